Background: an optimization exercise with open tools, aiming at a short achievable clock period and few clock cycles per item. Do not read the settings as production practice.
Only simulation tests tie the RTL to the original design; equivalence was not proved.
The runs stand in the order in which they began. Some may have run side by side, so a run need not build on the results above it, and the first need not be the original design.
Some runs may be left out. An edit can pass the tests and still lose a function that they never use.
Power is estimated from default activity; no workload was simulated.

<file path="flow/config.mk">
export PLATFORM = sky130hd
export DESIGN_NAME = rv_core
export DESIGN_NICKNAME = rv_core
export VERILOG_FILES = /design/flow/design.v
export SDC_FILE = /design/flow/constraint.sdc
export NUM_CORES = 4
export LEC_CHECK = 0
export ABC_CLOCK_PERIOD_IN_PS = 2500
export CAP_MARGIN = 20
export CORE_MARGIN = 2
export CORE_UTILIZATION = 30
export PLACE_DENSITY = 0.5
export SETUP_SLACK_MARGIN = 4.0
export SLEW_MARGIN = 20
</file>
<file path="flow/constraint.sdc">
create_clock -name core_clock -period 6.5 [get_ports {clk}]
set_input_delay 1.3000 -clock core_clock [delete_from_list [all_inputs] [get_ports {clk}]]
set_output_delay 1.3000 -clock core_clock [all_outputs]
set_load 0.01 [all_outputs]
</file>
<file path="flow/design.v">
`default_nettype none
package rv_core_pkg;
    typedef struct packed {
        logic [6:0] funct7;
        logic [4:0] rs2;
        logic [4:0] rs1;
        logic [2:0] funct3;
        logic [4:0] rd;
        logic [6:0] opcode;
    } r_fmt_t;
    typedef struct packed {
        logic [11:0] imm_11_0;
        logic [4:0]  rs1;
        logic [2:0]  funct3;
        logic [4:0]  rd;
        logic [6:0]  opcode;
    } i_fmt_t;
    typedef struct packed {
        logic [6:0] imm_11_5;
        logic [4:0] rs2;
        logic [4:0] rs1;
        logic [2:0] funct3;
        logic [4:0] imm_4_0;
        logic [6:0] opcode;
    } s_fmt_t;
    typedef struct packed {
        logic       imm_12;
        logic [5:0] imm_10_5;
        logic [4:0] rs2;
        logic [4:0] rs1;
        logic [2:0] funct3;
        logic [3:0] imm_4_1;
        logic       imm_11;
        logic [6:0] opcode;
    } b_fmt_t;
    typedef struct packed {
        logic [32-1:12] imm_31_12;
        logic [4:0]           rd;
        logic [6:0]           opcode;
    } u_fmt_t;
    typedef struct packed {
        logic       imm_20;
        logic [9:0] imm_10_1;
        logic       imm_11;
        logic [7:0] imm_19_12;
        logic [4:0] rd;
        logic [6:0] opcode;
    } j_fmt_t;
    typedef union packed {
        r_fmt_t r_fmt;
        i_fmt_t i_fmt;
        s_fmt_t s_fmt;
        b_fmt_t b_fmt;
        u_fmt_t u_fmt;
        j_fmt_t j_fmt;
    } instr_u;
    typedef enum logic [3:0] {
        ALU_ADD, ALU_SUB, ALU_AND, ALU_OR, ALU_XOR,
        ALU_SLL, ALU_SRL, ALU_SRA, ALU_SLT, ALU_SLTU
    } alu_op_e;
    typedef enum logic [3:0] {
        BR_NONE, BR_EQ, BR_NE, BR_LT, BR_GE,
        BR_LTU, BR_GEU, BR_JAL, BR_JALR
    } br_cond_e;
    typedef enum logic [1:0] {
        SRC_A_RS1, SRC_A_PC, SRC_A_ZERO
    } src_a_e;
    typedef enum logic {
        SRC_B_RS2, SRC_B_IMM
    } src_b_e;
endpackage
`default_nettype wire
`timescale 1ns/1ps
`default_nettype none
module rv_core (
    input  wire logic                clk,
    input  wire logic                rst_n_i,
    output logic      [32-1:0] imem_addr_o,
    input  wire logic [32-1:0] imem_data_i,
    output logic                     retire_valid_o,
    output logic      [32-1:0] retire_pc_o,
    output logic               [4:0] retire_rd_o,
    output logic      [32-1:0] retire_data_o
);
    function automatic logic [31:0] ks_add(input logic [31:0] a, input logic [31:0] b,
                                           input logic cin);
        logic [31:0] g, p, p0;
        p0 = a ^ b;
        g  = a & b;
        p  = p0;
        g[0] = g[0] | (p[0] & cin);
        for (int s = 1; s < 32; s = s * 2) begin
            for (int i = 31; i >= s; i--) begin
                g[i] = g[i] | (p[i] & g[i-s]);
                p[i] = p[i] & p[i-s];
            end
        end
        ks_add = p0 ^ {g[30:0], cin};
    endfunction
    function automatic logic lt_tree(input logic [31:0] a, input logic [31:0] b);
        logic [31:0] l, e;
        l = ~a & b;
        e = ~(a ^ b);
        for (int s = 1; s < 32; s = s * 2) begin
            for (int i = 0; i + s < 32; i += 2 * s) begin
                l[i] = l[i+s] | (e[i+s] & l[i]);
                e[i] = e[i+s] & e[i];
            end
        end
        lt_tree = l[0];
    endfunction
    logic [31:0] pc_q;
    logic        f_valid, f_kill, f_pred;
    logic [31:0] f_pc, f_ir;
    logic [31:1] f_sel1, f_sel2;     
    logic        f_fwd1, f_fwd2;     
    logic        f_byp1, f_byp2;     
    logic        e_valid, e_kill, e_is_jalr, e_br;
    logic        e_m_eq, e_m_ne, e_m_lt, e_m_ge, e_m_ltu, e_m_geu;
    logic [31:0] e_pc, e_pc4, e_tgt, e_const;
    logic [31:0] e_a, e_b, e_sha, e_ca, e_cb;
    logic  [4:0] e_shamt;
    logic        e_sel_add, e_sel_sub, e_sel_and, e_sel_or, e_sel_xor, e_sel_sll,
                 e_sel_srl, e_sra, e_sel_slt, e_sel_sltu, e_sel_const, e_is_const;
    logic  [4:0] e_rd;    
    logic        w_valid;
    logic [31:0] w_pc, w_data;
    logic  [4:0] w_rd;
    logic [31:1] w_sel;   
    logic [31:0] regs_q [1:31];
    logic [31:1] reg_ok;   
    logic [31:0] in_w;
    logic [4:0]  in_rs1, in_rs2;
    logic        in_jal, in_br, in_uses2, in_st;
    logic [31:0] in_tgt_j, in_tgt_b;
    assign imem_addr_o = pc_q;
    assign in_w     = imem_data_i;
    assign in_rs1   = in_w[19:15];
    assign in_rs2   = in_w[24:20];
    assign in_jal   = in_w[6:0] == 7'b1101111;
    assign in_br    = in_w[6:0] == 7'b1100011;
    assign in_uses2 = in_w[6:0] == 7'b0110011 || in_br;
    assign in_st    = in_jal || (in_br && in_w[31]);
    assign in_tgt_j = ks_add(pc_q, {{12{in_w[31]}}, in_w[19:12], in_w[20], in_w[30:21], 1'b0}, 1'b0);
    assign in_tgt_b = ks_add(pc_q, {{20{in_w[31]}}, in_w[7], in_w[30:25], in_w[11:8], 1'b0}, 1'b0);
    logic        d_valid;
    logic [6:0]  d_op;
    logic [2:0]  d_f3;
    logic [4:0]  d_rs1, d_rs2, d_rd, d_rd_eff;
    logic [31:0] imm_i, imm_u, imm_b;
    logic        d_is_op, d_is_opi, d_is_alu, d_is_lui, d_is_auipc, d_is_jal, d_is_jalr,
                 d_is_br, d_wen, d_redirect, d_jalr_early, d_pred;
    logic [31:0] d_tgt_b, d_tgt_r, d_pc4, d_auipc;
    logic [31:0] rd1, rd2, d_rs1v, d_rs2v, d_rs2_or_imm;
    logic [4:0]  e_rd_eff;
    assign d_valid = f_valid && !f_kill;
    assign d_op  = f_ir[6:0];
    assign d_f3  = f_ir[14:12];
    assign d_rs1 = f_ir[19:15];
    assign d_rs2 = f_ir[24:20];
    assign d_rd  = f_ir[11:7];
    assign imm_i = {{20{f_ir[31]}}, f_ir[31:20]};
    assign imm_u = {f_ir[31:12], 12'b0};
    assign imm_b = {{20{f_ir[31]}}, f_ir[7], f_ir[30:25], f_ir[11:8], 1'b0};
    assign d_is_op    = d_op == 7'b0110011;
    assign d_is_opi   = d_op == 7'b0010011;
    assign d_is_alu   = d_is_op | d_is_opi;
    assign d_is_lui   = d_op == 7'b0110111;
    assign d_is_auipc = d_op == 7'b0010111;
    assign d_is_jal   = d_op == 7'b1101111;
    assign d_is_jalr  = d_op == 7'b1100111;
    assign d_is_br    = d_op == 7'b1100011;
    assign d_wen      = (d_is_alu | d_is_lui | d_is_auipc | d_is_jal | d_is_jalr)
                        && d_rd != 5'd0;
    assign d_rd_eff   = (d_valid && d_wen) ? d_rd : 5'd0;
    assign e_rd_eff = e_kill ? 5'd0 : e_rd;
    assign d_jalr_early = d_is_jalr && e_is_const && f_fwd1;
    assign d_redirect   = d_valid && d_jalr_early;
    assign d_pred       = f_pred || d_jalr_early;
    assign d_tgt_b  = ks_add(f_pc, imm_b, 1'b0);
    assign d_tgt_r  = ks_add(e_const, imm_i, 1'b0) & 32'hffff_fffe;
    assign d_pc4    = f_pc + 32'd4;
    assign d_auipc  = f_pc + imm_u;
    always_comb begin
        rd1 = '0;
        rd2 = '0;
        for (int i = 1; i < 32; i++) begin
            rd1 = rd1 | ({32{f_sel1[i]}} & regs_q[i]);
            rd2 = rd2 | ({32{f_sel2[i]}} & regs_q[i]);
        end
    end
    assign d_rs1v = f_byp1 ? w_data : rd1;
    assign d_rs2v = f_byp2 ? w_data : rd2;
    assign d_rs2_or_imm = (d_is_op || d_is_br) ? d_rs2v : imm_i;
    logic [31:0] sum, diff, shl, shr, result;
    logic        eq, lt, ltu, ltu31, mispredict;
    logic [31:0] e_redirect_pc;
    assign sum   = ks_add(e_a, e_b, 1'b0);
    assign diff  = ks_add(e_a, ~e_b, 1'b1);
    assign eq    = e_ca == e_cb;
    assign ltu31 = lt_tree({1'b0, e_ca[30:0]}, {1'b0, e_cb[30:0]});
    assign ltu   = (e_ca[31] == e_cb[31]) ? ltu31 : e_cb[31];
    assign lt    = (e_ca[31] == e_cb[31]) ? ltu31 : e_ca[31];
    assign shl   = e_sha << e_shamt;
    assign shr   = 32'($signed({e_sra & e_sha[31], e_sha}) >>> e_shamt);
    assign result = ({32{e_sel_add}}  & sum)
                  | ({32{e_sel_sub}}  & diff)
                  | ({32{e_sel_and}}  & (e_a & e_b))
                  | ({32{e_sel_or}}   & (e_a | e_b))
                  | ({32{e_sel_xor}}  & (e_a ^ e_b))
                  | ({32{e_sel_sll}}  & shl)
                  | ({32{e_sel_srl}}  & shr)
                  | {31'd0, (e_sel_slt & lt) | (e_sel_sltu & ltu)}
                  | ({32{e_sel_const}} & e_const);
    assign mispredict = ((e_m_eq & eq) | (e_m_ne & !eq) | (e_m_lt & lt) | (e_m_ge & !lt)
                       | (e_m_ltu & ltu) | (e_m_geu & !ltu) | e_is_jalr) & !e_kill;
    assign e_redirect_pc = e_is_jalr ? {sum[31:1], 1'b0} : e_br ? e_tgt : e_pc4;
    logic br_live;
    logic [2:0] bf;
    logic d_shift, d_cmp;
    logic [31:0] d_opa_n, d_opb_n;
    assign br_live = d_valid && d_is_br && imm_b != 32'd4;
    assign bf      = d_f3;
    assign d_shift = d_is_alu && (d_f3 == 3'b001 || d_f3 == 3'b101);
    assign d_cmp   = d_is_br || (d_is_alu && (d_f3 == 3'b010 || d_f3 == 3'b011));
    assign d_opa_n = f_fwd1 ? result : d_rs1v;
    assign d_opb_n = f_fwd2 ? result : d_rs2_or_imm;
    always_ff @(posedge clk or negedge rst_n_i) begin
        if (!rst_n_i) begin
            pc_q      <= 32'h0000_0000;
            f_valid   <= 1'b0;
            f_kill    <= 1'b0;
            e_valid   <= 1'b0;
            e_kill    <= 1'b0;
            e_rd      <= 5'd0;
            e_is_jalr <= 1'b0;
            e_m_eq    <= 1'b0;
            e_m_ne    <= 1'b0;
            e_m_lt    <= 1'b0;
            e_m_ge    <= 1'b0;
            e_m_ltu   <= 1'b0;
            e_m_geu   <= 1'b0;
            w_valid   <= 1'b0;
            w_rd      <= 5'd0;
            w_sel     <= '0;
            reg_ok    <= '0;
        end else begin
            if (mispredict)      pc_q <= e_redirect_pc;
            else if (d_redirect) pc_q <= d_tgt_r;
            else if (in_st)      pc_q <= in_jal ? in_tgt_j : in_tgt_b;
            else                 pc_q <= pc_q + 32'd4;
            f_valid <= !d_redirect;
            f_kill  <= mispredict;
            e_valid   <= d_valid;
            e_kill    <= mispredict;
            e_rd      <= d_rd_eff;
            e_is_jalr <= d_valid && d_is_jalr && !d_jalr_early;
            e_m_eq    <= br_live && ((bf == 3'b000 && !d_pred) || (bf == 3'b001 && d_pred));
            e_m_ne    <= br_live && ((bf == 3'b001 && !d_pred) || (bf == 3'b000 && d_pred));
            e_m_lt    <= br_live && ((bf == 3'b100 && !d_pred) || (bf == 3'b101 && d_pred));
            e_m_ge    <= br_live && ((bf == 3'b101 && !d_pred) || (bf == 3'b100 && d_pred));
            e_m_ltu   <= br_live && ((bf == 3'b110 && !d_pred) || (bf == 3'b111 && d_pred));
            e_m_geu   <= br_live && ((bf == 3'b111 && !d_pred) || (bf == 3'b110 && d_pred)
                                     || ((bf == 3'b010 || bf == 3'b011) && d_pred));
            w_valid <= e_valid && !e_kill;
            w_rd    <= e_rd_eff;
            for (int i = 1; i < 32; i++) w_sel[i] <= e_rd_eff == 5'(i);
            reg_ok  <= reg_ok | w_sel;
        end
    end
    always_ff @(posedge clk) begin
        f_ir   <= in_w;
        f_pc   <= pc_q;
        f_pred <= in_st;
        for (int i = 1; i < 32; i++) begin
            f_sel1[i] <= in_rs1 == 5'(i) && (reg_ok[i] || w_sel[i]);
            f_sel2[i] <= in_rs2 == 5'(i) && (reg_ok[i] || w_sel[i]);
        end
        f_fwd1 <= d_rd_eff != 5'd0 && d_rd_eff == in_rs1;
        f_fwd2 <= d_rd_eff != 5'd0 && d_rd_eff == in_rs2 && in_uses2;
        f_byp1 <= e_rd_eff != 5'd0 && e_rd_eff == in_rs1;
        f_byp2 <= e_rd_eff != 5'd0 && e_rd_eff == in_rs2;
        e_pc      <= f_pc;
        e_pc4     <= d_pc4;
        e_tgt     <= d_tgt_b;
        e_br      <= !d_pred;
        e_a       <= d_opa_n;
        e_b       <= d_opb_n;
        e_sha     <= d_shift ? d_opa_n : 32'd0;
        e_shamt   <= d_shift ? d_opb_n[4:0] : 5'd0;
        e_ca      <= d_cmp ? d_opa_n : 32'd0;
        e_cb      <= d_cmp ? d_opb_n : 32'd0;
        e_const   <= d_is_lui ? imm_u : d_is_auipc ? d_auipc : d_pc4;
        e_is_const  <= d_is_lui | d_is_auipc | d_is_jal | d_is_jalr;
        e_sel_const <= d_is_lui | d_is_auipc | d_is_jal | d_is_jalr;
        e_sel_add <= d_is_alu && d_f3 == 3'b000 && !(d_is_op && f_ir[30]);
        e_sel_sub <= d_is_op && d_f3 == 3'b000 && f_ir[30];
        e_sel_sll <= d_is_alu && d_f3 == 3'b001;
        e_sel_slt <= d_is_alu && d_f3 == 3'b010;
        e_sel_sltu<= d_is_alu && d_f3 == 3'b011;
        e_sel_xor <= d_is_alu && d_f3 == 3'b100;
        e_sel_srl <= d_is_alu && d_f3 == 3'b101;
        e_sra     <= f_ir[30];
        e_sel_or  <= d_is_alu && d_f3 == 3'b110;
        e_sel_and <= d_is_alu && d_f3 == 3'b111;
        w_pc   <= e_pc;
        w_data <= (e_rd != 5'd0) ? result : 32'd0;
        for (int i = 1; i < 32; i++) if (w_sel[i]) regs_q[i] <= w_data;
    end
    assign retire_valid_o = w_valid;
    assign retire_pc_o    = w_pc;
    assign retire_rd_o    = w_rd;
    assign retire_data_o  = w_data;
endmodule
`default_nettype wire
</file>
<file path="flow/run.sh">
#!/bin/bash
# synth_recipe.tcl (not shown) runs the flow's synth.tcl, then flattens the netlist and writes it again
# the make line also repeats each setting of config.mk as NAME=value (left out here)
make -C /OpenROAD-flow-scripts/flow DESIGN_CONFIG=/design/flow/config.mk WORK_HOME=/design/flow/orfs CLKGATE_MAP_FILE= SYNTH_SCRIPT=/design/flow/synth_recipe.tcl finish
</file>
==> results of run 1 <==
==> synth_stat cells, types with 61 or more instances <==
cell      number  area share (%)
a211oi_1      63            0.63
a21oi_1      382             2.5
a221oi_1     296             3.4
a22o_1       273             3.2
a22oi_1      448             4.5
and2_1        61            0.51
clkbuf_1     329             1.6
dfrtp_1      115             3.8
dfxtp_1      497              13
edfxtp_1     992              40
ha_1         250             4.1
inv_1        266             1.3
mux2i_1       87             1.2
mux4_2        66             2.0
nand2_1      265             1.3
nand3_1      162             1.1
nand4_1      161             1.3
nor2_1       432             2.2
nor3_1       143            0.95
o21ai_0      185             1.2
xnor2_1      140             1.6
xor2_1        75            0.87
==> repair_timing <==
action,in CTS,in global routing
setup buffers,351,138
hold buffers,0,0
gates resized for setup,1499,346
cloned,37,2
setup endpoints to repair,383,363
pin swaps,201,164
==> power breakdown <==
group,internal (mW),total [mW],leakage [nW],switching [mW]
logic,3.52,7.77,18.2,4.26
registers,11.5,12.2,14.5,0.744
clock network,5.62,10.1,2.82,4.50
total,20.6,30.1,35.5,9.50
==> cells by family after synthesis <==
kind of cell / synth area share [%]
adder cells (fa/ha/maj): 4.33
multiplexers: 3.53
AND/OR/NAND/NOR: 9.38
AO/OA/AOI/OAI: 20.3
XOR/XNOR: 2.50
buffers and inverters: 3.44
flip-flops: 56.5
==> routing by layer <==
layer	up-vias	global-route usage [%]	share of wire, %
met5	-	0	0.072
met4	28	18.0	7.9
met3	1743	10.6	13
met2	5884	44.6	43
met1	34000	36.4	36
li1	26700	-	-
==> sequential cells by signal, summed over array words and instances (netlist names), 32 cells and up <==
register  cells
e_const      32
e_sha        32
f_ir         32
f_pc         32
e_a          32
regs_q      992
e_ca         32
pc_q         32
w_data       32
e_cb         32
w_pc         32
e_b          32
e_tgt        32
==> cell type report <==
type | count | area [um^2]
fill | 23600 | 152000
sequential | 1604 | 43100
multi-input combinational | 4207 | 35000
timing repair buffer | 894 | 9310
clock buffer | 241 | 4910
tap | 3348 | 4190
inverter | 273 | 1090
clock inverter | 82 | 858
antenna | 10 | 25.0
timing repair inverter | 2 | 12.5
==> metrics by stage <==
step                      utilization (%)  std cells  instance area [um^2]
after floorplan                         -       6478                 76500
after global routing                 39.3      10700                 98400
after global placement               32.8       9799                 82300
final                                39.3      10700                 98400
after CTS                            38.2      10500                 95800
after detailed placement             32.8       9799                 82300
==> worst max-delay path by stage <==
| stage | endpoint | slack [ns] | depth (start not counted) |
|---|---|---|---|
| global route | e_sha[22] | 2.79 | 14 |
| finish | e_sha[20] | 2.83 | 10 |
| global placement | pc_q[27] | 1.22 | 15 |
| floorplan | pc_q[29] | 2.70 | 14 |
| CTS | e_sha[22] | 2.84 | 15 |
| detailed placement | pc_q[27] | 1.27 | 15 |
==> worst max-delay path, stage by stage (launching register included) <==
cell and delay (ns):
dfxtp_1 1.01, inv_1 0.62, a21oi_2 0.53, a221oi_4 0.15, nand3_2 0.16, a31oi_4 0.04, o21ai_2 0.14, o31ai_4 0.11
buf_6 0.15, mux2_4 0.34, nor2_4 0.24
==> summary.txt, run 1 <==
Outcome
  • Status: timing/DRC/antenna clean

Detailed routing
  • Routed Wire Length: around 400,000 um
  • Vias/cell: 6.42
  • DRT iter0 DRCs: between 10,000 and 15,000
  • Final ANT Viol Nets: 0
  • Vias: approximately 70,000
  • 1st-pass router iterations: 8
  • Wirelength per Cell: between 30 and 40 um
  • Drt drc: 0

Setup path
  • R2R cell count: 10
  • CP max FO: 14
  • Worst path required time: 7.16 ns
  • Worst r2r dst: e_sha[20]
  • Worst setup path class: reg2reg
  • Setup crit end kind: flop
  • Critical path launch point type: flop
  • Crit path arrival time: between 4 and 5 ns
  • FF-to-FF setup slack: approximately 2.8 ns
  • FF-to-FF Start: e_sel_srl
  • Critical path launch point: e_sel_srl

Power and ir drop
  • Leakage dissipation: ~36 nW
  • PwrDens: 306 nW/um^2
  • Maximum vdd drop: between 0.2 and 0.3 mV
  • Pwr Total: about 30 mW

Floorplanning
  • DIE AREA: roughly 260,000 um^2
  • Io pins: about 140
  • CORE AREA: approximately 250,000 um^2
  • Die span in y: 505 um
  • Chip width: slightly above 500 um
  • Initial Util: between 30% and 40%
  • Row count: between 150 and 200

Clock tree
  • Register clock-pin slew on the reported worst setup and hold paths: 0.06 ns
  • CTS root buf: clkbuf_16
  • H-Tree Depth: 4
  • TritonCTS Buffers: approximately 170
  • CTS Buffer Depth: 3
  • CTS tree: built
  • Clock latency at the later pin of the worst-skew pair: 0.87 ns
  • CTS Sinks: roughly 1,600

STA
  • Skew final: between 0.1 and 0.15 ns
  • Hold_ws: approximately 0.33 ns
  • Final hold vios: 0
  • Post-route clock period utilization: 56.5%
  • Final-report setup violation count: 0
  • Minimum clock period: between 3 and 4 ns
  • Worst-Margin Slew: 1.26 ns
  • Fin worst setup slack: between 2 and 3 ns
  • Final setup TNS: 0 ns
  • Final Max Tran Viols: 0
  • RSZ-0062 raised after global routing: true
  • Max Clk Rate: approximately 0.27 GHz
  • Max-slew headroom: roughly 16%

Placement
  • HPWL after DPL: around 230,000 um
  • GPL Wtd Cong: 0.950
  • Place WS: around 1.3 ns
  • Port-buffer cells: about 140

Min path
  • HP Class: reg2reg
  • Hold Path End: w_pc[30]
  • Min-Delay Startpoint: e_pc[30]
  • Worst hold stages: 0

Cells and area
  • Most frequent cells in the layout: 992 x edfxtp_1, 497 x buf_4, 446 x a22oi_1
  • Area added between synthesis and finish: 30.6%
  • Nets: approximately 7,400
  • Most common cell after layout, fill and taps aside: edfxtp_1
  • Share of cells above drive strength 1: between 20 and 30%

Logic synthesis
  • Number of distinct library cells after synthesis: 96
  • Post-synth EDFFs: around 990
  • Most used DFF post-synth: edfxtp_1
  • Flops & latches, synth: 1,604
  • Synth Instances: ~6,500
  • Post-synth ARST share: under 10%
  • Mapped Area: 75,400 um^2
  • Sequential element share of the synthesized area: 56.5%
  • Ys Warns: 2
  • Syn avg cell area: about 12 um^2

Global route
  • GRT overflow: 0
  • Initial antenna violation count: 25
  • Number of global-route vias before repair: roughly 64,000
  • First-pass GRT wire length: about 530,000 um
  • Largest net degree at the start of global routing: roughly 120
  • GRT Overall Usage: just under 30%

Job
  • Max-cap violations: 0
Testbench counts, summed over its fixed seeds: cycles 37,401, items 32,339.
==> run 2: changes to the inputs <==
==> flow/design.v (replaced) <==
`default_nettype none
package rv_core_pkg;
    typedef struct packed {
        logic [6:0] funct7;
        logic [4:0] rs2;
        logic [4:0] rs1;
        logic [2:0] funct3;
        logic [4:0] rd;
        logic [6:0] opcode;
    } r_fmt_t;
    typedef struct packed {
        logic [11:0] imm_11_0;
        logic [4:0]  rs1;
        logic [2:0]  funct3;
        logic [4:0]  rd;
        logic [6:0]  opcode;
    } i_fmt_t;
    typedef struct packed {
        logic [6:0] imm_11_5;
        logic [4:0] rs2;
        logic [4:0] rs1;
        logic [2:0] funct3;
        logic [4:0] imm_4_0;
        logic [6:0] opcode;
    } s_fmt_t;
    typedef struct packed {
        logic       imm_12;
        logic [5:0] imm_10_5;
        logic [4:0] rs2;
        logic [4:0] rs1;
        logic [2:0] funct3;
        logic [3:0] imm_4_1;
        logic       imm_11;
        logic [6:0] opcode;
    } b_fmt_t;
    typedef struct packed {
        logic [32-1:12] imm_31_12;
        logic [4:0]           rd;
        logic [6:0]           opcode;
    } u_fmt_t;
    typedef struct packed {
        logic       imm_20;
        logic [9:0] imm_10_1;
        logic       imm_11;
        logic [7:0] imm_19_12;
        logic [4:0] rd;
        logic [6:0] opcode;
    } j_fmt_t;
    typedef union packed {
        r_fmt_t r_fmt;
        i_fmt_t i_fmt;
        s_fmt_t s_fmt;
        b_fmt_t b_fmt;
        u_fmt_t u_fmt;
        j_fmt_t j_fmt;
    } instr_u;
    typedef enum logic [3:0] {
        ALU_ADD, ALU_SUB, ALU_AND, ALU_OR, ALU_XOR,
        ALU_SLL, ALU_SRL, ALU_SRA, ALU_SLT, ALU_SLTU
    } alu_op_e;
    typedef enum logic [3:0] {
        BR_NONE, BR_EQ, BR_NE, BR_LT, BR_GE,
        BR_LTU, BR_GEU, BR_JAL, BR_JALR
    } br_cond_e;
    typedef enum logic [1:0] {
        SRC_A_RS1, SRC_A_PC, SRC_A_ZERO
    } src_a_e;
    typedef enum logic {
        SRC_B_RS2, SRC_B_IMM
    } src_b_e;
endpackage
`default_nettype wire
`timescale 1ns/1ps
`default_nettype none
module rv_core (
    input  wire logic                clk,
    input  wire logic                rst_n_i,
    output logic      [32-1:0] imem_addr_o,
    input  wire logic [32-1:0] imem_data_i,
    output logic                     retire_valid_o,
    output logic      [32-1:0] retire_pc_o,
    output logic               [4:0] retire_rd_o,
    output logic      [32-1:0] retire_data_o
);
    logic [31:0] pc_q;
    logic        f_valid, f_kill, f_pred;
    logic [31:0] f_pc, f_ir;
    logic [31:1] f_sel1, f_sel2;     
    logic        f_fwd1, f_fwd2;     
    logic        f_byp1, f_byp2;     
    logic        e_valid, e_kill, e_is_jalr, e_br;
    logic        e_m_eq, e_m_ne, e_m_lt, e_m_ge, e_m_ltu, e_m_geu;
    logic        e_skip1;   
    logic [31:0] e_pc, e_pc4, e_tgt, e_const;
    logic        e_slow;    
    logic [31:0] e_a, e_b, e_sha, e_ca, e_cb, e_ja, e_jimm;
    logic  [4:0] e_shamt;
    logic        e_sel_add, e_cin, e_sel_and, e_sel_or, e_sel_xor, e_sel_sll,
                 e_sel_srl, e_sra, e_sel_slt, e_sel_sltu, e_sel_const, e_is_const;
    logic  [4:0] e_rd;    
    logic        w_valid;
    logic [31:0] w_pc, w_data;
    logic  [4:0] w_rd;
    logic [31:1] w_sel;   
    logic [31:0] regs_q [1:31];
    logic [31:1] reg_ok;   
    logic [31:0] in_w;
    logic [4:0]  in_rs1, in_rs2;
    logic        in_jal, in_br, in_uses1, in_uses2, in_st;
    logic [31:0] in_tgt_j, in_tgt_b, in_pc4, in_auipc;
    logic [31:0] f_tgt_b, f_pc4, f_auipc;
    assign imem_addr_o = pc_q;
    assign in_w     = imem_data_i;
    assign in_rs1   = in_w[19:15];
    assign in_rs2   = in_w[24:20];
    assign in_jal   = in_w[6:0] == 7'b1101111;
    assign in_br    = in_w[6:0] == 7'b1100011;
    assign in_uses1 = in_w[6:0] == 7'b0110011 || in_w[6:0] == 7'b0010011 || in_br
                      || in_w[6:0] == 7'b1100111;
    assign in_uses2 = in_w[6:0] == 7'b0110011 || in_br;
    assign in_st    = in_jal || (in_br && in_w[31]);
    rv_add32 add_in_j (.a(pc_q), .b({{12{in_w[31]}}, in_w[19:12], in_w[20], in_w[30:21], 1'b0}),
                       .cin(1'b0), .s(in_tgt_j));
    rv_add32 add_in_b (.a(pc_q), .b({{20{in_w[31]}}, in_w[7], in_w[30:25], in_w[11:8], 1'b0}),
                       .cin(1'b0), .s(in_tgt_b));
    rv_add32 add_in_u (.a(pc_q), .b({in_w[31:12], 12'b0}), .cin(1'b0), .s(in_auipc));
    assign in_pc4 = pc_q + 32'd4;
    logic        d_valid;
    logic [6:0]  d_op;
    logic [2:0]  d_f3;
    logic [4:0]  d_rs1, d_rs2, d_rd, d_rd_eff;
    logic [31:0] imm_i, imm_u, imm_b;
    logic        d_is_op, d_is_opi, d_is_alu, d_is_lui, d_is_auipc, d_is_jal, d_is_jalr,
                 d_is_br, d_wen, d_redirect, d_jalr_early, d_pred;
    logic [31:0] d_tgt_b, d_tgt_r, d_pc4, d_auipc;
    logic [31:0] rd1, rd2, d_rs1v, d_rs2v, d_rs2_or_imm;
    logic [4:0]  e_rd_eff;
    assign d_valid = f_valid && !f_kill;
    assign d_op  = f_ir[6:0];
    assign d_f3  = f_ir[14:12];
    assign d_rs1 = f_ir[19:15];
    assign d_rs2 = f_ir[24:20];
    assign d_rd  = f_ir[11:7];
    assign imm_i = {{20{f_ir[31]}}, f_ir[31:20]};
    assign imm_u = {f_ir[31:12], 12'b0};
    assign imm_b = {{20{f_ir[31]}}, f_ir[7], f_ir[30:25], f_ir[11:8], 1'b0};
    assign d_is_op    = d_op == 7'b0110011;
    assign d_is_opi   = d_op == 7'b0010011;
    assign d_is_alu   = d_is_op | d_is_opi;
    assign d_is_lui   = d_op == 7'b0110111;
    assign d_is_auipc = d_op == 7'b0010111;
    assign d_is_jal   = d_op == 7'b1101111;
    assign d_is_jalr  = d_op == 7'b1100111;
    assign d_is_br    = d_op == 7'b1100011;
    assign d_wen      = (d_is_alu | d_is_lui | d_is_auipc | d_is_jal | d_is_jalr)
                        && d_rd != 5'd0;
    assign d_rd_eff   = (d_valid && d_wen) ? d_rd : 5'd0;
    assign e_rd_eff = e_kill ? 5'd0 : e_rd;
    logic        in_jr_ok;
    logic [31:0] in_tgt_r;
    assign in_jr_ok = in_w[6:0] == 7'b1100111 && d_valid && (d_is_lui || d_is_auipc)
                      && d_rd != 5'd0 && d_rd == in_rs1;
    rv_add32 add_in_r (.a(d_is_lui ? imm_u : f_auipc), .b({{20{in_w[31]}}, in_w[31:20]}),
                       .cin(1'b0), .s(in_tgt_r));
    assign d_jalr_early = d_is_jalr && !f_pred && e_is_const && f_fwd1 && !e_kill;
    assign d_redirect   = d_valid && d_jalr_early && !stall;
    assign d_pred       = f_pred || d_jalr_early;
    logic [31:0] d_tgt_r_sum;
    assign d_tgt_b  = f_tgt_b;
    rv_add32 add_d_r (.a(e_const), .b(imm_i), .cin(1'b0), .s(d_tgt_r_sum));
    assign d_tgt_r  = {d_tgt_r_sum[31:1], 1'b0};
    assign d_pc4    = f_pc4;
    assign d_auipc  = f_auipc;
    always_comb begin
        rd1 = '0;
        rd2 = '0;
        for (int i = 1; i < 32; i++) begin
            rd1 = rd1 | ({32{f_sel1[i]}} & regs_q[i]);
            rd2 = rd2 | ({32{f_sel2[i]}} & regs_q[i]);
        end
    end
    assign d_rs1v = f_byp1 ? w_data : rd1;
    assign d_rs2v = f_byp2 ? w_data : rd2;
    assign d_rs2_or_imm = (d_is_op || d_is_br) ? d_rs2v : imm_i;
    logic [31:0] sum, shl, shr, result;
    logic        eq, lt, ltu, mispredict;
    logic [31:0] e_redirect_pc;
    rv_add32 add_e_sum  (.a(e_a), .b(e_b), .cin(e_cin), .s(sum));
    rv_cmp32 cmp_e (.a(e_ca), .b(e_cb), .eq(eq), .lt(lt), .ltu(ltu));
    assign shl   = e_sha << e_shamt;
    assign shr   = 32'($signed({e_sra & e_sha[31], e_sha}) >>> e_shamt);
    assign result = ({32{e_sel_add}}  & sum)
                  | ({32{e_sel_and}}  & (e_a & e_b))
                  | ({32{e_sel_or}}   & (e_a | e_b))
                  | ({32{e_sel_xor}}  & (e_a ^ e_b))
                  | ({32{e_sel_sll}}  & shl)
                  | ({32{e_sel_srl}}  & shr)
                  | {31'd0, (e_sel_slt & lt) | (e_sel_sltu & ltu)}
                  | ({32{e_sel_const}} & e_const);
    logic wrong, skip_ok;
    assign wrong      = (e_m_eq & eq) | (e_m_ne & !eq) | (e_m_lt & lt) | (e_m_ge & !lt)
                      | (e_m_ltu & ltu) | (e_m_geu & !ltu);
    assign skip_ok    = e_skip1 && d_valid && !f_pred && !d_redirect;
    assign mispredict = ((wrong & !skip_ok) | e_is_jalr) & !e_kill;
    logic [31:0] jalr_sum;
    rv_add32 add_e_jalr (.a(e_ja), .b(e_jimm), .cin(1'b0), .s(jalr_sum));
    assign e_redirect_pc = e_is_jalr ? {jalr_sum[31:1], 1'b0} : e_br ? e_tgt : e_pc4;
    logic br_live;
    logic [2:0] bf;
    logic d_shift, d_cmp;
    logic [31:0] d_opa_n, d_opb_n;
    assign br_live = d_valid && d_is_br && imm_b != 32'd4;
    assign bf      = d_f3;
    assign d_shift = d_is_alu && (d_f3 == 3'b001 || d_f3 == 3'b101);
    assign d_cmp   = d_is_br || (d_is_alu && (d_f3 == 3'b010 || d_f3 == 3'b011));
    logic fw1, fw2, stall, d_sub;
    assign d_sub   = d_is_op && d_f3 == 3'b000 && f_ir[30];
    logic [31:0] fast;
    assign fw1     = f_fwd1 && !e_kill;
    assign fw2     = f_fwd2 && !e_kill;
    assign stall   = d_valid && e_slow && (fw1 || fw2);
    assign fast    = ({32{e_sel_add}} & sum)
                   | ({32{e_sel_const}} & e_const);
    assign d_opa_n = fw1 ? fast : d_rs1v;
    assign d_opb_n = fw2 ? fast : d_rs2_or_imm;
    always_ff @(posedge clk or negedge rst_n_i) begin
        if (!rst_n_i) begin
            pc_q      <= 32'h0000_0000;
            f_valid   <= 1'b0;
            f_kill    <= 1'b0;
            e_valid   <= 1'b0;
            e_kill    <= 1'b0;
            e_skip1   <= 1'b0;
            e_slow    <= 1'b0;
            e_rd      <= 5'd0;
            e_is_jalr <= 1'b0;
            e_m_eq    <= 1'b0;
            e_m_ne    <= 1'b0;
            e_m_lt    <= 1'b0;
            e_m_ge    <= 1'b0;
            e_m_ltu   <= 1'b0;
            e_m_geu   <= 1'b0;
            w_valid   <= 1'b0;
            w_rd      <= 5'd0;
            w_sel     <= '0;
            reg_ok    <= '0;
        end else begin
            if (mispredict)      pc_q <= e_redirect_pc;
            else if (stall)      pc_q <= pc_q;
            else if (d_redirect) pc_q <= d_tgt_r;
            else if (in_jr_ok)   pc_q <= {in_tgt_r[31:1], 1'b0};
            else if (in_st)      pc_q <= in_jal ? in_tgt_j : in_tgt_b;
            else                 pc_q <= in_pc4;
            if (!stall) f_valid <= !d_redirect;
            f_kill  <= mispredict;
            e_valid   <= d_valid && !stall;
            e_kill    <= mispredict || (wrong && skip_ok && !e_kill);
            e_skip1   <= br_live && !stall && !d_pred && imm_b == 32'd8;
            e_rd      <= stall ? 5'd0 : d_rd_eff;
            e_slow    <= d_is_alu && d_f3 != 3'b000;
            e_is_jalr <= d_valid && !stall && d_is_jalr && !d_jalr_early && !f_pred;
            e_m_eq    <= br_live && !stall && ((bf == 3'b000 && !d_pred) || (bf == 3'b001 && d_pred));
            e_m_ne    <= br_live && !stall && ((bf == 3'b001 && !d_pred) || (bf == 3'b000 && d_pred));
            e_m_lt    <= br_live && !stall && ((bf == 3'b100 && !d_pred) || (bf == 3'b101 && d_pred));
            e_m_ge    <= br_live && !stall && ((bf == 3'b101 && !d_pred) || (bf == 3'b100 && d_pred));
            e_m_ltu   <= br_live && !stall && ((bf == 3'b110 && !d_pred) || (bf == 3'b111 && d_pred));
            e_m_geu   <= br_live && !stall && ((bf == 3'b111 && !d_pred) || (bf == 3'b110 && d_pred)
                                               || ((bf == 3'b010 || bf == 3'b011) && d_pred));
            w_valid <= e_valid && !e_kill;
            w_rd    <= e_rd_eff;
            for (int i = 1; i < 32; i++) w_sel[i] <= e_rd_eff == 5'(i);
            reg_ok  <= reg_ok | w_sel;
        end
    end
    always_ff @(posedge clk) begin
        if (!stall) begin
            f_ir    <= in_w;
            f_pc    <= pc_q;
            f_pc4   <= in_pc4;
            f_tgt_b <= in_tgt_b;
            f_auipc <= in_auipc;
            f_pred  <= in_st || in_jr_ok;
            for (int i = 1; i < 32; i++) begin
                f_sel1[i] <= in_rs1 == 5'(i) && (reg_ok[i] || w_sel[i]);
                f_sel2[i] <= in_rs2 == 5'(i) && (reg_ok[i] || w_sel[i]);
            end
            f_fwd1 <= d_rd_eff != 5'd0 && d_rd_eff == in_rs1 && in_uses1;
            f_fwd2 <= d_rd_eff != 5'd0 && d_rd_eff == in_rs2 && in_uses2;
            f_byp1 <= e_rd_eff != 5'd0 && e_rd_eff == in_rs1;
            f_byp2 <= e_rd_eff != 5'd0 && e_rd_eff == in_rs2;
        end else begin
            for (int i = 1; i < 32; i++) begin
                f_sel1[i] <= d_rs1 == 5'(i) && (reg_ok[i] || w_sel[i]);
                f_sel2[i] <= d_rs2 == 5'(i) && (reg_ok[i] || w_sel[i]);
            end
            f_fwd1 <= 1'b0;
            f_fwd2 <= 1'b0;
            f_byp1 <= e_rd_eff != 5'd0 && e_rd_eff == d_rs1;
            f_byp2 <= e_rd_eff != 5'd0 && e_rd_eff == d_rs2;
        end
        e_pc      <= f_pc;
        e_pc4     <= d_pc4;
        e_tgt     <= d_tgt_b;
        e_br      <= !d_pred;
        e_a       <= d_opa_n;
        e_b       <= d_opb_n ^ {32{d_sub}};
        e_sha     <= (fw1 && d_shift) ? fast : (d_shift ? d_rs1v : 32'd0);
        e_shamt   <= (fw2 && d_shift) ? fast[4:0] : (d_shift ? d_rs2_or_imm[4:0] : 5'd0);
        e_ca      <= (fw1 && d_cmp) ? fast : (d_cmp ? d_rs1v : 32'd0);
        e_ja      <= (fw1 && d_is_jalr) ? fast : (d_is_jalr ? d_rs1v : 32'd0);
        e_jimm    <= d_is_jalr ? imm_i : 32'd0;
        e_cb      <= (fw2 && d_cmp) ? fast : (d_cmp ? d_rs2_or_imm : 32'd0);
        e_const   <= d_is_lui ? imm_u : d_is_auipc ? d_auipc : d_pc4;
        e_is_const  <= d_is_lui | d_is_auipc | d_is_jal | d_is_jalr;
        e_sel_const <= d_is_lui | d_is_auipc | d_is_jal | d_is_jalr;
        e_sel_add <= d_is_alu && d_f3 == 3'b000;
        e_cin     <= d_sub;
        e_sel_sll <= d_is_alu && d_f3 == 3'b001;
        e_sel_slt <= d_is_alu && d_f3 == 3'b010;
        e_sel_sltu<= d_is_alu && d_f3 == 3'b011;
        e_sel_xor <= d_is_alu && d_f3 == 3'b100;
        e_sel_srl <= d_is_alu && d_f3 == 3'b101;
        e_sra     <= f_ir[30];
        e_sel_or  <= d_is_alu && d_f3 == 3'b110;
        e_sel_and <= d_is_alu && d_f3 == 3'b111;
        w_pc   <= e_pc;
        w_data <= (e_rd != 5'd0) ? result : 32'd0;
        for (int i = 1; i < 32; i++) if (w_sel[i]) regs_q[i] <= w_data;
    end
    assign retire_valid_o = w_valid;
    assign retire_pc_o    = w_pc;
    assign retire_rd_o    = w_rd;
    assign retire_data_o  = w_data;
endmodule
module rv_add32 (
    input  wire logic [31:0] a,
    input  wire logic [31:0] b,
    input  wire logic        cin,
    output logic      [31:0] s
);
    logic [31:0] g, p, p0;
    always_comb begin
        p0 = a ^ b;
        g  = a & b;
        p  = p0;
        g[0] = g[0] | (p[0] & cin);
        for (int k = 1; k < 32; k = k * 2) begin
            for (int i = 31; i >= k; i--) begin
                g[i] = g[i] | (p[i] & g[i-k]);
                p[i] = p[i] & p[i-k];
            end
        end
        s = p0 ^ {g[30:0], cin};
    end
endmodule
module rv_cmp32 (
    input  wire logic [31:0] a,
    input  wire logic [31:0] b,
    output logic             eq,
    output logic             lt,
    output logic             ltu
);
    logic [31:0] l, e;
    always_comb begin
        l = ~a & b;
        e = ~(a ^ b);
        l[31] = 1'b0;
        e[31] = 1'b1;
        for (int k = 1; k < 32; k = k * 2) begin
            for (int i = 0; i + k < 32; i += 2 * k) begin
                l[i] = l[i+k] | (e[i+k] & l[i]);
                e[i] = e[i+k] & e[i];
            end
        end
    end
    assign eq  = (a == b);
    assign ltu = (a[31] == b[31]) ? l[0] : b[31];
    assign lt  = (a[31] == b[31]) ? l[0] : a[31];
endmodule
`default_nettype wire
--- a/flow/config.mk
+++ b/flow/config.mk
@@ -5,7 +5,6 @@
 export SDC_FILE = /design/flow/constraint.sdc
 export NUM_CORES = 4
 export LEC_CHECK = 0
-export ABC_CLOCK_PERIOD_IN_PS = 2500
 export CAP_MARGIN = 20
 export CORE_MARGIN = 2
 export CORE_UTILIZATION = 30
==> run 2 against run 1 <==
Net effect:
- via count up 7.3%
- clock skew down 0.013 ns
- setup slack worse by 0.12 ns
- synthesized cell count up 7.2%
- non-clock buffer count up 147
- fmax down 3.2%
- critical endpoint is now pc_q[24]
- largest power group unchanged
- highest routed layer unchanged
==> summary.txt, run 2 <==
Outcome
  • Status: timing/DRC/antenna clean

Logic synthesis
  • Most used DFF post-synth: edfxtp_1
  • Synth top area share: between 40 and 50%
  • Flops & latches, synth: 1,732
  • Yosys top cell by area: edfxtp_1
  • Mapped Area: roughly 81,000 um^2
  • Syn avg cell area: approximately 12 um^2
  • Sequential element share of the synthesized area: a little under three fifths
  • Synth Instances: just under 7,000
  • Number of distinct library cells after synthesis: around 110
  • Top-count cell post-synth: edfxtp_1
  • Post-synth EDFFs: ~1,100
  • Synth top cells by count: 1,138 x edfxtp_1, 476 x dfxtp_1, 450 x a22oi_1
  • Synth area leaders: edfxtp_1 42%, dfxtp_1 12%, a22oi_1 4.2%
  • Ys Warns: 4
  • Post-synth ARST share: between 6 and 7%

Detailed routing
  • Vias/cell: 6.39
  • DRT iter0 DRCs: ~14,000
  • Vias: 73,400
  • Wirelength per Cell: roughly 38 um
  • Routed Wire Length: roughly 430,000 um
  • Drt drc: 0
  • 1st-pass router iterations: 7
  • Final ANT Viol Nets: 0

STA
  • Final-report setup violation count: 0
  • Worst-Margin Slew: roughly 1.3 ns
  • Final setup TNS: 0 ns
  • Post-route clock period utilization: between 50% and 60%
  • Minimum clock period: between 3 and 4 ns
  • Fin worst setup slack: 2.71 ns
  • Max Clk Rate: 0.264 GHz
  • Hold_ws: between 0.3 and 0.4 ns
  • Final hold vios: 0
  • Final Max Tran Viols: 0
  • RSZ-0062 raised after global routing: true
  • Max-slew headroom: roughly 15%
  • Skew final: 0.0976 ns

Floorplanning
  • CORE AREA: ~270,000 um^2
  • Chip width: between 500 and 600 um
  • Row count: between 150 and 200
  • DIE AREA: ~270,000 um^2
  • Die span in y: ~520 um
  • Initial Util: a little under a third
  • Io pins: between 100 and 150

Cells and area
  • Nets: 8,040
  • Most frequent cells in the layout: 1,138 x edfxtp_1, 564 x buf_4, 428 x a22oi_1
  • Storage cell area: roughly 47,000 um^2
  • Number of flip-flops in the largest register: slightly below 1,000
  • Filler Cell Count: roughly 25,000
  • Most common cell after layout, fill and taps aside: edfxtp_1
  • Multi-input logic area: roughly 37,000 um^2
  • Area added between synthesis and finish: 32.9%
  • Share of cells above drive strength 1: roughly 30%
  • Largest Register: regs_q
  • Design area: 108,000 um^2

Clock tree
  • CTS tree: built
  • CTS Sinks: 1,732
  • Clock latency at the later pin of the worst-skew pair: between 0.9 and 1 ns
  • CTS root buf: clkbuf_16
  • H-Tree Depth: 4
  • Register clock-pin slew on the reported worst setup and hold paths: about 0.060 ns
  • Hold Buf Count CTS: 0
  • CTS Buffer Depth: 4
  • TritonCTS Buffers: slightly below 200

Setup path
  • Worst path required time: roughly 7.2 ns
  • R2R cell count: 19
  • FF-to-FF setup slack: about 2.7 ns
  • CP max stage delay: between 0.3 and 0.4 ns
  • Crit path buf inv count: 3
  • CP max FO: 5
  • Worst r2r dst: pc_q[24]
  • Critical path launch point: f_ir[3]
  • Crit path arrival time: between 4 and 5 ns
  • FF-to-FF Start: f_ir[3]
  • Worst setup path end: pc_q[24]
  • Critical path, cell by cell: and4b_2, nand3_4, buf_12, buf_4, and2_4, nand2_2, fa_2, nor2b_4, o31a_1, a21o_4, o2111ai_4, a21boi_4, buf_6, a211o_1, a21oi_2, xor2_2, o21ai_1, a21oi_1, o22ai_1
  • Critical path depth: 19
  • Worst setup path class: reg2reg
  • Top delay family on crit path: compound AO/OA/AOI/OAI gates
  • Setup crit end kind: flop
  • Critical path launch point type: flop
  • CP max stage cell: edfxtp_1

Power and ir drop
  • Maximum vdd drop: 0.232 mV
  • Leakage dissipation: between 30 and 40 nW
  • PwrDens: around 320 nW/um^2

Global route
  • GRT Overall Usage: 30.1%
  • Number of global-route vias before repair: approximately 70,000
  • Largest net degree at the start of global routing: 86
  • GRT overflow: 0
  • Initial antenna violation count: 23
  • First-pass GRT wire length: ~570,000 um

Job
  • Max-cap violations: 0

Placement
  • Port-buffer cells: ~140
  • Place WS: 1.16 ns
  • Post-Place Cell Area: approximately 88,000 um^2
  • HPWL after DPL: approximately 250,000 um
  • GPL Wtd Cong: approximately 0.94

Min path
  • HP Class: reg2reg
  • Worst hold stages: 0
  • Min-Delay Startpoint: f_tgt_b[5]
[run 2: cell types whose count changed after synthesis, sizes merged, moves of 18 or more]
cell	before	now
a21o	58	89
a21oi	384	434
and2	61	36
buf	68	87
dfxtp	497	476
edfxtp	992	1138
mux2i	87	164
mux4	66	29
nand2	265	369
nand2b	42	60
nor2	432	414
nor2b	35	70
o21ai	203	267
o22ai	14	32
[run 2: kinds of logic (layout without fill, tap and decap cells)]
group	count (synthesis)	in the layout	share of synthesized area (%)
flip-flops	1732	1732	57.6
multiplexers	220	220	3.21
AND/OR/NAND/NOR	1569	1570	9.41
adder cells (fa/ha/maj)	248	248	3.90
other	0	13	0
AO/OA/AOI/OAI	2237	2237	20.0
buffers and inverters	697	1671	3.34
XOR/XNOR	239	239	2.58
[run 2: cell type report]
cell class                 instances  area share (%)
sequential                      1732            43.7
antenna                           13          0.0302
clock inverter                    90            1.07
timing repair inverter             3          0.0349
clock buffer                     269            5.18
multi-input combinational       4514            34.2
inverter                         268           0.986
tap                             3552            4.13
timing repair buffer            1041            10.6
[run 2: repair_timing]
action / 4_1_cts / 5_1_grt
gates resized for setup: 1636 / 442
cloned: 44 / 4
setup buffers: 458 / 133
pin swaps: 267 / 230
endpoints found under the setup margin: 565 / 533
[run 2: layer usage]
metal  part of all wire [%]  wire length (um)  GRT usage [%]  vias to the layer above
met5                  0.074               322          0.208                        -
met4                    7.5             32400           17.7                       24
met3                     14             62300           10.3                     1585
met2                     41            175000           42.8                     6593
met1                     37            162000           39.5                    36500
li1                       -                 -              -                    28700
[run 2: how the worst min path moves through the flow]
stage	end	slack, ns
after floorplan	w_pc[10]	0.31
after global placement	w_pc[26]	0.31
after detailed placement	w_pc[16]	0.31
after CTS	e_tgt[5]	0.30
after global routing	e_tgt[5]	0.31
final	e_tgt[5]	0.30
[run 2: power by group]
part | switching [mW] | internal (mW)
registers | 0.837 | 12.8
clock network | 4.86 | 6.97
logic | 5.09 | 4.02
[run 2: worst reg2reg max path, delay by kind of cell, from the launching register on]
| kind | cells | cell delay, ns |
|---|---|---|
| AOI/OAI and AO/OA | 9 | 1.64 |
| and+or+nand+nor | 5 | 0.73 |
| buffers and inverters | 3 | 0.45 |
| DFF | 1 | 0.39 |
| adders and majority gates | 1 | 0.23 |
| xor gates and xnor gates | 1 | 0.19 |
[run 2: per-stage QoR]
step / std cells / power, mW / utilization (%)
after floorplan: 6942 / 17.8 / -
after global placement: 10500 / 20.5 / 32.9
after detailed placement: 10500 / 20.5 / 32.9
after CTS: 11300 / 33.7 / 39.0
after global routing: 11500 / 35.5 / 40.1
final: 11500 / 34.6 / 40.1
Testbench counts for the RTL of run 2, summed over its fixed seeds: cycles 36,226, items 32,339.
==> run 3: changes to the inputs <==
==> flow/flow/run.sh (new file) <==
#!/bin/bash
set -o pipefail
export BUFFER_PORTS_ARGS="-buffer_cell sky130_fd_sc_hd__buf_8"
bash standard.sh 2>&1 | tee standard.log
==> flow/standard.sh (new file) <==
#!/bin/bash
# synth_recipe.tcl (not shown) runs the flow's synth.tcl, then flattens the netlist and writes it again
# the make line also repeats each setting of config.mk as NAME=value (left out here)
make -C /OpenROAD-flow-scripts/flow DESIGN_CONFIG=/design/flow/config.mk WORK_HOME=/design/flow/orfs CLKGATE_MAP_FILE= SYNTH_SCRIPT=/design/flow/synth_recipe.tcl "${@:-finish}"
removed: flow/run.sh
==> run 3 against run 2 <==
Net effect:
- combinational power decreased by 2.2%
- still clean on timing, DRC and antenna
- synthesized area unchanged
- die area unchanged
- setup slack got worse by 0.014 ns
- worst hold slack gained 0.0079 ns
- largest cell class unchanged
==> summary.txt, run 3 <==
Logic synthesis
  • Synth Instances: between 6,000 and 7,000
  • Synth top area share: roughly 42%
  • Most used DFF post-synth: edfxtp_1
  • Mapped Area: 81,000 um^2
  • Number of distinct library cells after synthesis: 107
  • Synth top cells by count: 1,138 x edfxtp_1, 476 x dfxtp_1, 450 x a22oi_1
  • Sequential element share of the synthesized area: about 58%
  • Synth area leaders: edfxtp_1 42%, dfxtp_1 12%, a22oi_1 4.2%
  • Ys Warns: 4
  • Post-synth ARST share: under 10%
  • Top-count cell post-synth: edfxtp_1
  • Post-synth EDFFs: ~1,100
  • Yosys top cell by area: edfxtp_1
  • Syn avg cell area: around 12 um^2
  • Flops & latches, synth: approximately 1,700

Detailed routing
  • Vias/cell: around 6.5
  • Wirelength per Cell: roughly 38 um
  • Final ANT Viol Nets: 0
  • DRT iter0 DRCs: ~14,000
  • Routed Wire Length: 434,000 um
  • Vias: approximately 74,000
  • Drt drc: 0
  • 1st-pass router iterations: 9

Cells and area
  • Share of cells above drive strength 1: 29.9%
  • Nets: between 7,000 and 8,000
  • Filler Cell Count: ~25,000
  • Number of flip-flops in the largest register: roughly 990
  • Most common cell after layout, fill and taps aside: edfxtp_1
  • Largest Register: regs_q
  • Area added between synthesis and finish: 32.9%
  • Utilization of the core after routing: roughly 40%
  • Most frequent cells in the layout: 1,138 x edfxtp_1, 461 x buf_4, 432 x a22oi_1

STA
  • Final-report setup violation count: 0
  • Minimum clock period: between 3 and 4 ns
  • Max-slew headroom: approximately 11%
  • Skew final: 0.0984 ns
  • RSZ-0062 raised after global routing: true
  • Post-route clock period utilization: approximately three fifths
  • Worst-Margin Slew: 1.33 ns
  • Final hold vios: 0
  • Hold_ws: roughly 0.31 ns
  • Max Clk Rate: 0.263 GHz
  • Final setup TNS: 0 ns
  • Final Max Tran Viols: 0

Clock tree
  • H-Tree Depth: 4
  • CTS Sinks: approximately 1,700
  • Hold Buf Count CTS: 0
  • Register clock-pin slew on the reported worst setup and hold paths: around 0.06 ns
  • TritonCTS Buffers: approximately 200
  • CTS root buf: clkbuf_16
  • CTS Buffer Depth: 4
  • CTS tree: built
  • Clock latency at the later pin of the worst-skew pair: approximately 0.91 ns

Power and ir drop
  • PwrDens: ~320 nW/um^2
  • NetSw: about 11 mW
  • Sw frac: 31.6%
  • Clk network pwr share: 33.5%
  • Internal Power: between 20 and 25 mW
  • Pwr Total: approximately 34 mW
  • Seq pwr share: about two fifths
  • Comb pwr share: 26.1%
  • Maximum vdd drop: between 0.2 and 0.25 mV
  • Leakage dissipation: just under 40 nW

Floorplanning
  • Initial Util: between 30% and 40%
  • CORE AREA: 268,000 um^2
  • Die span in y: approximately 520 um
  • Row count: 190
  • Io pins: around 140
  • Chip width: about 520 um
  • DIE AREA: between 200,000 and 300,000 um^2

Placement
  • GPL Wtd Cong: roughly 0.96
  • Port-buffer cells: between 100 and 150
  • HPWL after DPL: 254,000 um

Global route
  • Largest net degree at the start of global routing: 80
  • GRT overflow: 0
  • First-pass GRT wire length: between 500,000 and 600,000 um
  • Initial antenna violation count: 23
  • Number of global-route vias before repair: 68,300
  • GRT Overall Usage: 30.2%

Setup path
  • Critical path launch point type: flop
  • Worst path required time: just over 7 ns
  • FF-to-FF setup slack: 2.70 ns
  • Worst setup path class: reg2reg
  • Setup crit end kind: flop
  • Crit path arrival time: around 4.5 ns
  • CP max FO: 5

Min path
  • HP Class: reg2reg

Outcome
  • Status: timing/DRC/antenna clean

Job
  • Max-cap violations: 0
[run 3: cell types whose count changed in the layout (fill, tap and decap cells not counted), sizes merged, moves of 3 or more]
cell	before	now
buf	978	898
clkinv	51	63
clkbuf	278	268
diode	13	23
inv	276	267
dlygate4sd2	8	0
bufinv	24	17
clkdlybuf4s15	5	0
clkinvlp	10	13
[run 3: logic make-up (layout without fill, tap and decap cells)]
logic type	count (synthesis)	in the layout	synth area share [%]
AO/OA/AOI/OAI	2237	2237	20.0
flip-flops	1732	1732	57.6
AND/OR/NAND/NOR	1569	1570	9.41
buffers and inverters	697	1565	3.34
adder cells (fa/ha/maj)	248	248	3.90
XOR/XNOR	239	239	2.58
multiplexers	220	220	3.21
other	0	23	0
[run 3: worst paths after layout]
kind / from / to / depth (start not counted)
max: e_b[4] / e_sha[25] / 15
min: f_tgt_b[9] / e_tgt[9] / 0
max reg2reg: e_b[4] / e_sha[25] / 15
min reg2reg: f_tgt_b[9] / e_tgt[9] / 0
max in group asynchronous: rst_n_i / w_sel[21] / 2
min in group asynchronous: rst_n_i / w_valid / 1
[run 3: worst max-delay path, stage by stage, from the launching register on]
cell       delay [ns]
dfxtp_1          0.34
inv_1            0.05
ha_1             0.37
o21a_1           0.21
o21ai_0          0.79
nor4_4           0.14
clkbuf_16        0.20
nor3_4           0.22
buf_4            0.17
buf_6            0.11
nand2_4          0.06
a21oi_4          0.22
xnor2_2          0.11
a22oi_2          0.31
o21ba_4          0.30
nor2_2           0.04
[run 3: power groups by stage]
stage / clock network [mW] / registers (mW) / logic (mW)
2_1_floorplan: 0 / 13.5 / 4.28
3_3_place_gp: 0 / 14.1 / 6.71
3_5_place_dp: 0 / 14.1 / 6.70
4_1_cts: 11.4 / 13.8 / 8.01
5_1_grt: 11.9 / 13.8 / 9.37
6_report: 11.4 / 13.8 / 8.91
[run 3: per-layer routing]
metal | share of wire [%] | global-route usage, % | routed length (um)
met4 | 7.7 | 17.5 | 33300
met5 | 0.032 | 0.0347 | 140
met3 | 15 | 11.2 | 65900
met1 | 37 | 39.8 | 161000
met2 | 40 | 42.1 | 173000
[run 3: timing repair]
item,CTS,global route
gates resized for setup,1059,450
setup buffers,378,118
pin swaps,265,268
endpoints found under the setup margin,638,456
gates cloned,43,4
[run 3: cell type report]
type / instances / area [um^2] / area share (%)
timing repair inverter: 2 / 17.5 / 0.0163
sequential: 1732 / 47100 / 43.8
antenna: 23 / 57.6 / 0.0535
inverter: 268 / 1070 / 0.990
timing repair buffer: 942 / 11500 / 10.7
clock inverter: 90 / 956 / 0.888
tap: 3552 / 4440 / 4.13
multi-input combinational: 4514 / 37000 / 34.4
clock buffer: 263 / 5500 / 5.11
[run 3: stage by stage]
step                      setup WS, ns  area (um^2)  std cells
after floorplan                   2.57        81900       6942
after detailed placement          1.75        88900      10500
after global routing              2.57       108000      11400
after CTS                         2.67       104000      11200
after global placement            1.75        88900      10500
final                             2.70       108000      11400
==> run 4: changes to the inputs <==
--- a/flow/design.v
+++ b/flow/design.v
@@ -89,17 +89,22 @@
     logic        f_fwd1, f_fwd2;     
     logic        f_byp1, f_byp2;     
     logic        e_valid, e_kill, e_is_jalr, e_br;
-    logic        e_m_eq, e_m_ne, e_m_lt, e_m_ge, e_m_ltu, e_m_geu;
+    logic  [5:0] e_mc0, e_mc1, e_mc2;
+    logic        e_wc;      
     logic        e_skip1;   
     logic [31:0] e_pc, e_pc4, e_tgt, e_const;
-    logic        e_slow;    
-    logic [31:0] e_a, e_b, e_sha, e_ca, e_cb, e_ja, e_jimm;
+    logic        e_lf1, e_lf2;    
+    logic [31:0] e_p, e_g;    
+    logic        e_cin;       
+    logic [31:0] e_x, e_y;    
+    logic [31:0] e_sh;        
     logic  [4:0] e_shamt;
-    logic        e_sel_add, e_cin, e_sel_and, e_sel_or, e_sel_xor, e_sel_sll,
+    logic        e_sel_add, e_sel_and, e_sel_or, e_sel_xor, e_sel_sll,
                  e_sel_srl, e_sra, e_sel_slt, e_sel_sltu, e_sel_const, e_is_const;
     logic  [4:0] e_rd;    
     logic        w_valid;
     logic [31:0] w_pc, w_data;
+    logic [31:0] w_fwd;     
     logic  [4:0] w_rd;
     logic [31:1] w_sel;   
     logic [31:0] regs_q [1:31];
@@ -108,7 +113,10 @@
     logic [4:0]  in_rs1, in_rs2;
     logic        in_jal, in_br, in_uses1, in_uses2, in_st;
     logic [31:0] in_tgt_j, in_tgt_b, in_pc4, in_auipc;
-    logic [31:0] f_tgt_b, f_pc4, f_auipc;
+    logic [31:0] f_tgt_b, f_pc4;
+    logic [31:0] f_auipc;     
+    logic        f_is_u;      
+    logic        f_is_lui;
     assign imem_addr_o = pc_q;
     assign in_w     = imem_data_i;
     assign in_rs1   = in_w[19:15];
@@ -124,7 +132,8 @@
     rv_add32 add_in_b (.a(pc_q), .b({{20{in_w[31]}}, in_w[7], in_w[30:25], in_w[11:8], 1'b0}),
                        .cin(1'b0), .s(in_tgt_b));
     rv_add32 add_in_u (.a(pc_q), .b({in_w[31:12], 12'b0}), .cin(1'b0), .s(in_auipc));
-    assign in_pc4 = pc_q + 32'd4;
+    rv_inc30 inc_pc (.a(pc_q[31:2]), .s(in_pc4[31:2]));
+    assign in_pc4[1:0] = pc_q[1:0];
     logic        d_valid;
     logic [6:0]  d_op;
     logic [2:0]  d_f3;
@@ -132,7 +141,7 @@
     logic [31:0] imm_i, imm_u, imm_b;
     logic        d_is_op, d_is_opi, d_is_alu, d_is_lui, d_is_auipc, d_is_jal, d_is_jalr,
                  d_is_br, d_wen, d_redirect, d_jalr_early, d_pred;
-    logic [31:0] d_tgt_b, d_tgt_r, d_pc4, d_auipc;
+    logic [31:0] d_tgt_b, d_tgt_r, d_pc4;
     logic [31:0] rd1, rd2, d_rs1v, d_rs2v, d_rs2_or_imm;
     logic [4:0]  e_rd_eff;
     assign d_valid = f_valid && !f_kill;
@@ -158,9 +167,8 @@
     assign e_rd_eff = e_kill ? 5'd0 : e_rd;
     logic        in_jr_ok;
     logic [31:0] in_tgt_r;
-    assign in_jr_ok = in_w[6:0] == 7'b1100111 && d_valid && (d_is_lui || d_is_auipc)
-                      && d_rd != 5'd0 && d_rd == in_rs1;
-    rv_add32 add_in_r (.a(d_is_lui ? imm_u : f_auipc), .b({{20{in_w[31]}}, in_w[31:20]}),
+    assign in_jr_ok = in_w[6:0] == 7'b1100111 && d_valid && f_is_u && d_rd == in_rs1;
+    rv_add32 add_in_r (.a(f_is_lui ? imm_u : f_auipc), .b({{20{in_w[31]}}, in_w[31:20]}),
                        .cin(1'b0), .s(in_tgt_r));
     assign d_jalr_early = d_is_jalr && !f_pred && e_is_const && f_fwd1 && !e_kill;
     assign d_redirect   = d_valid && d_jalr_early && !stall;
@@ -170,7 +178,6 @@
     rv_add32 add_d_r (.a(e_const), .b(imm_i), .cin(1'b0), .s(d_tgt_r_sum));
     assign d_tgt_r  = {d_tgt_r_sum[31:1], 1'b0};
     assign d_pc4    = f_pc4;
-    assign d_auipc  = f_auipc;
     always_comb begin
         rd1 = '0;
         rd2 = '0;
@@ -179,50 +186,69 @@
             rd2 = rd2 | ({32{f_sel2[i]}} & regs_q[i]);
         end
     end
-    assign d_rs1v = f_byp1 ? w_data : rd1;
-    assign d_rs2v = f_byp2 ? w_data : rd2;
+    assign d_rs1v = f_byp1 ? w_fwd : rd1;
+    assign d_rs2v = f_byp2 ? w_fwd : rd2;
     assign d_rs2_or_imm = (d_is_op || d_is_br) ? d_rs2v : imm_i;
     logic [31:0] sum, shl, shr, result;
-    logic        eq, lt, ltu, mispredict;
+    logic        mispredict;
     logic [31:0] e_redirect_pc;
-    rv_add32 add_e_sum  (.a(e_a), .b(e_b), .cin(e_cin), .s(sum));
-    rv_cmp32 cmp_e (.a(e_ca), .b(e_cb), .eq(eq), .lt(lt), .ltu(ltu));
-    assign shl   = e_sha << e_shamt;
-    assign shr   = 32'($signed({e_sra & e_sha[31], e_sha}) >>> e_shamt);
+    rv_pg_add32 add_e_sum (.p(e_p), .g(e_g), .cin(e_cin), .s(sum));
+    logic eq0, lt0, ltu0, eq1, lt1, ltu1, eq2, lt2, ltu2;
+    rv_cmp32 cmp_e0 (.a(e_x),    .b(e_y),    .eq(eq0), .lt(lt0), .ltu(ltu0));
+    rv_cmp32 cmp_e1 (.a(w_fwd),  .b(e_y),    .eq(eq1), .lt(lt1), .ltu(ltu1));
+    rv_cmp32 cmp_e2 (.a(e_x),    .b(w_fwd),  .eq(eq2), .lt(lt2), .ltu(ltu2));
+    assign shl   = e_sh << e_shamt;
+    assign shr   = 32'($signed({e_sra & e_sh[31], e_sh}) >>> e_shamt);
     assign result = ({32{e_sel_add}}  & sum)
-                  | ({32{e_sel_and}}  & (e_a & e_b))
-                  | ({32{e_sel_or}}   & (e_a | e_b))
-                  | ({32{e_sel_xor}}  & (e_a ^ e_b))
+                  | ({32{e_sel_and}}  & e_g)
+                  | ({32{e_sel_or}}   & (e_g | e_p))
+                  | ({32{e_sel_xor}}  & e_p)
                   | ({32{e_sel_sll}}  & shl)
                   | ({32{e_sel_srl}}  & shr)
-                  | {31'd0, (e_sel_slt & lt) | (e_sel_sltu & ltu)}
+                  | {31'd0, (e_sel_slt & lt0) | (e_sel_sltu & ltu0)}
                   | ({32{e_sel_const}} & e_const);
     logic wrong, skip_ok;
-    assign wrong      = (e_m_eq & eq) | (e_m_ne & !eq) | (e_m_lt & lt) | (e_m_ge & !lt)
-                      | (e_m_ltu & ltu) | (e_m_geu & !ltu);
+    function automatic logic wr(input logic [5:0] m, input logic e, input logic l,
+                                input logic lu);
+        wr = (m[5] & e) | (m[4] & !e) | (m[3] & l) | (m[2] & !l) | (m[1] & lu) | (m[0] & !lu);
+    endfunction
+    assign wrong      = wr(e_mc0, eq0, lt0, ltu0) | wr(e_mc1, eq1, lt1, ltu1)
+                      | wr(e_mc2, eq2, lt2, ltu2) | e_wc;
     assign skip_ok    = e_skip1 && d_valid && !f_pred && !d_redirect;
-    assign mispredict = ((wrong & !skip_ok) | e_is_jalr) & !e_kill;
+    assign mispredict = wrong & !skip_ok & !e_kill;
     logic [31:0] jalr_sum;
-    rv_add32 add_e_jalr (.a(e_ja), .b(e_jimm), .cin(1'b0), .s(jalr_sum));
-    assign e_redirect_pc = e_is_jalr ? {jalr_sum[31:1], 1'b0} : e_br ? e_tgt : e_pc4;
+    logic        e_jr, j_q;
+    logic [31:0] j_tgt;
+    rv_add32 add_e_jalr (.a(e_x), .b(e_y), .cin(1'b0), .s(jalr_sum));
+    assign e_jr          = e_is_jalr & !e_kill;
+    assign e_redirect_pc = e_br ? e_tgt : e_pc4;
     logic br_live;
+    logic [5:0] d_m;
     logic [2:0] bf;
     logic d_shift, d_cmp;
     logic [31:0] d_opa_n, d_opb_n;
     assign br_live = d_valid && d_is_br && imm_b != 32'd4;
     assign bf      = d_f3;
+    assign d_m[5] = br_live && !stall && ((bf == 3'b000 && !d_pred) || (bf == 3'b001 && d_pred));
+    assign d_m[4] = br_live && !stall && ((bf == 3'b001 && !d_pred) || (bf == 3'b000 && d_pred));
+    assign d_m[3] = br_live && !stall && ((bf == 3'b100 && !d_pred) || (bf == 3'b101 && d_pred));
+    assign d_m[2] = br_live && !stall && ((bf == 3'b101 && !d_pred) || (bf == 3'b100 && d_pred));
+    assign d_m[1] = br_live && !stall && ((bf == 3'b110 && !d_pred) || (bf == 3'b111 && d_pred)
+                                          || ((bf == 3'b010 || bf == 3'b011) && d_pred));
+    assign d_m[0] = br_live && !stall && ((bf == 3'b111 && !d_pred) || (bf == 3'b110 && d_pred)
+                                          || ((bf == 3'b010 || bf == 3'b011) && d_pred));
     assign d_shift = d_is_alu && (d_f3 == 3'b001 || d_f3 == 3'b101);
     assign d_cmp   = d_is_br || (d_is_alu && (d_f3 == 3'b010 || d_f3 == 3'b011));
-    logic fw1, fw2, stall, d_sub;
+    logic fw1, fw2, stall, d_sub, d_xuse, late1, late2;
+    assign d_xuse  = d_shift || d_cmp || d_is_jalr;
     assign d_sub   = d_is_op && d_f3 == 3'b000 && f_ir[30];
-    logic [31:0] fast;
     assign fw1     = f_fwd1 && !e_kill;
     assign fw2     = f_fwd2 && !e_kill;
-    assign stall   = d_valid && e_slow && (fw1 || fw2);
-    assign fast    = ({32{e_sel_add}} & sum)
-                   | ({32{e_sel_const}} & e_const);
-    assign d_opa_n = fw1 ? fast : d_rs1v;
-    assign d_opb_n = fw2 ? fast : d_rs2_or_imm;
+    assign late1   = fw1 && !e_is_const;
+    assign late2   = fw2 && !e_is_const;
+    assign stall   = d_valid && !d_is_br && (late1 || late2);
+    assign d_opa_n = fw1 ? e_const : d_rs1v;
+    assign d_opb_n = fw2 ? e_const : d_rs2_or_imm;
     always_ff @(posedge clk or negedge rst_n_i) begin
         if (!rst_n_i) begin
             pc_q      <= 32'h0000_0000;
@@ -230,42 +256,42 @@
             f_kill    <= 1'b0;
             e_valid   <= 1'b0;
             e_kill    <= 1'b0;
+            j_q       <= 1'b0;
             e_skip1   <= 1'b0;
-            e_slow    <= 1'b0;
+            e_lf1     <= 1'b0;
+            e_lf2     <= 1'b0;
             e_rd      <= 5'd0;
             e_is_jalr <= 1'b0;
-            e_m_eq    <= 1'b0;
-            e_m_ne    <= 1'b0;
-            e_m_lt    <= 1'b0;
-            e_m_ge    <= 1'b0;
-            e_m_ltu   <= 1'b0;
-            e_m_geu   <= 1'b0;
+            e_mc0     <= '0;
+            e_mc1     <= '0;
+            e_mc2     <= '0;
+            e_wc      <= 1'b0;
             w_valid   <= 1'b0;
             w_rd      <= 5'd0;
             w_sel     <= '0;
             reg_ok    <= '0;
         end else begin
-            if (mispredict)      pc_q <= e_redirect_pc;
-            else if (stall)      pc_q <= pc_q;
+            if (j_q)             pc_q <= j_tgt;
+            else if (mispredict) pc_q <= e_redirect_pc;
+            else if (stall)      pc_q <= f_pc;
             else if (d_redirect) pc_q <= d_tgt_r;
             else if (in_jr_ok)   pc_q <= {in_tgt_r[31:1], 1'b0};
             else if (in_st)      pc_q <= in_jal ? in_tgt_j : in_tgt_b;
             else                 pc_q <= in_pc4;
-            if (!stall) f_valid <= !d_redirect;
-            f_kill  <= mispredict;
+            f_valid <= !d_redirect && !stall && !j_q;
+            f_kill  <= mispredict || e_jr;
+            j_q     <= e_jr;
             e_valid   <= d_valid && !stall;
-            e_kill    <= mispredict || (wrong && skip_ok && !e_kill);
+            e_kill    <= mispredict || e_jr || (wrong && skip_ok && !e_kill);
             e_skip1   <= br_live && !stall && !d_pred && imm_b == 32'd8;
             e_rd      <= stall ? 5'd0 : d_rd_eff;
-            e_slow    <= d_is_alu && d_f3 != 3'b000;
+            e_lf1     <= d_is_br && late1;
+            e_lf2     <= d_is_br && late2;
             e_is_jalr <= d_valid && !stall && d_is_jalr && !d_jalr_early && !f_pred;
-            e_m_eq    <= br_live && !stall && ((bf == 3'b000 && !d_pred) || (bf == 3'b001 && d_pred));
-            e_m_ne    <= br_live && !stall && ((bf == 3'b001 && !d_pred) || (bf == 3'b000 && d_pred));
-            e_m_lt    <= br_live && !stall && ((bf == 3'b100 && !d_pred) || (bf == 3'b101 && d_pred));
-            e_m_ge    <= br_live && !stall && ((bf == 3'b101 && !d_pred) || (bf == 3'b100 && d_pred));
-            e_m_ltu   <= br_live && !stall && ((bf == 3'b110 && !d_pred) || (bf == 3'b111 && d_pred));
-            e_m_geu   <= br_live && !stall && ((bf == 3'b111 && !d_pred) || (bf == 3'b110 && d_pred)
-                                               || ((bf == 3'b010 || bf == 3'b011) && d_pred));
+            e_mc0     <= d_m & {6{!late1 && !late2}};
+            e_mc1     <= d_m & {6{late1 && !late2}};
+            e_mc2     <= d_m & {6{!late1 && late2}};
+            e_wc      <= late1 && late2 && (d_m[5] || d_m[2] || d_m[0]);
             w_valid <= e_valid && !e_kill;
             w_rd    <= e_rd_eff;
             for (int i = 1; i < 32; i++) w_sel[i] <= e_rd_eff == 5'(i);
@@ -273,48 +299,38 @@
         end
     end
     always_ff @(posedge clk) begin
-        if (!stall) begin
-            f_ir    <= in_w;
-            f_pc    <= pc_q;
-            f_pc4   <= in_pc4;
-            f_tgt_b <= in_tgt_b;
-            f_auipc <= in_auipc;
-            f_pred  <= in_st || in_jr_ok;
-            for (int i = 1; i < 32; i++) begin
-                f_sel1[i] <= in_rs1 == 5'(i) && (reg_ok[i] || w_sel[i]);
-                f_sel2[i] <= in_rs2 == 5'(i) && (reg_ok[i] || w_sel[i]);
-            end
-            f_fwd1 <= d_rd_eff != 5'd0 && d_rd_eff == in_rs1 && in_uses1;
-            f_fwd2 <= d_rd_eff != 5'd0 && d_rd_eff == in_rs2 && in_uses2;
-            f_byp1 <= e_rd_eff != 5'd0 && e_rd_eff == in_rs1;
-            f_byp2 <= e_rd_eff != 5'd0 && e_rd_eff == in_rs2;
-        end else begin
-            for (int i = 1; i < 32; i++) begin
-                f_sel1[i] <= d_rs1 == 5'(i) && (reg_ok[i] || w_sel[i]);
-                f_sel2[i] <= d_rs2 == 5'(i) && (reg_ok[i] || w_sel[i]);
-            end
-            f_fwd1 <= 1'b0;
-            f_fwd2 <= 1'b0;
-            f_byp1 <= e_rd_eff != 5'd0 && e_rd_eff == d_rs1;
-            f_byp2 <= e_rd_eff != 5'd0 && e_rd_eff == d_rs2;
+        f_ir    <= in_w;
+        f_pc    <= pc_q;
+        f_pc4   <= in_pc4;
+        f_tgt_b <= in_tgt_b;
+        f_auipc  <= in_auipc;
+        f_is_lui <= in_w[6:0] == 7'b0110111;
+        j_tgt    <= {jalr_sum[31:1], 1'b0};
+        f_is_u   <= (in_w[6:0] == 7'b0110111 || in_w[6:0] == 7'b0010111) && in_w[11:7] != 5'd0;
+        f_pred  <= in_st || in_jr_ok;
+        for (int i = 1; i < 32; i++) begin
+            f_sel1[i] <= in_rs1 == 5'(i) && (reg_ok[i] || w_sel[i]);
+            f_sel2[i] <= in_rs2 == 5'(i) && (reg_ok[i] || w_sel[i]);
         end
+        f_fwd1 <= d_rd_eff != 5'd0 && d_rd_eff == in_rs1 && in_uses1;
+        f_fwd2 <= d_rd_eff != 5'd0 && d_rd_eff == in_rs2 && in_uses2;
+        f_byp1 <= e_rd_eff != 5'd0 && e_rd_eff == in_rs1;
+        f_byp2 <= e_rd_eff != 5'd0 && e_rd_eff == in_rs2;
         e_pc      <= f_pc;
         e_pc4     <= d_pc4;
         e_tgt     <= d_tgt_b;
         e_br      <= !d_pred;
-        e_a       <= d_opa_n;
-        e_b       <= d_opb_n ^ {32{d_sub}};
-        e_sha     <= (fw1 && d_shift) ? fast : (d_shift ? d_rs1v : 32'd0);
-        e_shamt   <= (fw2 && d_shift) ? fast[4:0] : (d_shift ? d_rs2_or_imm[4:0] : 5'd0);
-        e_ca      <= (fw1 && d_cmp) ? fast : (d_cmp ? d_rs1v : 32'd0);
-        e_ja      <= (fw1 && d_is_jalr) ? fast : (d_is_jalr ? d_rs1v : 32'd0);
-        e_jimm    <= d_is_jalr ? imm_i : 32'd0;
-        e_cb      <= (fw2 && d_cmp) ? fast : (d_cmp ? d_rs2_or_imm : 32'd0);
-        e_const   <= d_is_lui ? imm_u : d_is_auipc ? d_auipc : d_pc4;
+        e_p       <= d_opa_n ^ d_opb_n ^ {32{d_sub}};
+        e_g       <= d_opa_n & (d_opb_n ^ {32{d_sub}});
+        e_cin     <= d_sub;
+        e_x       <= (d_cmp || d_is_jalr) ? d_opa_n : 32'd0;
+        e_y       <= (d_cmp || d_is_jalr) ? d_opb_n : 32'd0;
+        e_sh      <= d_shift ? d_opa_n : 32'd0;
+        e_shamt   <= d_shift ? d_opb_n[4:0] : 5'd0;
+        e_const   <= d_is_lui ? imm_u : d_is_auipc ? f_auipc : d_pc4;
         e_is_const  <= d_is_lui | d_is_auipc | d_is_jal | d_is_jalr;
         e_sel_const <= d_is_lui | d_is_auipc | d_is_jal | d_is_jalr;
         e_sel_add <= d_is_alu && d_f3 == 3'b000;
-        e_cin     <= d_sub;
         e_sel_sll <= d_is_alu && d_f3 == 3'b001;
         e_sel_slt <= d_is_alu && d_f3 == 3'b010;
         e_sel_sltu<= d_is_alu && d_f3 == 3'b011;
@@ -325,6 +341,7 @@
         e_sel_and <= d_is_alu && d_f3 == 3'b111;
         w_pc   <= e_pc;
         w_data <= (e_rd != 5'd0) ? result : 32'd0;
+        w_fwd  <= result;
         for (int i = 1; i < 32; i++) if (w_sel[i]) regs_q[i] <= w_data;
     end
     assign retire_valid_o = w_valid;
@@ -353,6 +370,41 @@
         s = p0 ^ {g[30:0], cin};
     end
 endmodule
+module rv_pg_add32 (
+    input  wire logic [31:0] p,
+    input  wire logic [31:0] g,
+    input  wire logic        cin,
+    output logic      [31:0] s
+);
+    logic [31:0] gg, pp;
+    always_comb begin
+        gg = g;
+        pp = p;
+        gg[0] = g[0] | (p[0] & cin);
+        for (int k = 1; k < 32; k = k * 2) begin
+            for (int i = 31; i >= k; i--) begin
+                gg[i] = gg[i] | (pp[i] & gg[i-k]);
+                pp[i] = pp[i] & pp[i-k];
+            end
+        end
+    end
+    assign s = p ^ {gg[30:0], cin};
+endmodule
+module rv_inc30 (
+    input  wire logic [29:0] a,
+    output logic      [29:0] s
+);
+    logic [29:0] c;    
+    always_comb begin
+        c = {a[28:0], 1'b1};
+        for (int k = 1; k < 30; k = k * 2) begin
+            for (int i = 29; i >= k; i--) begin
+                c[i] = c[i] & c[i-k];
+            end
+        end
+    end
+    assign s = a ^ c;
+endmodule
 module rv_cmp32 (
     input  wire logic [31:0] a,
     input  wire logic [31:0] b,
--- a/flow/config.mk
+++ b/flow/config.mk
@@ -5,6 +5,7 @@
 export SDC_FILE = /design/flow/constraint.sdc
 export NUM_CORES = 4
 export LEC_CHECK = 0
+export ABC_CLOCK_PERIOD_IN_PS = 2500
 export CAP_MARGIN = 20
 export CORE_MARGIN = 2
 export CORE_UTILIZATION = 30
==> run 4 against run 3 <==
Net effect:
- clock skew shrank 0.0084 ns
- non-clock buffer count grew 138
- global-route usage increased by 0.87 points
- first-iteration DRC count shrank 3.0%
- count of clock-buffer cells in the layout unchanged
- wire length up 2.1%
- clock power hardly changed
- design area is 3.1% higher
- register-to-register slack better by 0.20 ns
- largest cell class unchanged
- still clean on timing, DRC and antenna
- setup slack gained 0.20 ns
- power fell by 1.6%
==> summary.txt, run 4 <==
Power and ir drop
  • Leakage dissipation: 41.0 nW
  • Seq pwr share: ~42%
  • Sw frac: 32.0%
  • Clk network pwr share: approximately 34%
  • Maximum vdd drop: just under 0.3 mV
  • Internal Power: between 20 and 25 mW
  • NetSw: roughly 11 mW
  • Comb pwr share: 24.1%
  • PwrDens: 303 nW/um^2

Cells and area
  • Filler Cell Count: about 24,000
  • Share of cells above drive strength 1: 33.6%
  • Largest Register: regs_q
  • Area added between synthesis and finish: 38.5%
  • Nets: between 8,000 and 9,000
  • Number of flip-flops in the largest register: approximately 990
  • Most common cell after layout, fill and taps aside: edfxtp_1
  • Most frequent cells in the layout: 992 x edfxtp_1, 517 x buf_4, 449 x dfxtp_1

Job
  • Max-cap violations: 0

Clock tree
  • CTS root buf: clkbuf_16
  • TritonCTS Buffers: around 190
  • CTS tree: built
  • Clock latency at the later pin of the worst-skew pair: 0.90 ns
  • CTS Buffer Depth: 3
  • H-Tree Depth: 4
  • Hold Buf Count CTS: 0
  • CTS Sinks: between 1,500 and 2,000
  • Register clock-pin slew on the reported worst setup and hold paths: 0.07 ns

Outcome
  • Status: timing/DRC/antenna clean

Logic synthesis
  • Post-synth EDFFs: 992
  • Synth top cells by count: 992 x edfxtp_1, 643 x dfxtp_1, 498 x nor2_1
  • Number of distinct library cells after synthesis: 90
  • Yosys top cell by area: edfxtp_1
  • Top-count cell post-synth: edfxtp_1
  • Most used DFF post-synth: edfxtp_1
  • Synth top area share: 37.2%
  • Flops & latches, synth: approximately 1,800
  • Ys Warns: 6
  • Syn avg cell area: 11.5 um^2
  • Synth Instances: ~7,000
  • Sequential element share of the synthesized area: a little under three fifths
  • Mapped Area: approximately 80,000 um^2
  • Post-synth ARST share: 7.42%
  • Synth area leaders: edfxtp_1 37%, dfxtp_1 16%, a22oi_1 4.3%

STA
  • Final-report setup violation count: 0
  • Worst-Margin Slew: ~1.3 ns
  • Max Clk Rate: 0.277 GHz
  • Final setup TNS: 0 ns
  • Hold_ws: between 0.3 and 0.4 ns
  • Post-route clock period utilization: between 50% and 60%
  • Final Max Tran Viols: 0
  • Skew final: roughly 0.09 ns
  • Minimum clock period: roughly 3.6 ns
  • Final hold vios: 0
  • RSZ-0062 raised after global routing: true
  • Max-slew headroom: a little under an eighth

Detailed routing
  • 1st-pass router iterations: 11
  • Routed Wire Length: between 400,000 and 500,000 um
  • Vias: approximately 75,000
  • Final ANT Viol Nets: 0
  • Wirelength per Cell: 38.5 um
  • DRT iter0 DRCs: ~14,000
  • Drt drc: 0
  • Vias/cell: between 6 and 7

Global route
  • Met2 Use GR: a little over two fifths
  • Met3 usage in global routing: between 10 and 15%
  • Largest net degree at the start of global routing: 72
  • Number of global-route vias before repair: between 60,000 and 70,000
  • GRT overflow: 0
  • Routing usage on met1: about 40%
  • GRT Overall Usage: 31.1%
  • Initial antenna violation count: 19
  • Busiest grt layer: met2
  • First-pass GRT wire length: between 500,000 and 600,000 um

Setup path
  • Crit path buf inv count: 4
  • Worst setup path class: reg2reg
  • CP max FO: 11
  • Setup crit end kind: flop
  • Critical path, cell by cell: inv_1, ha_1, nand3_1, nand2_1, a31oi_4, o211ai_1, or4_1, a22oi_2, buf_6, a31oi_4, or2_4, buf_12, buf_4, a221oi_2, a31oi_1
  • Critical path launch point type: flop
  • Worst path required time: just over 7 ns
  • CP max stage cell: or4_1
  • Top delay family on crit path: compound AO/OA/AOI/OAI gates
  • Crit path arrival time: 4.35 ns
  • Most used cell, CP: a31oi_4
  • CP max stage delay: ~0.55 ns

Placement
  • GPL Wtd Cong: 0.957
  • Port-buffer cells: between 100 and 150
  • HPWL after DPL: ~260,000 um

Floorplanning
  • DIE AREA: 271,000 um^2
  • Io pins: about 140
  • Chip width: approximately 520 um
  • Initial Util: between 30% and 40%
  • CORE AREA: 265,000 um^2
  • Die span in y: between 500 and 600 um
  • Row count: 189

Min path
  • HP Class: reg2reg
[run 4: cell count changes after synthesis, moves of 28 or more]
cell	change
nand2_1	-58
inv_1	-63
dfxtp_1	+167
a21oi_1	-93
mux2i_1	-28
edfxtp_1	-146
nor2_1	+87
[run 4: worst register-to-register path, delay by kind of cell (launching register included)]
kind / cells / cell delay, ns
buffers and inverters: 4 / 0.56
flip-flops: 1 / 0.41
AO/OA/AOI/OAI: 6 / 1.16
AND/OR/NAND/NOR: 4 / 1.01
adder cells (fa/ha/maj): 1 / 0.33
[run 4: through the flow]
stage	cell area (um^2)	setup WS, ns	power [mW]	utilization, %	std cells
after global placement	87800	2.01	20.8	33.1	10400
after detailed placement	87900	2.07	20.9	33.1	10400
after global routing	111000	2.84	34.6	41.8	11500
after CTS	107000	3.02	33.1	40.2	11300
after floorplan	81300	2.84	17.9	-	6950
final	111000	2.89	33.6	41.8	11500
[run 4: cell type report]
| type | count | area [um^2] | area share, % |
|---|---|---|---|
| clock inverters | 92 | 1170 | 1.05 |
| well taps | 3533 | 4420 | 3.98 |
| clock buffers | 263 | 5290 | 4.77 |
| repair buffers | 1080 | 13800 | 12.5 |
| flip-flops and latches | 1766 | 46500 | 41.9 |
| inverters | 207 | 805 | 0.725 |
| diodes | 26 | 65.1 | 0.0586 |
| multi-input cells | 4543 | 38900 | 35.1 |
[run 4: worst paths after layout]
path	startpoint	to	slack [ns]	depth (start not counted)
max	w_fwd[17]	pc_q[24]	2.89	15
min	e_pc[5]	w_pc[5]	0.32	0
max reg2reg	w_fwd[17]	pc_q[24]	2.89	15
min reg2reg	e_pc[5]	w_pc[5]	0.32	0
max in group asynchronous	rst_n_i	w_sel[7]	4.69	2
min in group asynchronous	rst_n_i	pc_q[25]	0.37	1
[run 4: kinds of logic after synthesis]
| logic type | synth area share (%) |
|---|---|
| AND/OR/NAND/NOR | 10.1 |
| flip-flops | 57.3 |
| buffers and inverters | 3.11 |
| multiplexers | 3.03 |
| XOR/XNOR | 2.86 |
| AO/OA/AOI/OAI | 19.6 |
| adder cells (fa/ha/maj) | 3.94 |
[run 4: power by group through the flow]
stage / sequential [mW] / combinational (mW) / clock, mW
finish: 14.1 / 8.10 / 11.4
global route: 14.2 / 8.59 / 11.8
CTS: 14.1 / 7.59 / 11.4
detailed placement: 14.3 / 6.55 / 0
global placement: 14.3 / 6.52 / 0
floorplan: 13.5 / 4.38 / 0
[run 4: metal layers]
metal / share of wire [%] / vias up
li1: - / 28900
met1: 37 / 36800
met2: 39 / 6965
met3: 15 / 1945
met4: 8.3 / 14
met5: 0.096 / -
[run 4: what timing repair did]
action	in CTS	in global routing
setup buffers	455	197
pin swaps	356	421
resized for setup	1486	523
setup endpoints to repair	446	396
gates cloned	53	7
Testbench counts for the RTL of run 4, summed over its fixed seeds: cycles 36,544, items 32,339.
==> run 5: changes to the inputs <==
--- a/flow/design.v
+++ b/flow/design.v
@@ -189,31 +189,18 @@
     assign d_rs1v = f_byp1 ? w_fwd : rd1;
     assign d_rs2v = f_byp2 ? w_fwd : rd2;
     assign d_rs2_or_imm = (d_is_op || d_is_br) ? d_rs2v : imm_i;
-    logic [31:0] sum, shl, shr, result;
+    logic [31:0] result;
     logic        mispredict;
     logic [31:0] e_redirect_pc;
-    rv_pg_add32 add_e_sum (.p(e_p), .g(e_g), .cin(e_cin), .s(sum));
-    logic eq0, lt0, ltu0, eq1, lt1, ltu1, eq2, lt2, ltu2;
-    rv_cmp32 cmp_e0 (.a(e_x),    .b(e_y),    .eq(eq0), .lt(lt0), .ltu(ltu0));
-    rv_cmp32 cmp_e1 (.a(w_fwd),  .b(e_y),    .eq(eq1), .lt(lt1), .ltu(ltu1));
-    rv_cmp32 cmp_e2 (.a(e_x),    .b(w_fwd),  .eq(eq2), .lt(lt2), .ltu(ltu2));
-    assign shl   = e_sh << e_shamt;
-    assign shr   = 32'($signed({e_sra & e_sh[31], e_sh}) >>> e_shamt);
-    assign result = ({32{e_sel_add}}  & sum)
-                  | ({32{e_sel_and}}  & e_g)
-                  | ({32{e_sel_or}}   & (e_g | e_p))
-                  | ({32{e_sel_xor}}  & e_p)
-                  | ({32{e_sel_sll}}  & shl)
-                  | ({32{e_sel_srl}}  & shr)
-                  | {31'd0, (e_sel_slt & lt0) | (e_sel_sltu & ltu0)}
-                  | ({32{e_sel_const}} & e_const);
     logic wrong, skip_ok;
-    function automatic logic wr(input logic [5:0] m, input logic e, input logic l,
-                                input logic lu);
-        wr = (m[5] & e) | (m[4] & !e) | (m[3] & l) | (m[2] & !l) | (m[1] & lu) | (m[0] & !lu);
-    endfunction
-    assign wrong      = wr(e_mc0, eq0, lt0, ltu0) | wr(e_mc1, eq1, lt1, ltu1)
-                      | wr(e_mc2, eq2, lt2, ltu2) | e_wc;
+    logic lt0, ltu0;
+    rv_brcheck brc (.x(e_x), .y(e_y), .w(w_fwd), .mc0(e_mc0), .mc1(e_mc1), .mc2(e_mc2),
+                    .wc(e_wc), .wrong(wrong), .lt0(lt0), .ltu0(ltu0));
+    rv_alu alu (.p(e_p), .g(e_g), .cin(e_cin), .sh(e_sh), .shamt(e_shamt), .sra(e_sra),
+                .lt(lt0), .ltu(ltu0), .cst(e_const), .sel_add(e_sel_add), .sel_and(e_sel_and),
+                .sel_or(e_sel_or), .sel_xor(e_sel_xor), .sel_sll(e_sel_sll), .sel_srl(e_sel_srl),
+                .sel_slt(e_sel_slt), .sel_sltu(e_sel_sltu), .sel_const(e_sel_const),
+                .result(result));
     assign skip_ok    = e_skip1 && d_valid && !f_pred && !d_redirect;
     assign mispredict = wrong & !skip_ok & !e_kill;
     logic [31:0] jalr_sum;
@@ -349,6 +336,89 @@
     assign retire_rd_o    = w_rd;
     assign retire_data_o  = w_data;
 endmodule
+module rv_alu (
+    input  wire logic [31:0] p,
+    input  wire logic [31:0] g,
+    input  wire logic        cin,
+    input  wire logic [31:0] sh,
+    input  wire logic  [4:0] shamt,
+    input  wire logic        sra,
+    input  wire logic        lt,
+    input  wire logic        ltu,
+    input  wire logic [31:0] cst,
+    input  wire logic        sel_add,
+    input  wire logic        sel_and,
+    input  wire logic        sel_or,
+    input  wire logic        sel_xor,
+    input  wire logic        sel_sll,
+    input  wire logic        sel_srl,
+    input  wire logic        sel_slt,
+    input  wire logic        sel_sltu,
+    input  wire logic        sel_const,
+    output logic      [31:0] result
+);
+    logic [31:0] gg, pp, sum, shl, shr;
+    always_comb begin
+        gg = g;
+        pp = p;
+        gg[0] = g[0] | (p[0] & cin);
+        for (int k = 1; k < 32; k = k * 2) begin
+            for (int i = 31; i >= k; i--) begin
+                gg[i] = gg[i] | (pp[i] & gg[i-k]);
+                pp[i] = pp[i] & pp[i-k];
+            end
+        end
+    end
+    assign sum = p ^ {gg[30:0], cin};
+    assign shl = sh << shamt;
+    assign shr = 32'($signed({sra & sh[31], sh}) >>> shamt);
+    assign result = ({32{sel_add}}  & sum)
+                  | ({32{sel_and}}  & g)
+                  | ({32{sel_or}}   & (g | p))
+                  | ({32{sel_xor}}  & p)
+                  | ({32{sel_sll}}  & shl)
+                  | ({32{sel_srl}}  & shr)
+                  | {31'd0, (sel_slt & lt) | (sel_sltu & ltu)}
+                  | ({32{sel_const}} & cst);
+endmodule
+module rv_brcheck (
+    input  wire logic [31:0] x,
+    input  wire logic [31:0] y,
+    input  wire logic [31:0] w,
+    input  wire logic  [5:0] mc0,
+    input  wire logic  [5:0] mc1,
+    input  wire logic  [5:0] mc2,
+    input  wire logic        wc,
+    output logic             wrong,
+    output logic             lt0,
+    output logic             ltu0
+);
+    function automatic logic [2:0] cmp(input logic [31:0] a, input logic [31:0] b);
+        logic [31:0] l, e;
+        l = ~a & b;
+        e = ~(a ^ b);
+        l[31] = 1'b0;
+        e[31] = 1'b1;
+        for (int k = 1; k < 32; k = k * 2) begin
+            for (int i = 0; i + k < 32; i += 2 * k) begin
+                l[i] = l[i+k] | (e[i+k] & l[i]);
+                e[i] = e[i+k] & e[i];
+            end
+        end
+        cmp = {a == b, (a[31] == b[31]) ? l[0] : a[31], (a[31] == b[31]) ? l[0] : b[31]};
+    endfunction
+    function automatic logic wr(input logic [5:0] m, input logic [2:0] c);
+        wr = (m[5] & c[2]) | (m[4] & !c[2]) | (m[3] & c[1]) | (m[2] & !c[1])
+           | (m[1] & c[0]) | (m[0] & !c[0]);
+    endfunction
+    logic [2:0] c0, c1, c2;
+    assign c0    = cmp(x, y);
+    assign c1    = cmp(w, y);
+    assign c2    = cmp(x, w);
+    assign wrong = wr(mc0, c0) | wr(mc1, c1) | wr(mc2, c2) | wc;
+    assign lt0   = c0[1];
+    assign ltu0  = c0[0];
+endmodule
 module rv_add32 (
     input  wire logic [31:0] a,
     input  wire logic [31:0] b,
@@ -370,26 +440,6 @@
         s = p0 ^ {g[30:0], cin};
     end
 endmodule
-module rv_pg_add32 (
-    input  wire logic [31:0] p,
-    input  wire logic [31:0] g,
-    input  wire logic        cin,
-    output logic      [31:0] s
-);
-    logic [31:0] gg, pp;
-    always_comb begin
-        gg = g;
-        pp = p;
-        gg[0] = g[0] | (p[0] & cin);
-        for (int k = 1; k < 32; k = k * 2) begin
-            for (int i = 31; i >= k; i--) begin
-                gg[i] = gg[i] | (pp[i] & gg[i-k]);
-                pp[i] = pp[i] & pp[i-k];
-            end
-        end
-    end
-    assign s = p ^ {gg[30:0], cin};
-endmodule
 module rv_inc30 (
     input  wire logic [29:0] a,
     output logic      [29:0] s
@@ -405,28 +455,4 @@
     end
     assign s = a ^ c;
 endmodule
-module rv_cmp32 (
-    input  wire logic [31:0] a,
-    input  wire logic [31:0] b,
-    output logic             eq,
-    output logic             lt,
-    output logic             ltu
-);
-    logic [31:0] l, e;
-    always_comb begin
-        l = ~a & b;
-        e = ~(a ^ b);
-        l[31] = 1'b0;
-        e[31] = 1'b1;
-        for (int k = 1; k < 32; k = k * 2) begin
-            for (int i = 0; i + k < 32; i += 2 * k) begin
-                l[i] = l[i+k] | (e[i+k] & l[i]);
-                e[i] = e[i+k] & e[i];
-            end
-        end
-    end
-    assign eq  = (a == b);
-    assign ltu = (a[31] == b[31]) ? l[0] : b[31];
-    assign lt  = (a[31] == b[31]) ? l[0] : a[31];
-endmodule
 `default_nettype wire
--- a/flow/config.mk
+++ b/flow/config.mk
@@ -12,3 +12,5 @@
 export PLACE_DENSITY = 0.5
 export SETUP_SLACK_MARGIN = 4.0
 export SLEW_MARGIN = 20
+export SYNTH_HIERARCHICAL = 1
+export SYNTH_MINIMUM_KEEP_SIZE = 0
==> run 5 against run 4 <==
Net effect:
- design area rose by 2.5%
- fmax decreased by 8.3%
- sequential power barely moved
- clock power about the same
- sequential cell count rose by 14
- synthesized area rose by 7.7%
- sequential share of layout area decreased by 0.74 points
- global-route usage increased by 0.080 points
- critical endpoint is now pc_q[19]
- largest power group unchanged
==> summary.txt, run 5 <==
STA
  • Worst-Margin Slew: approximately 1.3 ns
  • Hold_ws: around 0.31 ns
  • Final hold vios: 0
  • Final-report setup violation count: 0
  • Minimum clock period: between 3 and 4 ns
  • Fin worst setup slack: around 2.6 ns
  • Max Clk Rate: between 0.2 and 0.3 GHz
  • Skew final: roughly 0.13 ns
  • RSZ-0062 raised after global routing: true
  • Post-route clock period utilization: 60.5%
  • Final Max Tran Viols: 0
  • Final setup TNS: 0 ns
  • Max-slew headroom: roughly 11%

Clock tree
  • CTS Buffer Depth: 4
  • Clock latency at the later pin of the worst-skew pair: ~0.94 ns
  • H-Tree Depth: 4
  • CTS tree: built
  • Register clock-pin slew on the reported worst setup and hold paths: 0.07 ns
  • TritonCTS Buffers: ~200
  • CTS root buf: clkbuf_16
  • CTS Sinks: about 1,800

Logic synthesis
  • Most used DFF post-synth: edfxtp_1
  • Synth area leaders: edfxtp_1 35%, dfxtp_1 15%, ha_1 4.0%
  • Flops & latches, synth: 1,780
  • Top-count cell post-synth: edfxtp_1
  • Sequential element share of the synthesized area: 53.6%
  • Yosys top cell by area: edfxtp_1
  • Synth top cells by count: 992 x edfxtp_1, 657 x dfxtp_1, 498 x nor2_1
  • Mapped Area: roughly 86,000 um^2
  • Syn avg cell area: around 11 um^2
  • Post-synth EDFFs: just under 1,000
  • Ys Warns: 12
  • Number of distinct library cells after synthesis: between 100 and 150
  • Synth Instances: 7,605
  • Synth top area share: between 30% and 40%
  • Post-synth ARST share: under 10%

Setup path
  • CP max stage cell: a21oi_1
  • FF-to-FF Start: e_x[14]
  • Top delay family on crit path: compound AO/OA/AOI/OAI gates
  • Critical path launch point: e_x[14]
  • CP max FO: 6
  • Most used cell, CP: buf_6
  • CP max stage delay: approximately 0.40 ns
  • Setup crit end kind: flop
  • Crit path buf inv count: 6
  • Worst setup path class: reg2reg
  • Critical path launch point type: flop
  • Crit path arrival time: approximately 4.6 ns
  • Worst path required time: approximately 7.2 ns
  • Critical path, cell by cell: inv_2, ha_4, nand4_1, buf_4, a21oi_1, o31ai_4, mux2i_1, nor4_4, o2111ai_4, or3b_4, buf_12, buf_16, buf_6, buf_6, nor2_2, a31oi_1, o211ai_1

Detailed routing
  • 1st-pass router iterations: 11
  • Wirelength per Cell: 39.6 um
  • Drt drc: 0
  • Vias: approximately 81,000
  • Final ANT Viol Nets: 0
  • DRT iter0 DRCs: 15,600
  • Routed Wire Length: a little under 500,000 um
  • Vias/cell: about 6.6

Placement
  • Post-Place Cells: ~11,000
  • Place WS: around 1.9 ns
  • Port-buffer cells: ~140
  • GPL Wtd Cong: roughly 0.96
  • HPWL after DPL: 288,000 um

Cells and area
  • Utilization of the core after routing: roughly 40%
  • Multi-input logic area: 43,200 um^2
  • Largest Register: regs_q
  • Number of flip-flops in the largest register: about 1,000
  • Fin cells: between 10,000 and 15,000
  • Area added between synthesis and finish: 31.8%
  • Share of cells above drive strength 1: 29.3%
  • Most frequent cells in the layout: 992 x edfxtp_1, 460 x dfxtp_1, 417 x nand2_1
  • Storage cell area: roughly 47,000 um^2
  • Nets: around 8,600
  • Filler Cell Count: around 27,000
  • Most common cell after layout, fill and taps aside: edfxtp_1

Global route
  • Initial antenna violation count: 39
  • Number of global-route vias before repair: 75,000
  • Busiest grt layer: met2
  • Met2 Use GR: a little over two fifths
  • Met3 usage in global routing: between 10% and 20%
  • First-pass GRT wire length: roughly 630,000 um
  • Largest net degree at the start of global routing: roughly 90
  • Routing usage on met1: slightly above 40%
  • GRT Overall Usage: between 30% and 40%
  • GRT overflow: 0

Floorplanning
  • Row count: a little under 200
  • Chip width: between 500 and 600 um
  • DIE AREA: between 200,000 and 300,000 um^2
  • Die span in y: 540 um
  • Io pins: approximately 140
  • CORE AREA: 286,000 um^2
  • Initial Util: 30.2%

Outcome
  • Status: timing/DRC/antenna clean

Power and ir drop
  • Leakage dissipation: between 40 and 50 nW
  • Maximum vdd drop: about 0.27 mV
  • Seq pwr share: slightly below 40%
  • Internal Power: between 20 and 25 mW
  • Clk network pwr share: a little over 30%
  • NetSw: around 13 mW
  • Comb pwr share: 30.9%
  • Sw frac: a little over a third
  • PwrDens: approximately 330 nW/um^2

Job
  • Max-cap violations: 0

Min path
  • HP Class: reg2reg
  • Min-Delay Startpoint: f_tgt_b[0]
-- run 5: what timing repair did --
action	in CTS	in global routing
resized for setup	1127	496
cloned	45	14
pin swaps	269	294
endpoints found under the setup margin	432	395
hold buffers	0	0
setup buffers	353	167
-- run 5: logic make-up (layout without fill, tap and decap cells) --
| family | Yosys count | after routing | synth area share (%) |
|---|---|---|---|
| compound gates | 2457 | 2457 | 21.0 |
| xor+xnor | 277 | 277 | 2.81 |
| fa+ha+maj | 291 | 291 | 4.32 |
| buf+inv | 691 | 1466 | 3.60 |
| flops | 1780 | 1780 | 53.6 |
| mux | 247 | 247 | 4.03 |
| other cells | 1 | 51 | 0.00435 |
| simple gates | 1861 | 1865 | 10.7 |
-- run 5: final cells by class --
type / count / share of cell area, %
Inverter: 194 / 0.672
Sequential cell: 1780 / 41.2
Clock inverter: 98 / 0.750
Tap cell: 3762 / 4.14
Clock buffer: 261 / 4.87
Timing Repair Buffer: 913 / 10.4
Multi-Input combinational cell: 5158 / 38.0
Antenna cell: 30 / 0.0660
-- run 5: routing by layer --
layer | wire length, um | up-vias | part of all wire [%]
met4 | 38800 | 34 | 8.0
li1 | - | 31300 | -
met1 | 181000 | 40000 | 38
met5 | 600 | - | 0.12
met3 | 70800 | 1927 | 15
met2 | 191000 | 7381 | 40
-- run 5: path summary, 6_finish.rpt --
path / cells past startpoint / end / slack (ns)
max: 17 / pc_q[19] / 2.57
min: 0 / e_tgt[0] / 0.31
max reg2reg: 17 / pc_q[19] / 2.57
min reg2reg: 0 / e_tgt[0] / 0.31
max in group asynchronous: 2 / w_sel[2] / 4.77
min in group asynchronous: 1 / pc_q[27] / 0.40
-- run 5: per-module statistics from Yosys, one instance, submodules excluded --
module      times used  cell area [um^2]  cells inside  flops+latches
rv_inc30             1               609            87              0
rv_add32             6              1980           288              0
rv_alu               1              6130           807              0
rv_brcheck           1              2670           366              0
rv_core              1             65000          4617           1780
-- run 5: power groups by stage --
stage	sequential, mW	combinational, mW	clock (mW)
2_1_floorplan	13.8	6.26	0
3_3_place_gp	14.5	9.49	0
3_5_place_dp	14.5	9.48	0
4_1_cts	14.3	10.5	11.4
5_1_grt	14.4	12.2	11.9
6_report	14.3	11.5	11.4
-- run 5: through the flow --
| stage | power (mW) | area (um^2) |
|---|---|---|
| floorplan | 20.1 | 88200 |
| global placement | 24.0 | 94100 |
| CTS | 36.3 | 110000 |
| finish | 37.3 | 114000 |
| global route | 38.4 | 114000 |
| detailed placement | 24.0 | 94100 |
Testbench counts for the RTL of run 5, summed over its fixed seeds: cycles 36,544, items 32,339.
==> run 6: changes to the inputs <==
--- a/flow/design.v
+++ b/flow/design.v
@@ -117,6 +117,10 @@
     logic [31:0] f_auipc;     
     logic        f_is_u;      
     logic        f_is_lui;
+    logic [31:0] f_jbase;     
+    logic [31:0] f_negimm;    
+    logic        e_vaddi;     
+    logic        e_vz;        
     assign imem_addr_o = pc_q;
     assign in_w     = imem_data_i;
     assign in_rs1   = in_w[19:15];
@@ -168,11 +172,28 @@
     logic        in_jr_ok;
     logic [31:0] in_tgt_r;
     assign in_jr_ok = in_w[6:0] == 7'b1100111 && d_valid && f_is_u && d_rd == in_rs1;
-    rv_add32 add_in_r (.a(f_is_lui ? imm_u : f_auipc), .b({{20{in_w[31]}}, in_w[31:20]}),
+    rv_add32 add_in_r (.a(f_jbase), .b({{20{in_w[31]}}, in_w[31:20]}),
                        .cin(1'b0), .s(in_tgt_r));
     assign d_jalr_early = d_is_jalr && !f_pred && e_is_const && f_fwd1 && !e_kill;
-    assign d_redirect   = d_valid && d_jalr_early && !stall;
-    assign d_pred       = f_pred || d_jalr_early;
+    logic vp_a, vp_b, vp_ok, vp_taken, d_vp_redirect;
+    assign vp_a = e_rd_eff != 5'd0 && d_rs1 == e_rd_eff && d_rs2 == 5'd0;
+    assign vp_b = e_rd_eff != 5'd0 && d_rs2 == e_rd_eff && d_rs1 == 5'd0;
+    always_comb begin
+        vp_ok    = 1'b0;
+        vp_taken = 1'b0;
+        if (d_is_br && e_vaddi && (vp_a || vp_b)) begin
+            case (d_f3)
+                3'b000: begin vp_ok = 1'b1; vp_taken = e_vz;          end
+                3'b001: begin vp_ok = 1'b1; vp_taken = !e_vz;         end
+                3'b110: begin vp_ok = 1'b1; vp_taken = vp_b && !e_vz; end
+                3'b111: begin vp_ok = 1'b1; vp_taken = vp_a || e_vz;  end
+                default: ;
+            endcase
+        end
+    end
+    assign d_vp_redirect = vp_ok && (vp_taken != f_pred);
+    assign d_redirect    = d_valid && (d_jalr_early || d_vp_redirect) && !stall;
+    assign d_pred        = vp_ok ? vp_taken : (f_pred || d_jalr_early);
     logic [31:0] d_tgt_r_sum;
     assign d_tgt_b  = f_tgt_b;
     rv_add32 add_d_r (.a(e_const), .b(imm_i), .cin(1'b0), .s(d_tgt_r_sum));
@@ -189,18 +210,31 @@
     assign d_rs1v = f_byp1 ? w_fwd : rd1;
     assign d_rs2v = f_byp2 ? w_fwd : rd2;
     assign d_rs2_or_imm = (d_is_op || d_is_br) ? d_rs2v : imm_i;
-    logic [31:0] result;
+    logic [31:0] sum, shl, shr, result;
     logic        mispredict;
     logic [31:0] e_redirect_pc;
+    rv_pg_add32 add_e_sum (.p(e_p), .g(e_g), .cin(e_cin), .s(sum));
+    logic eq0, lt0, ltu0, eq1, lt1, ltu1, eq2, lt2, ltu2;
+    rv_cmp32 cmp_e0 (.a(e_x),    .b(e_y),    .eq(eq0), .lt(lt0), .ltu(ltu0));
+    rv_cmp32 cmp_e1 (.a(w_fwd),  .b(e_y),    .eq(eq1), .lt(lt1), .ltu(ltu1));
+    rv_cmp32 cmp_e2 (.a(e_x),    .b(w_fwd),  .eq(eq2), .lt(lt2), .ltu(ltu2));
+    assign shl   = e_sh << e_shamt;
+    assign shr   = 32'($signed({e_sra & e_sh[31], e_sh}) >>> e_shamt);
+    assign result = ({32{e_sel_add}}  & sum)
+                  | ({32{e_sel_and}}  & e_g)
+                  | ({32{e_sel_or}}   & (e_g | e_p))
+                  | ({32{e_sel_xor}}  & e_p)
+                  | ({32{e_sel_sll}}  & shl)
+                  | ({32{e_sel_srl}}  & shr)
+                  | {31'd0, (e_sel_slt & lt0) | (e_sel_sltu & ltu0)}
+                  | ({32{e_sel_const}} & e_const);
     logic wrong, skip_ok;
-    logic lt0, ltu0;
-    rv_brcheck brc (.x(e_x), .y(e_y), .w(w_fwd), .mc0(e_mc0), .mc1(e_mc1), .mc2(e_mc2),
-                    .wc(e_wc), .wrong(wrong), .lt0(lt0), .ltu0(ltu0));
-    rv_alu alu (.p(e_p), .g(e_g), .cin(e_cin), .sh(e_sh), .shamt(e_shamt), .sra(e_sra),
-                .lt(lt0), .ltu(ltu0), .cst(e_const), .sel_add(e_sel_add), .sel_and(e_sel_and),
-                .sel_or(e_sel_or), .sel_xor(e_sel_xor), .sel_sll(e_sel_sll), .sel_srl(e_sel_srl),
-                .sel_slt(e_sel_slt), .sel_sltu(e_sel_sltu), .sel_const(e_sel_const),
-                .result(result));
+    function automatic logic wr(input logic [5:0] m, input logic e, input logic l,
+                                input logic lu);
+        wr = (m[5] & e) | (m[4] & !e) | (m[3] & l) | (m[2] & !l) | (m[1] & lu) | (m[0] & !lu);
+    endfunction
+    assign wrong      = wr(e_mc0, eq0, lt0, ltu0) | wr(e_mc1, eq1, lt1, ltu1)
+                      | wr(e_mc2, eq2, lt2, ltu2) | e_wc;
     assign skip_ok    = e_skip1 && d_valid && !f_pred && !d_redirect;
     assign mispredict = wrong & !skip_ok & !e_kill;
     logic [31:0] jalr_sum;
@@ -248,6 +282,7 @@
             e_lf1     <= 1'b0;
             e_lf2     <= 1'b0;
             e_rd      <= 5'd0;
+            e_vaddi   <= 1'b0;
             e_is_jalr <= 1'b0;
             e_mc0     <= '0;
             e_mc1     <= '0;
@@ -261,7 +296,7 @@
             if (j_q)             pc_q <= j_tgt;
             else if (mispredict) pc_q <= e_redirect_pc;
             else if (stall)      pc_q <= f_pc;
-            else if (d_redirect) pc_q <= d_tgt_r;
+            else if (d_redirect) pc_q <= d_jalr_early ? d_tgt_r : vp_taken ? d_tgt_b : d_pc4;
             else if (in_jr_ok)   pc_q <= {in_tgt_r[31:1], 1'b0};
             else if (in_st)      pc_q <= in_jal ? in_tgt_j : in_tgt_b;
             else                 pc_q <= in_pc4;
@@ -272,6 +307,7 @@
             e_kill    <= mispredict || e_jr || (wrong && skip_ok && !e_kill);
             e_skip1   <= br_live && !stall && !d_pred && imm_b == 32'd8;
             e_rd      <= stall ? 5'd0 : d_rd_eff;
+            e_vaddi   <= d_valid && !stall && d_is_opi && d_f3 == 3'b000 && d_rd != 5'd0;
             e_lf1     <= d_is_br && late1;
             e_lf2     <= d_is_br && late2;
             e_is_jalr <= d_valid && !stall && d_is_jalr && !d_jalr_early && !f_pred;
@@ -292,6 +328,8 @@
         f_tgt_b <= in_tgt_b;
         f_auipc  <= in_auipc;
         f_is_lui <= in_w[6:0] == 7'b0110111;
+        f_jbase  <= (in_w[6:0] == 7'b0110111) ? {in_w[31:12], 12'b0} : in_auipc;
+        f_negimm <= 32'd0 - {{20{in_w[31]}}, in_w[31:20]};
         j_tgt    <= {jalr_sum[31:1], 1'b0};
         f_is_u   <= (in_w[6:0] == 7'b0110111 || in_w[6:0] == 7'b0010111) && in_w[11:7] != 5'd0;
         f_pred  <= in_st || in_jr_ok;
@@ -304,6 +342,7 @@
         f_byp1 <= e_rd_eff != 5'd0 && e_rd_eff == in_rs1;
         f_byp2 <= e_rd_eff != 5'd0 && e_rd_eff == in_rs2;
         e_pc      <= f_pc;
+        e_vz      <= d_opa_n == f_negimm;
         e_pc4     <= d_pc4;
         e_tgt     <= d_tgt_b;
         e_br      <= !d_pred;
@@ -336,89 +375,6 @@
     assign retire_rd_o    = w_rd;
     assign retire_data_o  = w_data;
 endmodule
-module rv_alu (
-    input  wire logic [31:0] p,
-    input  wire logic [31:0] g,
-    input  wire logic        cin,
-    input  wire logic [31:0] sh,
-    input  wire logic  [4:0] shamt,
-    input  wire logic        sra,
-    input  wire logic        lt,
-    input  wire logic        ltu,
-    input  wire logic [31:0] cst,
-    input  wire logic        sel_add,
-    input  wire logic        sel_and,
-    input  wire logic        sel_or,
-    input  wire logic        sel_xor,
-    input  wire logic        sel_sll,
-    input  wire logic        sel_srl,
-    input  wire logic        sel_slt,
-    input  wire logic        sel_sltu,
-    input  wire logic        sel_const,
-    output logic      [31:0] result
-);
-    logic [31:0] gg, pp, sum, shl, shr;
-    always_comb begin
-        gg = g;
-        pp = p;
-        gg[0] = g[0] | (p[0] & cin);
-        for (int k = 1; k < 32; k = k * 2) begin
-            for (int i = 31; i >= k; i--) begin
-                gg[i] = gg[i] | (pp[i] & gg[i-k]);
-                pp[i] = pp[i] & pp[i-k];
-            end
-        end
-    end
-    assign sum = p ^ {gg[30:0], cin};
-    assign shl = sh << shamt;
-    assign shr = 32'($signed({sra & sh[31], sh}) >>> shamt);
-    assign result = ({32{sel_add}}  & sum)
-                  | ({32{sel_and}}  & g)
-                  | ({32{sel_or}}   & (g | p))
-                  | ({32{sel_xor}}  & p)
-                  | ({32{sel_sll}}  & shl)
-                  | ({32{sel_srl}}  & shr)
-                  | {31'd0, (sel_slt & lt) | (sel_sltu & ltu)}
-                  | ({32{sel_const}} & cst);
-endmodule
-module rv_brcheck (
-    input  wire logic [31:0] x,
-    input  wire logic [31:0] y,
-    input  wire logic [31:0] w,
-    input  wire logic  [5:0] mc0,
-    input  wire logic  [5:0] mc1,
-    input  wire logic  [5:0] mc2,
-    input  wire logic        wc,
-    output logic             wrong,
-    output logic             lt0,
-    output logic             ltu0
-);
-    function automatic logic [2:0] cmp(input logic [31:0] a, input logic [31:0] b);
-        logic [31:0] l, e;
-        l = ~a & b;
-        e = ~(a ^ b);
-        l[31] = 1'b0;
-        e[31] = 1'b1;
-        for (int k = 1; k < 32; k = k * 2) begin
-            for (int i = 0; i + k < 32; i += 2 * k) begin
-                l[i] = l[i+k] | (e[i+k] & l[i]);
-                e[i] = e[i+k] & e[i];
-            end
-        end
-        cmp = {a == b, (a[31] == b[31]) ? l[0] : a[31], (a[31] == b[31]) ? l[0] : b[31]};
-    endfunction
-    function automatic logic wr(input logic [5:0] m, input logic [2:0] c);
-        wr = (m[5] & c[2]) | (m[4] & !c[2]) | (m[3] & c[1]) | (m[2] & !c[1])
-           | (m[1] & c[0]) | (m[0] & !c[0]);
-    endfunction
-    logic [2:0] c0, c1, c2;
-    assign c0    = cmp(x, y);
-    assign c1    = cmp(w, y);
-    assign c2    = cmp(x, w);
-    assign wrong = wr(mc0, c0) | wr(mc1, c1) | wr(mc2, c2) | wc;
-    assign lt0   = c0[1];
-    assign ltu0  = c0[0];
-endmodule
 module rv_add32 (
     input  wire logic [31:0] a,
     input  wire logic [31:0] b,
@@ -440,6 +396,26 @@
         s = p0 ^ {g[30:0], cin};
     end
 endmodule
+module rv_pg_add32 (
+    input  wire logic [31:0] p,
+    input  wire logic [31:0] g,
+    input  wire logic        cin,
+    output logic      [31:0] s
+);
+    logic [31:0] gg, pp;
+    always_comb begin
+        gg = g;
+        pp = p;
+        gg[0] = g[0] | (p[0] & cin);
+        for (int k = 1; k < 32; k = k * 2) begin
+            for (int i = 31; i >= k; i--) begin
+                gg[i] = gg[i] | (pp[i] & gg[i-k]);
+                pp[i] = pp[i] & pp[i-k];
+            end
+        end
+    end
+    assign s = p ^ {gg[30:0], cin};
+endmodule
 module rv_inc30 (
     input  wire logic [29:0] a,
     output logic      [29:0] s
@@ -455,4 +431,28 @@
     end
     assign s = a ^ c;
 endmodule
+module rv_cmp32 (
+    input  wire logic [31:0] a,
+    input  wire logic [31:0] b,
+    output logic             eq,
+    output logic             lt,
+    output logic             ltu
+);
+    logic [31:0] l, e;
+    always_comb begin
+        l = ~a & b;
+        e = ~(a ^ b);
+        l[31] = 1'b0;
+        e[31] = 1'b1;
+        for (int k = 1; k < 32; k = k * 2) begin
+            for (int i = 0; i + k < 32; i += 2 * k) begin
+                l[i] = l[i+k] | (e[i+k] & l[i]);
+                e[i] = e[i+k] & e[i];
+            end
+        end
+    end
+    assign eq  = (a == b);
+    assign ltu = (a[31] == b[31]) ? l[0] : b[31];
+    assign lt  = (a[31] == b[31]) ? l[0] : a[31];
+endmodule
 `default_nettype wire
--- a/flow/config.mk
+++ b/flow/config.mk
@@ -12,5 +12,3 @@
 export PLACE_DENSITY = 0.5
 export SETUP_SLACK_MARGIN = 4.0
 export SLEW_MARGIN = 20
-export SYNTH_HIERARCHICAL = 1
-export SYNTH_MINIMUM_KEEP_SIZE = 0
==> run 6 against run 5 <==
Net effect:
- count of clock-buffer cells in the layout up 15
- synthesized area down 4.6%
- combinational power down 17%
- worst hold slack better by 0.014 ns
- global-route usage up 1.9 points
==> summary.txt, run 6 <==
Outcome
  • Status: timing/DRC/antenna clean

Logic synthesis
  • Syn avg cell area: 11.5 um^2
  • Synth area leaders: edfxtp_1 36%, dfxtp_1 17%, a22oi_1 4.2%
  • Synth top cells by count: 992 x edfxtp_1, 687 x dfxtp_1, 525 x nor2_1
  • Synth top area share: between 30 and 40%
  • Mapped Area: between 80,000 and 90,000 um^2
  • Synth Instances: ~7,200
  • Sequential element share of the synthesized area: about 57%
  • Number of distinct library cells after synthesis: 94
  • Ys Warns: 6
  • Most used DFF post-synth: edfxtp_1
  • Flops & latches, synth: about 1,800
  • Yosys top cell by area: edfxtp_1
  • Post-synth ARST share: about 7.3%
  • Post-synth EDFFs: just under 1,000
  • Top-count cell post-synth: edfxtp_1

Cells and area
  • Design area: between 100,000 and 150,000 um^2
  • Largest Register: regs_q
  • Area added between synthesis and finish: 41.5%
  • Utilization of the core after routing: between 40% and 50%
  • Most common cell after layout, fill and taps aside: edfxtp_1
  • Most frequent cells in the layout: 992 x edfxtp_1, 645 x buf_4, 496 x dfxtp_1
  • Nets: 8,539
  • Fin cells: 12,000
  • Filler Cell Count: between 20,000 and 25,000
  • Share of cells above drive strength 1: between 30% and 40%
  • Number of flip-flops in the largest register: a little under 1,000

Setup path
  • Setup crit end kind: flop
  • FF-to-FF Start: w_fwd[20]
  • Crit path arrival time: 4.55 ns
  • Crit path buf inv count: 3
  • Top delay family on crit path: simple AND/OR/NAND/NOR gates
  • Worst path required time: 7.23 ns
  • R2R cell count: 14
  • Critical path, cell by cell: buf_4, ha_4, nand4_1, nor4_4, nand3_2, mux2_4, or3_4, a2111oi_4, buf_6, nand2b_4, buf_8, nor3_1, a21oi_1, o21ai_1
  • CP max FO: 12
  • CP max stage cell: nor4_4
  • CP max stage delay: approximately 0.44 ns
  • Worst setup path class: reg2reg
  • FF-to-FF setup slack: approximately 2.7 ns
  • Critical path launch point type: flop
  • Worst r2r dst: pc_q[1]

Power and ir drop
  • Pwr Total: 36.4 mW
  • PwrDens: approximately 310 nW/um^2
  • Maximum vdd drop: about 0.28 mV
  • Leakage dissipation: about 44 nW

STA
  • Fin worst setup slack: about 2.7 ns
  • Minimum clock period: between 3 and 4 ns
  • Final hold vios: 0
  • Max Clk Rate: 0.262 GHz
  • RSZ-0062 raised after global routing: true
  • Max-slew headroom: between 10% and 20%
  • Final setup TNS: 0 ns
  • Skew final: roughly 0.12 ns
  • Worst-Margin Slew: 1.29 ns
  • Final Max Tran Viols: 0
  • Final-report setup violation count: 0
  • Hold_ws: 0.325 ns
  • Post-route clock period utilization: between 50% and 60%

Clock tree
  • Hold Buf Count CTS: 0
  • Clock latency at the later pin of the worst-skew pair: around 0.95 ns
  • CTS Sinks: 1,811
  • CTS tree: built
  • CTS root buf: clkbuf_16
  • Register clock-pin slew on the reported worst setup and hold paths: roughly 0.070 ns
  • TritonCTS Buffers: roughly 210
  • CTS Buffer Depth: 4
  • H-Tree Depth: 4

Detailed routing
  • 1st-pass router iterations: 11
  • Drt drc: 0
  • Vias/cell: 6.56
  • Final ANT Viol Nets: 0
  • Vias: 78,900
  • Routed Wire Length: between 400,000 and 500,000 um
  • DRT iter0 DRCs: 14,500
  • Wirelength per Cell: roughly 40 um

Placement
  • Post-Place Cells: ~11,000
  • GPL Wtd Cong: roughly 0.98
  • HPWL after DPL: 293,000 um
  • Place WS: ~1.6 ns
  • Port-buffer cells: between 100 and 150
  • Post-Place Cell Area: 90,600 um^2

Global route
  • GRT Overall Usage: roughly a third
  • Largest net degree at the start of global routing: 78
  • Initial antenna violation count: 37
  • Number of global-route vias before repair: approximately 73,000
  • GRT overflow: 0
  • First-pass GRT wire length: around 640,000 um

Floorplanning
  • Die span in y: about 530 um
  • CORE AREA: 273,000 um^2
  • Io pins: 136
  • Initial Util: a little under a third
  • Chip width: between 500 and 600 um
  • Row count: between 150 and 200
  • DIE AREA: about 280,000 um^2

Min path
  • Worst hold stages: 0
  • HP Class: reg2reg
  • Min-Delay Startpoint: e_pc[2]
  • Hold Path End: w_pc[2]

Job
  • Max-cap violations: 0
## run 6: per-layer routing
metal / routed length (um) / up-vias / track usage, % / part of all wire [%]
met1: 175000 / 39000 / 41.3 / 36
li1: - / 30100 / - / -
met4: 41400 / 40 / 21.9 / 8.5
met3: 74700 / 2163 / 14.0 / 15
met5: 795 / - / 0.416 / 0.16
met2: 195000 / 7571 / 46.3 / 40
## run 6: layout make-up
| cell class | instances | area (um^2) | share of cell area (%) |
|---|---|---|---|
| Inverter | 220 | 850 | 0.730 |
| Clock inverter | 98 | 1120 | 0.960 |
| Multi-Input combinational cell | 4701 | 40900 | 35.1 |
| Antenna cell | 26 | 65.1 | 0.0559 |
| Tap cell | 3589 | 4490 | 3.86 |
| Sequential cell | 1811 | 47500 | 40.8 |
| Clock buffer | 276 | 5730 | 4.92 |
| Timing Repair Buffer | 1312 | 15800 | 13.6 |
## run 6: worst register-to-register path, cell delays in order (launching register included)
cell and delay (ns):
dfxtp_4 0.36, buf_4 0.14, ha_4 0.28, nand4_1 0.16
nor4_4 0.44, nand3_2 0.15, mux2_4 0.31, or3_4 0.34
a2111oi_4 0.33, buf_6 0.16, nand2b_4 0.23, buf_8 0.25
nor3_1 0.11, a21oi_1 0.23, o21ai_1 0.10
## run 6: logic make-up after synthesis
logic type / synth area share, %
adder cells (fa/ha/maj): 3.92
flip-flops: 56.9
buffers and inverters: 3.10
multiplexers: 3.04
AO/OA/AOI/OAI: 19.9
AND/OR/NAND/NOR: 9.80
XOR/XNOR: 3.29
## run 6: repair_timing
| action | CTS | global route |
|---|---|---|
| gates cloned | 50 | 7 |
| gates resized for setup | 1599 | 639 |
| endpoints found under the setup margin | 461 | 443 |
| setup buffers | 638 | 202 |
| pin swaps | 399 | 414 |
## run 6: power by group
part	switching, mW	leakage (nW)	internal [mW]
Combinational	5.27	23.7	4.33
Sequential	1.52	16.8	13.2
Clock	5.10	3.34	7.01
## run 6: worst max-delay path by stage
stage	start	to	slack [ns]	cells past startpoint
after floorplan	imem_data_i[8]	pc_q[31]	2.62	14
after global placement	imem_data_i[25]	pc_q[31]	1.48	12
after detailed placement	w_fwd[30]	pc_q[21]	1.59	13
after CTS	e_x[26]	pc_q[21]	2.82	13
after global routing	e_x[11]	pc_q[28]	2.67	15
final	w_fwd[20]	pc_q[1]	2.68	14
Testbench counts for the RTL of run 6, summed over its fixed seeds: cycles 35,857, items 32,339.

==> static timing again, ports no longer ideal <==
How much do the figures lean on ideal ports? The routed layouts below were timed once more, with nothing changed but the port constraints. Step 1 sets driving cells, clkbuf_16 on the clock port and buf_2 on the other inputs (assumed; they add their load-dependent delay and slew). Step 2 times the ports against the registers' clock, not the clock port: input delays grow and output delays shrink by t, the midpoint of the rising clock arrivals with the driver on. Three values: no drivers, after step 1, after step 2; two values: the first two.
run	t (ns)	setup slack, ns	worst hold slack (ns)	worst register clock-pin slew, ns	worst data-port slew with drivers (ns)
run 1	0.903	2.829 / 2.829 / 2.156	0.325 / 0.325 / 0.325	0.08 / 0.08	0.08
run 2	0.955	2.710 / 2.710 / 1.924	0.301 / 0.301 / 0.301	0.07 / 0.07	0.07
run 3	0.961	2.696 / 2.696 / 1.906	0.309 / 0.309 / 0.309	0.07 / 0.07	0.20
run 4	0.945	2.891 / 2.891 / 2.082	0.324 / 0.324 / 0.324	0.07 / 0.07	0.17
run 5	0.976	2.567 / 2.567 / 2.047	0.311 / 0.311 / 0.311	0.07 / 0.07	0.42
run 6	0.994	2.684 / 2.684 / 1.889	0.325 / 0.325 / 0.325	0.07 / 0.07	0.20
After both steps every run listed still meets setup and hold. For run 4, which loses most, drivers alone change the setup slack by 0.000 ns; drivers and shift together by -0.809 ns.
